Background: an optimization exercise with open tools, aiming at small area and few clock cycles. Do not read the settings as production practice. Function was checked by simulation only, so behaviour that the tests miss may differ from the original. Runs are listed by start time; runs that overlapped did not see each other's results, and the first one shown may already differ from the original design. The series may have gaps, and a smaller design here may also do less where the tests do not look. Power figures rest on the tool's default switching activity, not on a simulated workload.

$ cat flow/config.mk
export PLATFORM = sky130hd
export DESIGN_NAME = dcache
export DESIGN_NICKNAME = dcache
export VERILOG_FILES = /design/flow/design.v
export SDC_FILE = /design/flow/constraint.sdc
export NUM_CORES = 4
export LEC_CHECK = 0
export ABC_AREA = 1
export CAP_MARGIN = 20
export CORE_MARGIN = 2
export CORE_UTILIZATION = 40
export SLEW_MARGIN = 20
$ cat flow/constraint.sdc
create_clock -name core_clock -period 12.0 [get_ports {CLK}]
set_input_delay 2.4000 -clock core_clock [delete_from_list [all_inputs] [get_ports {CLK}]]
set_output_delay 2.4000 -clock core_clock [all_outputs]
set_load 0.01 [all_outputs]
$ cat flow/design.v
package dcache_pkg;
  typedef logic [31:0] word_t;
  localparam int WORDS_PER_BLK = 2;
  localparam int WSEL_W        = $clog2(WORDS_PER_BLK);  
  localparam int BLKOFF_W      = WSEL_W + 2;             
  localparam word_t HIT_CNT_ADDR = 32'h0000_3100;
  typedef enum logic [2:0] {
    IDLE,        
    WB,          
    FILL,        
    FLUSH_SCAN,  
    FLUSH_WB,    
    HIT_STORE,   
    HALTED       
  } ctrl_state_t;
  typedef enum logic [1:0] {
    MEM_NONE,  
    MEM_WB,    
    MEM_FILL,  
    MEM_CNT    
  } mem_op_t;
endpackage
`timescale 1ns/1ps
module dcache (
  input  logic        CLK,
  input  logic        nRST,
  input  logic        dmemren,
  input  logic        dmemwen,
  input  logic [31:0] dmemaddr,
  input  logic [31:0] dmemstore,
  input  logic        halt,
  output logic        dhit,
  output logic [31:0] dmemload,
  output logic        flushed,
  output logic        dren,
  output logic        dwen,
  output logic [31:0] daddr,
  output logic [31:0] dstore,
  input  logic [31:0] dload,
  input  logic        dwait
);
  localparam logic [29:0] HC_WORD = 30'h0000_0C40;   
  localparam logic [1:0] G_NONE = 2'd0, G_DEM = 2'd1, G_VB = 2'd2, G_CNT = 2'd3;
  logic [25:0] tag_q  [0:15];
  logic [31:0] dat0_q [0:15];
  logic [31:0] dat1_q [0:15];
  logic [15:0] wv0_q, wv1_q;    
  logic [15:0] wd0_q, wd1_q;    
  logic [7:0]  lru_q;           
  logic [28:0] vb_blk_q;
  logic [31:0] vb_w0_q, vb_w1_q;
  logic [1:0]  vb_d_q;          
  logic [31:0] hit_cnt_q;
  logic        cnt_done_q;
  logic [2:0]  ridx;
  logic [25:0] rtag;
  logic        rw;
  logic [15:0] fd;              
  logic        any_fd;
  logic [3:0]  pe_f;            
  logic [2:0]  sidx;
  logic [25:0] tag0, tag1;
  logic        v0, v1, m0, m1, thit, hway, vway, away;
  logic        xway;
  logic [3:0]  xf;
  logic [31:0] s0_w0, s0_w1, s1_w0, s1_w1;
  logic [31:0] s0_rd, s1_rd, x_w0, x_w1;
  logic [25:0] x_tag;
  logic [1:0]  x_d, v_d;
  logic        ok0, ok1, word_ok;
  assign ridx = dmemaddr[5:3];
  assign rtag = dmemaddr[31:6];
  assign rw   = dmemaddr[2];
  assign fd     = wd0_q | wd1_q;
  assign any_fd = |fd;
  always_comb begin
    pe_f = 4'd0;
    for (int i = 15; i >= 0; i--) begin
      if (fd[i]) pe_f = 4'(i);
    end
  end
  assign sidx = halt ? pe_f[3:1] : ridx;
  assign tag0 = tag_q[{sidx, 1'b0}];
  assign tag1 = tag_q[{sidx, 1'b1}];
  assign v0   = wv0_q[{sidx, 1'b0}] | wv1_q[{sidx, 1'b0}];
  assign v1   = wv0_q[{sidx, 1'b1}] | wv1_q[{sidx, 1'b1}];
  assign m0   = v0 && (tag0 == rtag);
  assign m1   = v1 && (tag1 == rtag);
  assign thit = m0 || m1;
  assign hway = m1;
  assign vway = !v0 ? 1'b0 : !v1 ? 1'b1 : lru_q[sidx];
  assign away = thit ? hway : vway;
  assign xway = halt ? pe_f[0] : thit ? !hway : vway;
  assign xf   = {sidx, xway};
  assign s0_w0 = dat0_q[{sidx, 1'b0}];
  assign s0_w1 = dat1_q[{sidx, 1'b0}];
  assign s1_w0 = dat0_q[{sidx, 1'b1}];
  assign s1_w1 = dat1_q[{sidx, 1'b1}];
  assign s0_rd = rw ? s0_w1 : s0_w0;
  assign s1_rd = rw ? s1_w1 : s1_w0;
  assign x_w0  = xway ? s1_w0 : s0_w0;
  assign x_w1  = xway ? s1_w1 : s0_w1;
  assign x_tag = xway ? tag1 : tag0;
  assign x_d   = {wd1_q[xf], wd0_q[xf]};
  assign v_d   = {wd1_q[{sidx, vway}], wd0_q[{sidx, vway}]};
  assign ok0 = m0 && (rw ? wv1_q[{sidx, 1'b0}] : wv0_q[{sidx, 1'b0}]);
  assign ok1 = m1 && (rw ? wv1_q[{sidx, 1'b1}] : wv0_q[{sidx, 1'b1}]);
  assign word_ok = ok0 || ok1;
  logic        vb_busy, vb_wsel, vb_last, vb_hazard;
  logic        dem_rd;
  logic [1:0]  gnt;
  assign vb_busy   = |vb_d_q;
  assign vb_wsel   = !vb_d_q[0];
  assign vb_last   = (vb_d_q != 2'b11);
  assign vb_hazard = vb_busy && (vb_blk_q == {rtag, ridx});
  assign dem_rd = dmemren && (thit ? !word_ok : ((v_d == 2'b00) || !vb_busy) && !vb_hazard);
  always_comb begin
    if (dem_rd)                               gnt = G_DEM;
    else if (vb_busy)                         gnt = G_VB;
    else if (halt && !any_fd && !cnt_done_q)  gnt = G_CNT;
    else                                      gnt = G_NONE;
  end
  assign dren = !dwait && (gnt == G_DEM);
  assign dwen = !dwait && ((gnt == G_VB) || (gnt == G_CNT));
  assign daddr  = dem_rd ? {dmemaddr[31:2], 2'b00} :
                  vb_busy ? {vb_blk_q, vb_wsel, 2'b00} : {HC_WORD, 2'b00};
  assign dstore = !vb_busy ? hit_cnt_q : (vb_wsel ? vb_w1_q : vb_w0_q);
  logic vb_free, dhit_r, dhit_w, alloc, dem_done, vb_load;
  assign vb_free  = !vb_busy || ((gnt == G_VB) && !dwait && vb_last);
  assign dem_done = (gnt == G_DEM) && !dwait;
  assign dhit_r = dmemren && (word_ok || dem_done);
  assign dhit_w = dmemwen && (thit || (((v_d == 2'b00) || !vb_busy || (!dwait && vb_last)) && !vb_hazard));
  assign dhit   = dhit_r || dhit_w;
  assign alloc  = dhit && !thit;
  assign dmemload = ok1 ? s1_rd : ok0 ? s0_rd : dload;
  logic        dw_en, dw_word;
  logic [3:0]  dw_f;
  logic [31:0] dw_data;
  assign dw_en   = dhit_w || dem_done;
  assign dw_f    = {ridx, away};
  assign dw_word = rw;
  assign dw_data = dmemwen ? dmemstore : dload;
  assign vb_load = vb_free && (halt ? any_fd : ((dmemren || dmemwen) && (x_d != 2'b00)));
  always_ff @(posedge CLK) begin
    if (dw_en && !dw_word) dat0_q[dw_f] <= dw_data;
    if (dw_en &&  dw_word) dat1_q[dw_f] <= dw_data;
    if (alloc) tag_q[{ridx, vway}] <= rtag;
    if (vb_load) begin
      vb_blk_q <= {x_tag, sidx};
      vb_w0_q  <= x_w0;
      vb_w1_q  <= x_w1;
    end
  end
  always_ff @(posedge CLK) begin
    if (!nRST) begin
      wv0_q      <= '0;
      wv1_q      <= '0;
      wd0_q      <= '0;
      wd1_q      <= '0;
      lru_q      <= '0;
      vb_d_q     <= '0;
      hit_cnt_q  <= '0;
      cnt_done_q <= 1'b0;
    end else begin
      if (vb_load) begin
        wd0_q[xf] <= 1'b0;
        wd1_q[xf] <= 1'b0;
      end
      if (alloc) begin
        wv0_q[{ridx, vway}] <= !rw;
        wv1_q[{ridx, vway}] <=  rw;
        wd0_q[{ridx, vway}] <= dmemwen && !rw;
        wd1_q[{ridx, vway}] <= dmemwen &&  rw;
      end else if (dw_en) begin
        if (!dw_word) wv0_q[dw_f] <= 1'b1;
        if ( dw_word) wv1_q[dw_f] <= 1'b1;
        if (dhit_w && !dw_word) wd0_q[dw_f] <= 1'b1;
        if (dhit_w &&  dw_word) wd1_q[dw_f] <= 1'b1;
      end
      if (dhit) begin
        lru_q[ridx] <= !away;
        if (thit) hit_cnt_q <= hit_cnt_q + 32'd1;
      end
      if (vb_load) begin
        vb_d_q <= x_d;
      end else if ((gnt == G_VB) && !dwait) begin
        vb_d_q[vb_wsel] <= 1'b0;
      end
      if ((gnt == G_CNT) && !dwait) cnt_done_q <= 1'b1;
    end
  end
  assign flushed = cnt_done_q;
endmodule
$ cat flow/run.sh
#!/bin/bash
# synth_recipe.tcl (not shown) runs the flow's synth.tcl, then flattens the netlist and writes it again
# the make line also repeats each setting of config.mk as NAME=value (left out here)
make -C /OpenROAD-flow-scripts/flow DESIGN_CONFIG=/design/flow/config.mk WORK_HOME=/design/flow/orfs CLKGATE_MAP_FILE= SYNTH_SCRIPT=/design/flow/synth_recipe.tcl finish
==> results.yml, run 1 <==
timing:
  final-max-slew-violation-count: 0
  timing.fmax_ghz: 0.08938
  finClkSkew_ns: 0.05077
  tightestPinTransition_ns: 1.124
  fin_tns_setup_ns: 0
  max_slew_margin_pct: 24.97
  setup_violations: 0
  rsz0062_at_grt: "no"
  post-route-min-period_ns: 11.19
  hold_viol_final: 0
  period_share_pct: 93.24
  setup_ws_ns: 0.8118
finish:
  fillers: 16280
  drive_gt1_share_pct: 8.083
  area_growth_pct: 14.17
  antennaDiodeCount: 0
  nets: 6872
power:
  power.density_nw_per_um2: 230.7
  p_leak_nw: 28.23
  irDropWorstVdd_mv: 0.2146
synth:
  seq_area_frac_synth_pct: 66.74
  synthDominantCellAreaShare_pct: 63.77
  ys_ff_latch: 1640
  post-synth-top-area-cell: "edfxtp_1"
  synth_area_leaders: "edfxtp_1 (64%), nand2_1 (5.8%), o21ai_0 (5.1%)"
  synthFlopType: "edfxtp_1"
  netlist_area_um2: 72180
  synthDistinctLibCells: 63
  async_reset_ff_share_pct: 0
  synth_enable_flop_cells: 1533
  synthCells: 6692
  avgSynthCellArea_um2: 10.79
  ys.warnings.count: 1
floorplanning:
  fp.coreArea_um2: 178800
  die_area_um2: 183900
  die_h_um: 428.8
  start_util_pct: 40.37
  die_w_um: 428.8
  ioPinCount: 202
  rows: 155
routing:
  via_per_inst: 5.823
  drtPass1Iterations: 6
  ant_nets: 0
  post_drt_wl_per_cell_um: 25.24
  vias: 53770
  wirelength_mm: 233.0
  drt-initial-drc-count: 6504
  route.detailed.drc: 0
global_route:
  overflow: 0
  grt_max_degree: 186
  grt_first_pass_wirelength_mm: 338.2
  antenna_found_initial: 7
  first_global_vias: 49680
  gr-usage-all-layers_pct: 24.60
worst_setup_path:
  cp_common_cell: "nand2_1"
  timing.rr.start: "wd1_q[13]"
  crit_path_start_kind: "input port"
  r2r_cells: 32
  crit_path_end_kind: "primary output"
  cp_top_family: "buffers and inverters"
  crit_path_start: "halt"
  crit_slowest_cell: "clkdlybuf4s50_1"
  reg2reg_slack_ns: 4.75
  crit_path_max_fanout: 150
  path_class: "input port to primary output"
  crit_buf_inv: 8
  required_ns: 9.60
  r2r_end: "vb_w1_q[11]"
  cp.arrival_ns: 8.79
  crit_path_max_incr_delay_ns: 0.65
clocking:
  post_cts_buffers: 0
  cts_made_buffers: 170
  insertion_delay_ns: 0.84
  htreeDepth: 4
  cts.path.max_buffers: 3
  root_buffer: "clkbuf_16"
  cts_tree: "done"
  cts_hold_buf: 0
  ctsResizeCount: 0
  cts.sinks: 1640
  path_clk_slew_ns: 0.06
worst_hold_path:
  hp-start: "hit_cnt_q[31]"
  worstHoldPathCells: 2
  hold_path.class: "flop to flop"
  min_to: "hit_cnt_q[31]"
place:
  dp_hpwl_mm: 131.6
  pre_cts_slack_ns: 0.9385
  portBuffers: 197
  gp_congestion: 0.9162
run:
  cap_violations: 0
run_status:
  outcome: "complete, no violations"
[final cells by class]
cell class,count,area [um^2],area share [%]
multi-input cells,4345,21690,26.31
clock inverters,89,802.0,0.9732
inverters,264,1011,1.227
repair buffers,332,3318,4.026
well taps,2355,2947,3.575
flip-flops and latches,1640,48180,58.46
clock buffers,209,4472,5.426
[Yosys cell counts (33+ instances only)]
cell / count
o22ai_1: 167
a21oi_1: 86
mux2i_1: 33
o221ai_1: 66
o211ai_1: 96
clkbuf_1: 303
a31oi_1: 95
buf_2: 75
nand3_1: 682
o21ai_0: 732
nand2_1: 1109
edfxtp_1: 1533
nor2_1: 892
or2_2: 69
inv_1: 238
dfxtp_1: 107
nor3_1: 89
[worst register-to-register path, delay by kind of cell (launching register included)]
family                 cells  cell delay (ns)
AO/OA/AOI/OAI              1             0.32
flip-flops                 1             0.35
buffers and inverters      6             2.79
AND/OR/NAND/NOR           25             3.53
[routing by layer]
metal	track usage [%]	up-vias	wire, um
li1	-	24160	-
met1	33.81	26730	96490
met2	39.07	2446	108400
met3	3.865	429	18650
met4	9.836	10	9459
met5	0	-	63
[cell usage in the layout (no fill, tap or decap), drive strengths merged, types with 4 or more instances in the layout]
| cell type | count |
|---|---|
| nand2 | 1118 |
| mux2i | 33 |
| nor4 | 19 |
| o221ai | 66 |
| o21ai | 741 |
| ha | 17 |
| clkinv | 74 |
| nand3b | 24 |
| bufinv | 7 |
| dfxtp | 107 |
| a31oi | 95 |
| inv | 268 |
| nand3 | 683 |
| clkinvlp | 4 |
| buf | 139 |
| nor3b | 5 |
| edfxtp | 1533 |
| a211oi | 9 |
| clkdlybuf4s50 | 193 |
| nor3 | 91 |
| o211ai | 96 |
| o311ai | 32 |
| or2 | 71 |
| nor2 | 895 |
| clkbuf | 209 |
| o22ai | 168 |
| o31ai | 5 |
| nand4 | 29 |
| xor2 | 31 |
| a21oi | 87 |
[worst max path at each step]
stage,to,slack [ns],cells after the start
after floorplan,dat1_q[10][0],4.16,26
after global placement,dmemload[4],1.01,19
after detailed placement,dmemload[4],0.94,19
after CTS,dmemload[4],0.94,19
after global routing,dmemload[4],0.74,19
final,daddr[13],0.81,28
[kinds of logic after synthesis]
kind of cell | Yosys count | share of synthesized area, %
and+or+nand+nor | 2938 | 17.31
DFF | 1640 | 66.74
AOI/OAI and AO/OA | 1321 | 10.64
buffers and inverters | 708 | 4.139
xor gates and xnor gates | 34 | 0.4125
muxes | 33 | 0.4576
adders and majority gates | 17 | 0.2947
other | 1 | 0.005195
[stage by stage]
| step | std cells | total power [mW] | hold slack, ns | util, % | area, um^2 |
|---|---|---|---|---|---|
| after detailed placement | 8926 | 13.90 | 0.4572 | 42.90 | 76720 |
| final | 9234 | 19.01 | 0.4630 | 46.09 | 82410 |
| after CTS | 9224 | 18.95 | 0.4663 | 45.85 | 81990 |
| after floorplan | 6693 | 11.58 | 0.4401 | - | 72190 |
| after global placement | 8926 | 13.79 | 0.4480 | 42.90 | 76700 |
| after global routing | 9234 | 19.91 | 0.4863 | 46.09 | 82410 |
[registers in the layout (all words and copies together) (netlist names)]
name and count:
dat0_q 512, dat1_q 512, tag_q 416, hit_cnt_q 32, vb_w0_q 32, vb_w1_q 32, vb_blk_q 29, wd0_q 16
wd1_q 16, wv0_q 16, wv1_q 16, lru_q 8, vb_d_q 2, cnt_done_q 1
[power by group]
| group | total (mW) | leakage, nW | internal [mW] | switching (mW) |
|---|---|---|---|---|
| clock | 5.08 | 2.56 | 2.81 | 2.27 |
| combinational | 6.81 | 10.8 | 1.84 | 4.96 |
| sequential | 7.13 | 14.8 | 6.94 | 0.188 |
| total | 19.0 | 28.2 | 11.6 | 7.42 |
Testbench counts, summed over its fixed seeds: cycles 4,131.
==> inputs of run 2 (changes only) <==
--- a/flow/config.mk
+++ b/flow/config.mk
@@ -5,7 +5,6 @@
 export SDC_FILE = /design/flow/constraint.sdc
 export NUM_CORES = 4
 export LEC_CHECK = 0
-export ABC_AREA = 1
 export CAP_MARGIN = 20
 export CORE_MARGIN = 2
 export CORE_UTILIZATION = 40
==> run 2 against run 1 <==
  * Still clean
  * Register-to-register slack got worse by 1.0 ns
  * Combinational power decreased by 18%
  * Synthesized cell count decreased by 9.4%
  * Sequential power decreased by 3%
  * Critical path depth decreased by 11
  * Global-route usage decreased by 0.47 points
  * Die area decreased by 0.26%
  * Final area decreased by 0.13%
  * Non-clock buffer count increased by 20
  * Worst hold slack improved by 0.016 ns
  * Critical path type unchanged
  * Critical endpoint is now daddr[17]
  * Largest power group unchanged
==> results.yml, run 2 <==
worst_hold_path:
  worstHoldPathCells: 1
  hold_path.class: "flop to flop"
clocking:
  root_buffer: "clkbuf_16"
  cts.sinks: 1640
  path_clk_slew_ns: 0.06
  cts_made_buffers: 173
  cts_hold_buf: 0
  post_cts_buffers: 0
  cts.path.max_buffers: 3
  ctsResizeCount: 0
  htreeDepth: 4
  cts_tree: "done"
  insertion_delay_ns: 0.82
worst_setup_path:
  cp_top_family: "compound AO/OA/AOI/OAI gates"
  crit_end: "daddr[17]"
  path_class: "input port to primary output"
  required_ns: 9.60
  crit_path_start: "halt"
  r2r_end: "dat0_q[2][8]"
  r2r_cells: 17
  cp.arrival_ns: 8.97
  reg2reg_slack_ns: 3.74
  cp_cell_sequence: "clkdlybuf4s50_1 > nand4_1 > o32a_2 > clkinv_8 > a21oi_2 > a22oi_1 > nand2_1 > xnor2_1 > or4_4 > a2111oi_4 > and3_2 > nor3_2 > nor2_4 > buf_4 > nand2_1 > o21ai_0 > clkdlybuf4s50_1"
  crit_buf_inv: 4
  worst-path-stages: 17
  crit_path_end_kind: "primary output"
  timing.rr.start: "wd0_q[8]"
  crit_slowest_cell: "a21oi_2"
  crit_path_start_kind: "input port"
  crit_path_max_incr_delay_ns: 0.91
  crit_path_max_fanout: 37
run:
  cap_violations: 0
synth:
  async_reset_ff_share_pct: 0
  synth_area_leaders: "edfxtp_1 (64%), nand2_1 (7.8%), mux2i_1 (4.2%)"
  seq_area_frac_synth_pct: 66.91
  ys_ff_latch: 1640
  synthDominantCellAreaShare_pct: 63.94
  synthCells: 6060
  synth_enable_flop_cells: 1533
  yosysMostFrequentCell: "edfxtp_1"
  yosys-top-cells-count: "edfxtp_1 (1,533), nand2_1 (1,494), nand3_1 (588)"
  synthFlopType: "edfxtp_1"
  synthDistinctLibCells: 95
  ys.warnings.count: 1
  post-synth-top-area-cell: "edfxtp_1"
  netlist_area_um2: 72000
  avgSynthCellArea_um2: 11.88
place:
  portBuffers: 197
  gp_congestion: 0.8748
  dpl.cell_count: 8344
  dp_hpwl_mm: 132.6
  pre_cts_slack_ns: 0.7582
timing:
  timing.fmax_ghz: 0.08797
  max_slew_margin_pct: 23.56
  hold_viol_final: 0
  setup_ws_ns: 0.6325
  period_share_pct: 94.73
  post-route-min-period_ns: 11.37
  fin_tns_setup_ns: 0
  finClkSkew_ns: 0.06923
  final-max-slew-violation-count: 0
  rsz0062_at_grt: "no"
  setup_violations: 0
  tightestPinTransition_ns: 1.144
routing:
  vias: 50140
  wirelength_mm: 228.1
  drtPass1Iterations: 6
  drt-initial-drc-count: 5817
  route.detailed.drc: 0
  post_drt_wl_per_cell_um: 26.34
  ant_nets: 0
  via_per_inst: 5.789
finish:
  fin_cells: 8660
  drive_gt1_share_pct: 8.503
  fillers: 16100
  layout_commonest_cell: "edfxtp_1"
  reg_top3: "dat0_q: 512 flops, dat1_q: 512 flops, tag_q: 416 flops"
  nets: 6283
  area_growth_pct: 14.32
  final_cell_mix: "edfxtp_1 (1,533), nand2_1 (1,493), nand3_1 (588)"
floorplanning:
  die_area_um2: 183400
  die_h_um: 428.3
  fp.coreArea_um2: 178600
  ioPinCount: 202
  start_util_pct: 40.31
  die_w_um: 428.3
  rows: 155
global_route:
  gr-usage-all-layers_pct: 24.13
  use_met1_pct: 32.63
  antenna_found_initial: 3
  overflow: 0
  grt_first_pass_wirelength_mm: 327.9
  first_global_vias: 47090
  grt-busiest-layer: "met2"
  grt_max_degree: 161
  use_met2_pct: 38.97
  grtUsageMet3_pct: 3.673
power:
  irDropWorstVdd_mv: 0.2448
  power.density_nw_per_um2: 214.4
  p_leak_nw: 28.22
run_status:
  outcome: "complete, no violations"
run 2: cells by family after synthesis:
kind of cell	count (synthesis)	share of synthesized area [%]
AO/OA/AOI/OAI	810	7.459
XOR/XNOR	105	1.277
adder cells (fa/ha/maj)	19	0.3232
buffers and inverters	461	2.643
flip-flops	1640	66.91
multiplexers	366	5.450
other	1	0.005208
AND/OR/NAND/NOR	2658	15.93
run 2: through the flow:
| stage | hold WS, ns | total power, mW | util (%) | area (um^2) |
|---|---|---|---|---|
| global route | 0.5144 | 18.38 | 46.08 | 82310 |
| detailed placement | 0.4622 | 12.59 | 43.06 | 76910 |
| floorplan | 0.4373 | 10.68 | - | 72000 |
| CTS | 0.4758 | 17.68 | 46.08 | 82300 |
| global placement | 0.4566 | 12.52 | 43.06 | 76910 |
| finish | 0.4787 | 17.64 | 46.08 | 82310 |
run 2: power by group:
group	internal [mW]	switching (mW)
Clock	2.86	2.25
Combinational	1.73	3.86
Sequential	6.78	0.158
run 2: area by class of cell:
cell class	count	area, um^2	share of cell area, %
antenna	1	2.502	0.003040
clock buffer	237	4703	5.714
clock inverter	78	686.9	0.8346
inverter	37	175.2	0.2128
multi-input combinational	3960	22310	27.10
sequential	1640	48180	58.54
tap	2355	2947	3.580
timing repair buffer	352	3301	4.010
run 2: metal layers:
metal | part of all wire [%] | up-vias | wire length, um
met5 | 0.0079 | - | 18
met4 | 4.2 | 2 | 9518
met3 | 7.4 | 400 | 16940
met2 | 47 | 2159 | 107800
met1 | 41 | 25150 | 93840
li1 | - | 22430 | -
run 2: worst min path at each step:
stage	start	to	slack [ns]
after floorplan	wv0_q[0]	wv0_q[0]	0.44
after global placement	wv1_q[0]	wv1_q[0]	0.46
after detailed placement	wv1_q[0]	wv1_q[0]	0.46
after CTS	wv1_q[0]	wv1_q[0]	0.48
after global routing	wv1_q[0]	wv1_q[0]	0.51
final	wv1_q[0]	wv1_q[0]	0.48
==> inputs of run 3 (changes only) <==
--- a/flow/config.mk
+++ b/flow/config.mk
@@ -7,5 +7,7 @@
 export LEC_CHECK = 0
 export CAP_MARGIN = 20
 export CORE_MARGIN = 2
-export CORE_UTILIZATION = 40
+export CORE_UTILIZATION = 60
+export CTS_BUF_LIST = sky130_fd_sc_hd__clkbuf_4 sky130_fd_sc_hd__clkbuf_8
+export PLACE_DENSITY = 0.7
 export SLEW_MARGIN = 20
==> run 3 against run 2 <==
  * First-iteration DRC count is 19% higher
  * Utilization increased by 22 points
  * Total power fell by 1.5%
  * Worst hold slack better by 0.0016 ns
  * Critical path type unchanged
  * Largest power group unchanged
==> results.yml, run 3 <==
run_status:
  outcome: "complete, no violations"
floorplanning:
  fp.coreArea_um2: 119500
  die_area_um2: 122800
  die_h_um: 350.4
  rows: 127
  start_util_pct: 60.25
  ioPinCount: 202
  die_w_um: 350.4
timing:
  hold_viol_final: 0
  setup_violations: 0
  post-route-min-period_ns: 11.27
  setup_ws_ns: 0.7269
  timing.fmax_ghz: 0.08871
  fin_tns_setup_ns: 0
  tightestPinTransition_ns: 1.191
  finClkSkew_ns: 0.06186
  rsz0062_at_grt: "no"
  final-max-slew-violation-count: 0
  period_share_pct: 93.94
  max_slew_margin_pct: 19.84
global_route:
  grt_max_degree: 177
  use_met1_pct: 47.90
  grt-busiest-layer: "met2"
  gr-usage-all-layers_pct: 35.27
  first_global_vias: 48690
  overflow: 0
  grt_first_pass_wirelength_mm: 315.8
  antenna_found_initial: 11
  grtUsageMet3_pct: 7.189
  use_met2_pct: 55.24
run:
  cap_violations: 0
synth:
  synth_enable_flop_cells: 1533
  avgSynthCellArea_um2: 11.88
  yosysMostFrequentCell: "edfxtp_1"
  ys.warnings.count: 1
  synth_area_leaders: "edfxtp_1 (64%), nand2_1 (7.8%), mux2i_1 (4.2%)"
  ys_ff_latch: 1640
  seq_area_frac_synth_pct: 66.91
  synthFlopType: "edfxtp_1"
  netlist_area_um2: 72000
  synthDominantCellAreaShare_pct: 63.94
  yosys-top-cells-count: "edfxtp_1 (1,533), nand2_1 (1,494), nand3_1 (588)"
  synthDistinctLibCells: 95
  post-synth-top-area-cell: "edfxtp_1"
  synthCells: 6060
  async_reset_ff_share_pct: 0
clocking:
  cts.path.max_buffers: 4
  ctsResizeCount: 0
  insertion_delay_ns: 1.00
  path_clk_slew_ns: 0.05
  root_buffer: "clkbuf_8"
  cts_tree: "done"
  cts_made_buffers: 284
  cts.sinks: 1640
  cts_hold_buf: 0
  htreeDepth: 5
  post_cts_buffers: 0
worst_setup_path:
  required_ns: 9.60
  cp_common_cell: "buf_4"
  crit_path_max_incr_delay_ns: 0.72
  cp.arrival_ns: 8.87
  path_class: "input port to primary output"
  r2r_end: "wd0_q[12]"
  worst-path-stages: 20
  crit_slowest_cell: "clkdlybuf4s50_1"
  reg2reg_slack_ns: 3.86
  cp_cell_sequence: "clkdlybuf4s50_1 > nor2b_1 > and3b_1 > a21o_4 > inv_8 > buf_4 > buf_4 > mux2i_1 > nand2_1 > a32oi_1 > o2111a_1 > nand4_1 > a2111oi_4 > and3_2 > nor3_2 > nor2_4 > buf_4 > nand2_1 > o21ai_0 > clkdlybuf4s50_1"
  crit_path_start_kind: "input port"
  r2r_cells: 20
  crit_buf_inv: 6
  cp_top_family: "buffers and inverters"
  crit_path_max_fanout: 51
  crit_path_end_kind: "primary output"
  timing.rr.start: "wd1_q[14]"
finish:
  layout_commonest_cell: "edfxtp_1"
  drive_gt1_share_pct: 11.49
  nets: 6412
  reg_top3: "dat0_q: 512 flops, dat1_q: 512 flops, tag_q: 416 flops"
  seqCellArea_um2: 48180
  fillers: 8730
  final_cell_mix: "edfxtp_1 (1,533), nand2_1 (1,493), nand3_1 (588)"
  multi_input_area_um2: 22310
  fin_cells: 8100
  area_growth_pct: 13.23
routing:
  vias: 51960
  via_per_inst: 6.415
  drt-initial-drc-count: 6921
  post_drt_wl_per_cell_um: 26.93
  wirelength_mm: 218.1
  route.detailed.drc: 0
  drtPass1Iterations: 7
  ant_nets: 0
place:
  gp_congestion: 0.9252
  dpl.cell_count: 7619
  dp_hpwl_mm: 129.8
  pre_cts_slack_ns: 0.7776
  portBuffers: 197
power:
  irDropWorstVdd_mv: 0.1642
  power.density_nw_per_um2: 213.1
  p_leak_nw: 28.52
worst_hold_path:
  min_to: "wv0_q[0]"
  hold_path.class: "flop to flop"
  worstHoldPathCells: 1
  hp-start: "wv0_q[0]"
==> run 3: cell counts after synthesis <==
Identical to the previous run, type by type.
==> run 3: final cells by class <==
cell class                 count  share of cell area [%]
inverter                      37                  0.2103
clock buffer                 396                   5.949
clock inverter                79                  0.4482
antenna                        6                 0.01842
multi-input combinational   3960                   27.37
timing repair buffer         370                   4.433
tap                         1612                   2.474
sequential                  1640                   59.10
==> run 3: worst max-delay path by stage <==
stage          startpoint           to  slack (ns)
6_report             halt     daddr[2]        0.73
5_1_grt              halt     daddr[2]        0.36
4_1_cts              halt     daddr[2]        0.75
3_5_place_dp         halt     daddr[2]        0.78
3_3_place_gp         halt     daddr[2]        0.84
2_1_floorplan        halt  vb_blk_q[0]        3.38
==> run 3: power breakdown <==
part / total [mW] / switching, mW / internal [mW]
Combinational: 5.65 / 3.89 / 1.76
Clock: 4.78 / 2.17 / 2.61
Sequential: 6.94 / 0.165 / 6.78
Total: 17.4 / 6.23 / 11.1
==> run 3: kinds of logic (layout without fill, tap and decap cells) <==
kind of cell    Yosys count  count (layout)  synth area share (%)
buf+inv                 461             882                 2.643
simple gates           2658            2658                 15.93
xor+xnor                105             105                 1.277
flops                  1640            1640                 66.91
other cells               1               8              0.005208
mux                     366             366                 5.450
fa+ha+maj                19              19                0.3232
compound gates          810             810                 7.459
==> run 3: stage by stage <==
step,instance area [um^2],hold slack [ns],util (%),total power [mW]
2_1_floorplan,72000,0.4373,-,10.68
3_3_place_gp,76280,0.4512,63.84,12.49
3_5_place_dp,76280,0.4712,63.84,12.58
4_1_cts,81500,0.4828,68.20,17.31
5_1_grt,81520,0.4867,68.22,18.06
6_report,81520,0.4804,68.22,17.37
==> run 3: metal layers <==
layer,up-vias,share of wire (%)
met1,25370,38
met2,3285,46
met5,-,0.012
met4,4,4.4
met3,576,11
li1,22730,-
==> inputs of run 4 (changes only) <==
==> flow/config.mk (replaced) <==
export PLATFORM = sky130hd
export DESIGN_NAME = dcache
export DESIGN_NICKNAME = dcache
export VERILOG_FILES = /design/flow/design.v
export SDC_FILE = /design/flow/constraint.sdc
export NUM_CORES = 4
export LEC_CHECK = 0
export CAP_MARGIN = 20
export CORE_MARGIN = 2
export CORE_UTILIZATION = 40
export CTS_BUF_LIST = sky130_fd_sc_hd__clkbuf_8
export CTS_CLUSTER_DIAMETER = 50
export CTS_CLUSTER_SIZE = 14
export SLEW_MARGIN = 20
==> run 4 against run 3 <==
  * Non-clock buffer count decreased by 18
  * Cell count increased by 6.4%
  * Setup slack got worse by 0.066 ns
  * Die area up 49%
  * Flip-flop and latch count unchanged
  * Sequential power about the same
  * Area after synthesis stayed put
  * Global-route usage fell by 11 points
  * Wire length rose by 4.5%
  * Register-to-register slack lost 0.09 ns
  * Largest power group unchanged
  * Highest routed layer unchanged
==> results.yml, run 4 <==
clocking:
  insertion_delay_ns: 0.98
  cts.sinks: 1640
  root_buffer: "clkbuf_8"
  cts.path.max_buffers: 3
  cts_hold_buf: 0
  post_cts_buffers: 0
  cts_tree: "done"
  htreeDepth: 4
  cts_made_buffers: 159
  ctsResizeCount: 0
  path_clk_slew_ns: 0.07
power:
  switching_share_pct: 37.90
  p_seq_share_pct: 43.0
  total_power_mw: 16.10
  combPwrFrac_pct: 34.8
  clock_power_share_pct: 22.2
  irDropWorstVdd_mv: 0.2402
  power.density_nw_per_um2: 201.0
  p_leak_nw: 27.35
  intPower_mw: 9.996
  p_sw_mw: 6.101
global_route:
  first_global_vias: 46850
  grt_first_pass_wirelength_mm: 327.1
  grt_max_degree: 161
  overflow: 0
  gr-usage-all-layers_pct: 24.09
  antenna_found_initial: 4
floorplanning:
  start_util_pct: 40.31
  die_w_um: 428.3
  fp.coreArea_um2: 178600
  rows: 155
  die_area_um2: 183400
  die_h_um: 428.3
  ioPinCount: 202
routing:
  post_drt_wl_per_cell_um: 26.44
  drt-initial-drc-count: 5910
  ant_nets: 0
  vias: 50230
  route.detailed.drc: 0
  via_per_inst: 5.827
  wirelength_mm: 227.9
  drtPass1Iterations: 7
synth:
  netlist_area_um2: 72000
  synth_enable_flop_cells: 1533
  avgSynthCellArea_um2: 11.88
  synthFlopType: "edfxtp_1"
  synth_area_leaders: "edfxtp_1 (64%), nand2_1 (7.8%), mux2i_1 (4.2%)"
  yosysMostFrequentCell: "edfxtp_1"
  synthCells: 6060
  synthDominantCellAreaShare_pct: 63.94
  post-synth-top-area-cell: "edfxtp_1"
  ys.warnings.count: 1
  seq_area_frac_synth_pct: 66.91
  synthDistinctLibCells: 95
  async_reset_ff_share_pct: 0
  ys_ff_latch: 1640
  yosys-top-cells-count: "edfxtp_1 (1,533), nand2_1 (1,494), nand3_1 (588)"
timing:
  rsz0062_at_grt: "no"
  tightestPinTransition_ns: 1.158
  post-route-min-period_ns: 11.34
  max_slew_margin_pct: 22.61
  setup_violations: 0
  timing.fmax_ghz: 0.08819
  period_share_pct: 94.49
  fin_tns_setup_ns: 0
  finClkSkew_ns: 0.07795
  hold_viol_final: 0
  final-max-slew-violation-count: 0
  setup_ws_ns: 0.6612
worst_setup_path:
  reg2reg_slack_ns: 3.77
  crit_path_max_incr_delay_ns: 0.75
  timing.rr.start: "wd0_q[8]"
  crit_path_end_kind: "primary output"
  crit_path_start_kind: "input port"
  crit_buf_inv: 5
  cp.arrival_ns: 8.94
  r2r_end: "dat0_q[2][25]"
  r2r_cells: 17
  crit_path_start: "halt"
  path_class: "input port to primary output"
  cp_cell_sequence: "clkdlybuf4s50_1 > nor2b_1 > and3b_1 > a21o_4 > inv_8 > buf_4 > mux2i_1 > mux2i_1 > a21boi_0 > mux4_2 > o21ai_0 > a21oi_1 > and3_2 > nor3_2 > nor2_4 > buf_4 > o21ai_0 > clkdlybuf4s50_1"
  required_ns: 9.60
  crit_slowest_cell: "clkdlybuf4s50_1"
  crit_path_max_fanout: 41
  cp_top_family: "buffers and inverters"
finish:
  final_cell_mix: "edfxtp_1 (1,533), nand2_1 (1,493), nand3_1 (588)"
  fin_area_um2: 80090
  nets: 6269
  drive_gt1_share_pct: 8.606
  layout_commonest_cell: "edfxtp_1"
  fin_cells: 8620
  area_growth_pct: 11.24
  reg_top3: "dat0_q: 512 flops, dat1_q: 512 flops, tag_q: 416 flops"
worst_hold_path:
  hp-start: "wv1_q[0]"
  hold_path.class: "flop to flop"
  worstHoldPathCells: 1
  min_to: "wv1_q[0]"
place:
  portBuffers: 197
  pre_cts_slack_ns: 0.7582
  gp_congestion: 0.8748
  dp_hpwl_mm: 132.6
  post_dp_cell_area_um2: 76910
  dpl.cell_count: 8344
run_status:
  outcome: "complete, no violations"
run:
  cap_violations: 0
==> run 4: layout make-up <==
cell class              instances  area [um^2]
fillers                     16320        98530
well taps                    2355         2947
diodes                          2        5.005
flip-flops and latches       1640        48180
inverters                      37        175.2
multi-input cells            3960        22300
clock inverters               110        919.6
clock buffers                 164         2257
repair buffers                352         3301
==> run 4: worst max-delay path by stage <==
stage          cells after the start     endpoint  slack, ns
2_1_floorplan                     17  vb_blk_q[0]       3.38
3_3_place_gp                      19    daddr[17]       0.82
5_1_grt                           18     daddr[2]       0.35
4_1_cts                           18     daddr[6]       0.73
6_report                          18     daddr[6]       0.66
3_5_place_dp                      19    daddr[17]       0.76
==> run 4: layer usage <==
metal | up-vias | track usage (%) | part of all wire, %
met5 | - | 0 | 0.0057
met4 | 2 | 10.16 | 4.4
met3 | 435 | 3.572 | 7.7
met2 | 2269 | 38.74 | 47
met1 | 25190 | 32.64 | 41
li1 | 22340 | - | -
==> run 4: kinds of logic after synthesis <==
| logic type | share of synthesized area, % |
|---|---|
| AOI/OAI and AO/OA | 7.459 |
| xor gates and xnor gates | 1.277 |
| adders and majority gates | 0.3232 |
| buffers and inverters | 2.643 |
| DFF | 66.91 |
| muxes | 5.450 |
| other | 0.005208 |
| and+or+nand+nor | 15.93 |
==> run 4: per-stage QoR <==
| stage | hold WS (ns) | util, % |
|---|---|---|
| floorplan | 0.4373 | - |
| global placement | 0.4566 | 43.06 |
| detailed placement | 0.4622 | 43.06 |
| CTS | 0.4801 | 44.84 |
| global route | 0.5196 | 44.84 |
| finish | 0.4762 | 44.84 |
==> run 4: power groups by stage <==
stage,registers (mW),clock network (mW),logic (mW)
6_report,6.92,3.57,5.60
5_1_grt,6.95,3.83,6.02
4_1_cts,6.92,3.63,5.56
3_5_place_dp,7.05,0,5.54
3_3_place_gp,7.04,0,5.48
2_1_floorplan,6.99,0,3.69
==> run 4: worst reg2reg max path: stages, from the launching register on <==
cell and delay, ns:
dfxtp_1 0.38, or4_4 0.57, nor4_2 0.43, o32a_2 0.40, clkinv_8 0.30, a21oi_2 0.93
a22oi_1 0.24, nand2_1 0.16, xnor2_1 0.12, or4_4 0.59, a2111oi_4 0.52, and3_2 0.38
nor3_2 0.11, o32a_1 0.48, nor2_1 0.35, nand2_1 0.36, nor2_4 0.97, buf_4 0.56
==> inputs of run 5 (changes only) <==
--- a/flow/config.mk
+++ b/flow/config.mk
@@ -8,7 +8,7 @@
 export CAP_MARGIN = 20
 export CORE_MARGIN = 2
 export CORE_UTILIZATION = 40
-export CTS_BUF_LIST = sky130_fd_sc_hd__clkbuf_8
-export CTS_CLUSTER_DIAMETER = 50
-export CTS_CLUSTER_SIZE = 14
+export CTS_BUF_LIST = sky130_fd_sc_hd__clkbuf_4
+export CTS_CLUSTER_DIAMETER = 40
+export CTS_CLUSTER_SIZE = 8
 export SLEW_MARGIN = 20
==> run 5 against run 4 <==
  * Die area unchanged
  * Clock skew increased by 0.070 ns
  * Cell count increased by 1.9%
  * Total power increased by 1.6%
  * Utilization increased by 0.19 points
  * Largest cell class unchanged
  * Wire length increased by 0.53%
  * Flip-flop and latch count unchanged
  * Setup slack improved by 0.052 ns
  * Largest power group unchanged
  * Highest routed layer unchanged
  * Area after synthesis unchanged
  * Final area increased by 0.42%
==> results.yml, run 5 <==
power:
  p_leak_nw: 27.67
  clock_power_share_pct: 23.5
  power.density_nw_per_um2: 203.3
  irDropWorstVdd_mv: 0.2409
  total_power_mw: 16.36
  intPower_mw: 10.25
  switching_share_pct: 37.31
  p_seq_share_pct: 42.3
  p_sw_mw: 6.103
  combPwrFrac_pct: 34.2
synth:
  async_reset_ff_share_pct: 0
  netlist_area_um2: 72000
  ys.warnings.count: 1
  synth_area_leaders: "edfxtp_1 (64%), nand2_1 (7.8%), mux2i_1 (4.2%)"
  synth_enable_flop_cells: 1533
  synthFlopType: "edfxtp_1"
  ys_ff_latch: 1640
  synthDominantCellAreaShare_pct: 63.94
  post-synth-top-area-cell: "edfxtp_1"
  synthDistinctLibCells: 95
  synthCells: 6060
  avgSynthCellArea_um2: 11.88
  seq_area_frac_synth_pct: 66.91
  yosys-top-cells-count: "edfxtp_1 (1,533), nand2_1 (1,494), nand3_1 (588)"
  yosysMostFrequentCell: "edfxtp_1"
run_status:
  outcome: "complete, no violations"
worst_setup_path:
  crit_path_start_kind: "input port"
  path_class: "input port to primary output"
  crit_path_end_kind: "primary output"
  cp.arrival_ns: 8.89
  required_ns: 9.60
  crit_path_max_fanout: 40
clocking:
  cts_tree: "done"
  ctsResizeCount: 0
  insertion_delay_ns: 1.36
  htreeDepth: 5
  post_cts_buffers: 0
  cts_made_buffers: 290
  root_buffer: "clkbuf_4"
  cts_hold_buf: 0
  cts.path.max_buffers: 4
  path_clk_slew_ns: 0.09
  cts.sinks: 1640
global_route:
  grt_first_pass_wirelength_mm: 329.8
  gr-usage-all-layers_pct: 24.26
  overflow: 0
  first_global_vias: 48000
  grt_max_degree: 161
  antenna_found_initial: 6
worst_hold_path:
  hold_path.class: "flop to flop"
floorplanning:
  rows: 155
  ioPinCount: 202
  die_area_um2: 183400
  fp.coreArea_um2: 178600
  start_util_pct: 40.31
  die_h_um: 428.3
  die_w_um: 428.3
timing:
  period_share_pct: 94.06
  timing.fmax_ghz: 0.08860
  setup_violations: 0
  fin_tns_setup_ns: 0
  post-route-min-period_ns: 11.29
  rsz0062_at_grt: "no"
  max_slew_margin_pct: 23.92
  hold_viol_final: 0
  tightestPinTransition_ns: 1.141
  finClkSkew_ns: 0.1476
  final-max-slew-violation-count: 0
  whs_ns: 0.4821
finish:
  area_growth_pct: 11.71
  fin_area_um2: 80430
  fin_cells: 8787
  reg_top3: "dat0_q: 512 flops, dat1_q: 512 flops, tag_q: 416 flops"
  layout_commonest_cell: "edfxtp_1"
  fillers: 16480
  nets: 6400
  drive_gt1_share_pct: 11.28
  final_cell_mix: "edfxtp_1 (1,533), nand2_1 (1,493), nand3_1 (588)"
place:
  portBuffers: 197
  dpl.cell_count: 8344
  dp_hpwl_mm: 132.6
  post_dp_cell_area_um2: 76910
  gp_congestion: 0.8748
routing:
  via_per_inst: 5.812
  route.detailed.drc: 0
  ant_nets: 0
  vias: 51070
  wirelength_mm: 229.1
  post_drt_wl_per_cell_um: 26.08
  drtPass1Iterations: 6
  drt-initial-drc-count: 5960
run:
  cap_violations: 0
run 5: cell counts after synthesis:
No cell type changed its count.
run 5: layer usage:
| layer | global-route usage (%) | vias up | part of all wire [%] |
|---|---|---|---|
| li1 | - | 22750 | - |
| met1 | 32.61 | 25400 | 41 |
| met2 | 38.97 | 2465 | 47 |
| met3 | 4.004 | 445 | 8.1 |
| met4 | 10.26 | 2 | 4.2 |
| met5 | 0 | - | 0.0057 |
run 5: through the flow:
stage	util, %	setup slack (ns)
floorplan	-	3.377
global placement	43.06	0.8197
detailed placement	43.06	0.7582
CTS	45.02	0.7533
global route	45.03	0.3796
finish	45.03	0.7133
run 5: cells by family after synthesis:
family	Yosys count	synth area share (%)
AOI/OAI and AO/OA	810	7.459
other	1	0.005208
muxes	366	5.450
and+or+nand+nor	2658	15.93
xor gates and xnor gates	105	1.277
adders and majority gates	19	0.3232
buffers and inverters	461	2.643
DFF	1640	66.91
run 5: path summary, 6_finish.rpt:
check	slack, ns	endpoint	from	cells past startpoint
worst max-delay path	0.71	daddr[17]	halt	19
worst min-delay path	0.48	wv1_q[0]	wv1_q[0]	1
worst max register to register	3.77	dat0_q[10][12]	wd0_q[8]	17
worst min register to register	0.48	wv1_q[0]	wv1_q[0]	1
run 5: power by group through the flow:
stage | logic, mW | registers (mW) | clock network, mW
CTS | 5.56 | 6.92 | 3.91
detailed placement | 5.54 | 7.05 | 0
floorplan | 3.69 | 6.99 | 0
global placement | 5.48 | 7.04 | 0
finish | 5.59 | 6.93 | 3.84
global route | 6.02 | 6.95 | 4.15
run 5: worst max-delay path: stages:
cell and delay, ns:
clkdlybuf4s50_1 0.74, nor2b_1 0.29, and3b_1 0.21, a21o_4 0.25
inv_8 0.28, buf_4 0.55, mux2i_1 0.33, mux2i_1 0.11
a32oi_1 0.25, o2111a_1 0.36, nand4_1 0.21, a2111oi_4 0.52
and3_2 0.38, nor3_2 0.12, nor2_4 0.41, buf_4 0.33
nand2_1 0.07, o21ai_0 0.30, clkdlybuf4s50_1 0.69
run 5: layout make-up:
| type | instances | area (um^2) | area share [%] |
|---|---|---|---|
| diodes | 6 | 15.01 | 0.01867 |
| clock buffers | 359 | 2695 | 3.351 |
| clock inverters | 78 | 804.5 | 1.000 |
| inverters | 37 | 175.2 | 0.2178 |
| multi-input cells | 3960 | 22310 | 27.74 |
| flip-flops and latches | 1640 | 48180 | 59.91 |
| well taps | 2355 | 2947 | 3.664 |
| repair buffers | 352 | 3301 | 4.104 |
==> inputs of run 6 (changes only) <==
--- a/flow/config.mk
+++ b/flow/config.mk
@@ -8,7 +8,7 @@
 export CAP_MARGIN = 20
 export CORE_MARGIN = 2
 export CORE_UTILIZATION = 40
-export CTS_BUF_LIST = sky130_fd_sc_hd__clkbuf_4
-export CTS_CLUSTER_DIAMETER = 40
-export CTS_CLUSTER_SIZE = 8
+export CTS_BUF_LIST = sky130_fd_sc_hd__clkbuf_8
+export CTS_CLUSTER_DIAMETER = 60
+export CTS_CLUSTER_SIZE = 18
 export SLEW_MARGIN = 20
==> run 6 against run 5 <==
  * Still clean on timing, DRC and antenna
  * Clock-buffer cell count is 224 lower
  * Setup slack worse by 0.061 ns
  * Total power is 3.1% lower
  * Sequential power hardly changed
  * Critical endpoint unchanged
  * Largest cell class unchanged
  * Largest power group unchanged
==> results.yml, run 6 <==
run_status:
  outcome: "complete, no violations"
timing:
  whs_ns: 0.4835
  fin_tns_setup_ns: 0
  max_slew_margin_pct: 23.32
  setup_violations: 0
  final-max-slew-violation-count: 0
  hold_viol_final: 0
  tightestPinTransition_ns: 1.147
  finClkSkew_ns: 0.07642
  rsz0062_at_grt: "no"
  timing.fmax_ghz: 0.08812
  period_share_pct: 94.56
  post-route-min-period_ns: 11.35
floorplanning:
  die_area_um2: 183400
  rows: 155
  start_util_pct: 40.31
  fp.coreArea_um2: 178600
  die_h_um: 428.3
  ioPinCount: 202
  die_w_um: 428.3
worst_setup_path:
  crit_path_end_kind: "primary output"
  cp.arrival_ns: 8.95
  crit_path_start_kind: "input port"
  crit_path_max_fanout: 37
  required_ns: 9.60
  path_class: "input port to primary output"
place:
  dpl.cell_count: 8344
  dp_hpwl_mm: 132.6
  gp_congestion: 0.8748
  portBuffers: 197
finish:
  fillers: 16360
  area_growth_pct: 10.67
  nets: 6241
  layout_commonest_cell: "edfxtp_1"
  final_cell_mix: "edfxtp_1 (1,533), nand2_1 (1,493), nand3_1 (588)"
  drive_gt1_share_pct: 8.253
  utilization_pct: 44.61
  fin_cells: 8573
  reg_top3: "dat0_q: 512 flops, dat1_q: 512 flops, tag_q: 416 flops"
synth:
  synthFlopType: "edfxtp_1"
  synth_enable_flop_cells: 1533
  yosys-top-cells-count: "edfxtp_1 (1,533), nand2_1 (1,494), nand3_1 (588)"
  synthDistinctLibCells: 95
  synth_area_leaders: "edfxtp_1 (64%), nand2_1 (7.8%), mux2i_1 (4.2%)"
  netlist_area_um2: 72000
  synthDominantCellAreaShare_pct: 63.94
  ys_ff_latch: 1640
  async_reset_ff_share_pct: 0
  synthCells: 6060
  ys.warnings.count: 1
  seq_area_frac_synth_pct: 66.91
  post-synth-top-area-cell: "edfxtp_1"
  avgSynthCellArea_um2: 11.88
  yosysMostFrequentCell: "edfxtp_1"
routing:
  post_drt_wl_per_cell_um: 26.48
  route.detailed.drc: 0
  drtPass1Iterations: 6
  drt-initial-drc-count: 5529
  wirelength_mm: 227.0
  via_per_inst: 5.817
  ant_nets: 0
  vias: 49870
clocking:
  cts_hold_buf: 0
  cts.sinks: 1640
  path_clk_slew_ns: 0.10
  insertion_delay_ns: 0.96
  post_cts_buffers: 0
  cts_tree: "done"
  cts.path.max_buffers: 3
  root_buffer: "clkbuf_8"
  htreeDepth: 4
  ctsResizeCount: 0
  cts_made_buffers: 131
global_route:
  grt_first_pass_wirelength_mm: 325.3
  overflow: 0
  first_global_vias: 46440
  grt_max_degree: 161
  gr-usage-all-layers_pct: 23.96
  antenna_found_initial: 5
power:
  p_leak_nw: 27.06
  total_power_mw: 15.85
  irDropWorstVdd_mv: 0.2398
  power.density_nw_per_um2: 198.9
worst_hold_path:
  hold_path.class: "flop to flop"
run:
  cap_violations: 0
run 6: cell types whose count changed in the layout (fill, tap and decap cells not counted), sizes merged:
cell | previous run | this run
inv | 38 | 79
clkinv | 55 | 31
clkbuf | 359 | 135
diode | 6 | 2
clkinvlp | 6 | 10
bufinv | 16 | 9
run 6: final cells by class:
type                            instances  area (um^2)  share of cell area, %
Clock buffer                          135         1858                  2.332
Sequential cell                      1640        48180                  60.47
Inverter                               37        175.2                 0.2198
Tap cell                             2355         2947                  3.698
Timing Repair Buffer                  352         3301                  4.142
Antenna cell                            2        5.005               0.006281
Clock inverter                         92        903.4                  1.134
Multi-Input combinational cell       3960        22310                  28.00
run 6: routing by layer:
metal,share of wire (%),vias up,track usage [%],wire length [um]
li1,-,22260,-,-
met1,41,24990,32.65,93230
met2,47,2249,38.82,107100
met3,7.7,374,3.307,17380
met4,4.1,2,9.371,9293
met5,0.0057,-,0,13
run 6: where the power goes:
group	switching [mW]	leakage, nW	internal, mW
Sequential	0.157	14.8	6.77
Clock	2.02	1.45	1.32
Combinational	3.86	10.9	1.73
run 6: critical path, stage by stage:
cell	delay, ns
clkdlybuf4s50_1	0.74
nand4_1	0.25
o32a_2	0.33
clkinv_8	0.30
a21oi_2	0.91
a22oi_1	0.22
nand2_1	0.16
xnor2_1	0.11
or4_4	0.59
a2111oi_4	0.54
and3_2	0.38
nor3_2	0.12
nor2_4	0.41
buf_4	0.33
nand2_1	0.07
o21ai_0	0.32
clkdlybuf4s50_1	0.70
run 6: worst paths after layout:
| path | startpoint | endpoint | slack, ns | cells after the start |
|---|---|---|---|---|
| worst max register to register | wd0_q[8] | dat0_q[2][27] | 3.72 | 17 |
| worst min register to register | wv1_q[0] | wv1_q[0] | 0.48 | 1 |
| worst max-delay path | halt | daddr[17] | 0.65 | 17 |
| worst min-delay path | wv1_q[0] | wv1_q[0] | 0.48 | 1 |
run 6: logic make-up after synthesis:
family          after synthesis  share of synthesized area, %
compound gates              810                         7.459
xor+xnor                    105                         1.277
simple gates               2658                         15.93
flops                      1640                         66.91
other cells                   1                      0.005208
buf+inv                     461                         2.643
mux                         366                         5.450
fa+ha+maj                    19                        0.3232
run 6: metrics by stage:
step	area (um^2)	setup slack, ns
6_report	79680	0.6523
5_1_grt	79680	0.3835
4_1_cts	79670	0.7535
3_5_place_dp	76910	0.7582
2_1_floorplan	72000	3.377
3_3_place_gp	76910	0.8197
==> inputs of run 7 (changes only) <==
--- a/flow/config.mk
+++ b/flow/config.mk
@@ -8,7 +8,7 @@
 export CAP_MARGIN = 20
 export CORE_MARGIN = 2
 export CORE_UTILIZATION = 40
-export CTS_BUF_LIST = sky130_fd_sc_hd__clkbuf_8
-export CTS_CLUSTER_DIAMETER = 60
-export CTS_CLUSTER_SIZE = 18
+export CTS_BUF_LIST = sky130_fd_sc_hd__clkbuf_4
+export CTS_CLUSTER_DIAMETER = 50
+export CTS_CLUSTER_SIZE = 10
 export SLEW_MARGIN = 20
==> run 7 against run 6 <==
  * Total power shrank 1.7%
  * Wire length increased by 0.45%
  * First-iteration DRC count up 6.0%
  * Synthesized cell count stayed put
  * Sequential share of layout area grew 0.28 points
  * Clock-buffer cell count rose by 123
  * Area after synthesis did not move
  * Setup slack worse by 0.0064 ns
  * Critical endpoint is now daddr[2]
==> results.yml, run 7 <==
worst_setup_path:
  crit_path_start_kind: "input port"
  reg2reg_slack_ns: 3.72
  required_ns: 9.60
  r2r_end: "dat0_q[2][0]"
  crit_path_end_kind: "primary output"
  crit_path_max_fanout: 41
  crit_path_start: "halt"
  cp.arrival_ns: 8.95
  path_class: "input port to primary output"
  crit_end: "daddr[2]"
  r2r_cells: 17
  timing.rr.start: "wd0_q[8]"
routing:
  route.detailed.drc: 0
  wl_met1_mm: 93.52
  wl_met3_mm: 17.55
  wirelength_mm: 228.0
  top_layer_used: "met5"
  met2WireLength_mm: 107.2
  via_per_inst: 5.831
  post_drt_wl_per_cell_um: 26.34
  vias: 50470
  ant_nets: 0
  drtPass1Iterations: 6
  drt-initial-drc-count: 5860
power:
  p_leak_nw: 26.98
  p_seq_share_pct: 44.4
  intPower_mw: 9.615
  clock_power_share_pct: 19.7
  switching_share_pct: 38.30
  power.density_nw_per_um2: 196.5
  combPwrFrac_pct: 35.9
  p_sw_mw: 5.969
  irDropWorstVdd_mv: 0.2390
synth:
  avgSynthCellArea_um2: 11.88
  seq_area_frac_synth_pct: 66.91
  ys_ff_latch: 1640
  synth_area_leaders: "edfxtp_1 (64%), nand2_1 (7.8%), mux2i_1 (4.2%)"
  synthDistinctLibCells: 95
  synthFlopType: "edfxtp_1"
  yosysMostFrequentCell: "edfxtp_1"
  synthCells: 6060
  async_reset_ff_share_pct: 0
  post-synth-top-area-cell: "edfxtp_1"
  netlist_area_um2: 72000
  ys.warnings.count: 1
  synthDominantCellAreaShare_pct: 63.94
  yosys-top-cells-count: "edfxtp_1 (1,533), nand2_1 (1,494), nand3_1 (588)"
  synth_enable_flop_cells: 1533
finish:
  nets: 6305
  area_growth_pct: 10.16
  drive_gt1_share_pct: 9.587
  reg_top3: "dat0_q: 512 flops, dat1_q: 512 flops, tag_q: 416 flops"
  final_cell_mix: "edfxtp_1 (1,533), nand2_1 (1,493), nand3_1 (588)"
  layout_commonest_cell: "edfxtp_1"
  utilization_pct: 44.40
timing:
  timing.fmax_ghz: 0.08807
  final-max-slew-violation-count: 0
  post-route-min-period_ns: 11.35
  setup_ws_ns: 0.6460
  hold_viol_final: 0
  period_share_pct: 94.62
  setup_violations: 0
  tightestPinTransition_ns: 1.156
  fin_tns_setup_ns: 0
  rsz0062_at_grt: "no"
  max_slew_margin_pct: 22.76
  finClkSkew_ns: 0.1356
floorplanning:
  die_w_um: 428.3
  fp.coreArea_um2: 178600
  die_h_um: 428.3
  die_area_um2: 183400
  ioPinCount: 202
  start_util_pct: 40.31
  rows: 155
global_route:
  antenna_found_initial: 5
  gr-usage-all-layers_pct: 24.11
  grt_max_degree: 161
  overflow: 0
  first_global_vias: 46960
  grt_first_pass_wirelength_mm: 327.4
clocking:
  post_cts_buffers: 0
  ctsResizeCount: 0
  root_buffer: "clkbuf_4"
  cts_hold_buf: 0
  cts.sinks: 1640
  insertion_delay_ns: 1.36
  cts.path.max_buffers: 3
  cts_tree: "done"
  cts_made_buffers: 195
  htreeDepth: 4
  path_clk_slew_ns: 0.10
worst_hold_path:
  hold_path.class: "flop to flop"
run:
  cap_violations: 0
place:
  pre_cts_slack_ns: 0.7582
  gp_congestion: 0.8748
  portBuffers: 197
  dp_hpwl_mm: 132.6
run_status:
  outcome: "complete, no violations"
-- run 7: routing by layer --
layer,up-vias,global-route usage [%]
li1,22490,-
met1,25240,32.64
met2,2296,38.82
met3,440,3.687
met4,2,9.935
met5,-,0
-- run 7: through the flow --
step	instance area (um^2)	std cells	hold slack [ns]	total power [mW]
after floorplan	72000	6061	0.4373	10.68
after global placement	76910	8344	0.4566	12.52
after detailed placement	76910	8344	0.4622	12.59
after CTS	79280	8645	0.4849	15.61
after global routing	79300	8653	0.5272	16.30
final	79310	8656	0.4816	15.58
-- run 7: critical path, cell delays in order --
cell and delay, ns:
clkdlybuf4s50_1 0.76, nor2b_1 0.28, and3b_1 0.21, a21o_4 0.25, inv_8 0.29, buf_4 0.62
mux2i_1 0.40, mux2i_1 0.29, a21oi_1 0.10, mux4_2 0.48, o21ai_0 0.22, a21oi_1 0.20
and3_2 0.31, nor3_2 0.43, nor2_4 0.20, buf_4 0.26, o21ai_0 0.54, clkdlybuf4s50_1 0.65
-- run 7: power groups by stage --
stage          clock network (mW)  logic (mW)  registers [mW]
3_3_place_gp                    0        5.48            7.04
3_5_place_dp                    0        5.54            7.05
5_1_grt                      3.33        6.02            6.95
2_1_floorplan                   0        3.69            6.99
6_report                     3.07        5.59            6.92
4_1_cts                      3.13        5.56            6.92
-- run 7: cell type report --
cell class	instances	area [um^2]
Sequential cell	1640	48180
Timing Repair Buffer	352	3301
Fill cell	16440	99310
Inverter	37	175.2
Clock buffer	258	1937
Clock inverter	43	430.4
Antenna cell	11	27.53
Tap cell	2355	2947
Multi-Input combinational cell	3960	22310
-- run 7: cell families after synthesis --
family,share of synthesized area [%]
compound gates,7.459
xor+xnor,1.277
fa+ha+maj,0.3232
buf+inv,2.643
flops,66.91
mux,5.450
other cells,0.005208
simple gates,15.93
-- run 7: how the worst min path moves through the flow --
stage,startpoint,end,slack (ns),cells past startpoint
finish,wv1_q[0],wv1_q[0],0.48,1
CTS,wv1_q[0],wv1_q[0],0.48,1
floorplan,wv0_q[0],wv0_q[0],0.44,1
detailed placement,wv1_q[0],wv1_q[0],0.46,1
global route,wv1_q[0],wv1_q[0],0.53,1
global placement,wv1_q[0],wv1_q[0],0.46,1
==> inputs of run 8 (changes only) <==
--- a/flow/config.mk
+++ b/flow/config.mk
@@ -9,6 +9,6 @@
 export CORE_MARGIN = 2
 export CORE_UTILIZATION = 40
 export CTS_BUF_LIST = sky130_fd_sc_hd__clkbuf_4
-export CTS_CLUSTER_DIAMETER = 50
-export CTS_CLUSTER_SIZE = 10
+export CTS_CLUSTER_DIAMETER = 45
+export CTS_CLUSTER_SIZE = 9
 export SLEW_MARGIN = 20
==> run 8 against run 7 <==
  * Still clean
  * Final area is 0.58% higher
  * Worst hold slack better by 0.0029 ns
  * First-iteration DRC count is 1.9% lower
  * Clock skew is 0.013 ns lower
  * Setup slack better by 0.056 ns
  * Sequential power hardly changed
  * Utilization is 0.26 points higher
  * Cell count is 0.62% higher
  * Synthesized cell count stayed put
  * Combinational power hardly changed
  * Critical path depth is 1 higher
  * Clock-buffer cell count is 37 higher
  * Critical path type unchanged
==> results.yml, run 8 <==
run_status:
  outcome: "complete, no violations"
finish:
  nets: 6330
  area_growth_pct: 10.80
  reg_top3: "dat0_q: 512 flops, dat1_q: 512 flops, tag_q: 416 flops"
  fin_cells: 8710
  final_cell_mix: "edfxtp_1 (1,533), nand2_1 (1,493), nand3_1 (588)"
  drive_gt1_share_pct: 10.22
  layout_commonest_cell: "edfxtp_1"
clocking:
  insertion_delay_ns: 1.32
  root_buffer: "clkbuf_4"
  htreeDepth: 4
  cts.sinks: 1640
  ctsResizeCount: 0
  cts_tree: "done"
  path_clk_slew_ns: 0.10
  post_cts_buffers: 0
  cts_made_buffers: 220
  cts.path.max_buffers: 3
  cts_hold_buf: 0
synth:
  synthDistinctLibCells: 95
  yosysMostFrequentCell: "edfxtp_1"
  post-synth-top-area-cell: "edfxtp_1"
  ys_ff_latch: 1640
  async_reset_ff_share_pct: 0
  netlist_area_um2: 72000
  synthDominantCellAreaShare_pct: 63.94
  synthCells: 6060
  synth_enable_flop_cells: 1533
  synthFlopType: "edfxtp_1"
  seq_area_frac_synth_pct: 66.91
  synth_area_leaders: "edfxtp_1 (64%), nand2_1 (7.8%), mux2i_1 (4.2%)"
  ys.warnings.count: 1
  avgSynthCellArea_um2: 11.88
  yosys-top-cells-count: "edfxtp_1 (1,533), nand2_1 (1,494), nand3_1 (588)"
global_route:
  first_global_vias: 47170
  overflow: 0
  antenna_found_initial: 7
  grt_first_pass_wirelength_mm: 327.6
  gr-usage-all-layers_pct: 24.10
  grt_max_degree: 161
worst_hold_path:
  hold_path.class: "flop to flop"
  hp-start: "wv1_q[0]"
routing:
  wl_met3_mm: 18.01
  route.detailed.drc: 0
  wirelength_mm: 228.2
  top_layer_used: "met5"
  via_per_inst: 5.832
  wl_met1_mm: 93.37
  drt-initial-drc-count: 5747
  ant_nets: 0
  met2WireLength_mm: 107.2
  vias: 50800
  post_drt_wl_per_cell_um: 26.20
  drtPass1Iterations: 7
power:
  clock_power_share_pct: 21.1
  p_seq_share_pct: 43.6
  p_sw_mw: 6.000
  intPower_mw: 9.878
  p_leak_nw: 27.26
  combPwrFrac_pct: 35.3
  switching_share_pct: 37.79
  irDropWorstVdd_mv: 0.2416
  power.density_nw_per_um2: 199.0
worst_setup_path:
  cp.arrival_ns: 8.90
  crit_path_max_fanout: 41
  crit_path_start_kind: "input port"
  timing.rr.start: "wd0_q[8]"
  crit_path_end_kind: "primary output"
  path_class: "input port to primary output"
  required_ns: 9.60
  crit_path_start: "halt"
timing:
  hold_viol_final: 0
  fin_tns_setup_ns: 0
  max_slew_margin_pct: 22.82
  final-max-slew-violation-count: 0
  timing.fmax_ghz: 0.08851
  tightestPinTransition_ns: 1.155
  finClkSkew_ns: 0.1227
  period_share_pct: 94.15
  rsz0062_at_grt: "no"
  setup_violations: 0
  post-route-min-period_ns: 11.30
floorplanning:
  start_util_pct: 40.31
  die_h_um: 428.3
  die_w_um: 428.3
  fp.coreArea_um2: 178600
  rows: 155
  ioPinCount: 202
  die_area_um2: 183400
place:
  dpl.cell_count: 8344
  portBuffers: 197
  gp_congestion: 0.8748
  dp_hpwl_mm: 132.6
run:
  cap_violations: 0
[run 8: cell counts after synthesis]
No cell type changed its count.
[run 8: cell families after synthesis]
family                   count (synthesis)  synth area share (%)
buffers and inverters                  461                 2.643
adder cells (fa/ha/maj)                 19                0.3232
flip-flops                            1640                 66.91
AO/OA/AOI/OAI                          810                 7.459
multiplexers                           366                 5.450
XOR/XNOR                               105                 1.277
AND/OR/NAND/NOR                       2658                 15.93
other                                    1              0.005208
[run 8: area by class of cell]
cell class / instances / area [um^2]
flip-flops and latches: 1640 / 48180
clock buffers: 295 / 2215
clock inverters: 59 / 610.6
multi-input cells: 3960 / 22310
repair buffers: 352 / 3301
inverters: 37 / 175.2
fillers: 16450 / 98840
diodes: 12 / 30.03
well taps: 2355 / 2947
[run 8: worst max-delay path, stage by stage]
cell and delay (ns):
clkdlybuf4s50_1 0.75, nor2b_1 0.27, and3b_1 0.21, a21o_4 0.25, inv_8 0.29, buf_4 0.62, mux2i_1 0.16, mux2i_1 0.32
xor2_1 0.16, a221oi_1 0.40, nand4_1 0.20, a211oi_2 0.58, and3_1 0.34, nor3_2 0.12, nor2_4 0.42, buf_4 0.34
nand2_1 0.07, o21ai_0 0.26, clkdlybuf4s50_1 0.68
[run 8: routing by layer]
metal	track usage, %	vias to the layer above
li1	-	22590
met1	32.66	25390
met2	38.88	2372
met3	3.617	447
met4	9.772	2
met5	0	-
[run 8: worst paths after layout]
| path | to | slack [ns] | cells after the start |
|---|---|---|---|
| hold / removal | wv1_q[0] | 0.48 | 1 |
| setup / recovery | daddr[17] | 0.70 | 19 |
| setup reg to reg | dat0_q[2][0] | 3.81 | 17 |
| hold reg to reg | wv1_q[0] | 0.48 | 1 |
[run 8: power by group through the flow]
stage               Combinational, mW  Clock [mW]  Sequential, mW
floorplan                        3.69           0            6.99
global placement                 5.48           0            7.04
detailed placement               5.54           0            7.05
CTS                              5.56        3.43            6.92
global route                     6.02        3.64            6.95
finish                           5.60        3.36            6.92
[run 8: metrics by stage]
step	util [%]	hold WS [ns]	worst slack (ns)	area (um^2)	total power [mW]
after floorplan	-	0.4373	3.377	72000	10.68
final	44.66	0.4845	0.7021	79770	15.88
after CTS	44.64	0.4863	0.7514	79740	15.90
after detailed placement	43.06	0.4622	0.7582	76910	12.59
after global routing	44.66	0.5256	0.3777	79770	16.61
after global placement	43.06	0.4566	0.8197	76910	12.52
==> inputs of run 9 (changes only) <==
==> flow/config.mk (replaced) <==
export PLATFORM = sky130hd
export DESIGN_NAME = dcache
export DESIGN_NICKNAME = dcache
export VERILOG_FILES = /design/flow/design.v
export SDC_FILE = /design/flow/constraint.sdc
export NUM_CORES = 4
export LEC_CHECK = 0
export CAP_MARGIN = 10
export CORE_MARGIN = 2
export CORE_UTILIZATION = 55
export CTS_BUF_LIST = sky130_fd_sc_hd__clkbuf_4
export CTS_CLUSTER_DIAMETER = 45
export CTS_CLUSTER_SIZE = 9
export PLACE_DENSITY = 0.65
export SLEW_MARGIN = 10
==> run 9 against run 8 <==
  * Global-route usage rose by 8.5 points
  * Combinational power rose by 0.9%
  * Still clean on timing, DRC and antenna
  * Register-to-register slack barely moved
  * Setup slack got worse by 0.14 ns
  * Non-clock buffer count rose by 6
  * Area after synthesis did not move
  * Final area fell by 1.4%
  * Wire length fell by 2.8%
  * Utilization rose by 16 points
  * Flip-flop and latch count did not move
  * Total power fell by 1.6%
==> results.yml, run 9 <==
floorplanning:
  ioPinCount: 202
  die_w_um: 365.8
  die_h_um: 365.8
  start_util_pct: 55.53
  rows: 132
  die_area_um2: 133800
  fp.coreArea_um2: 129600
worst_setup_path:
  crit_path_max_fanout: 55
  required_ns: 9.60
  crit_slowest_cell: "clkdlybuf4s50_1"
  cp_cell_sequence: "clkdlybuf4s50_1 > nor2b_1 > and3b_1 > a21o_4 > inv_8 > buf_4 > mux2i_1 > mux2i_1 > a21boi_0 > mux4_2 > o21ai_0 > a211oi_2 > nand4_1 > buf_12 > a211oi_1 > a21oi_1 > a21oi_1 > clkdlybuf4s50_1"
  cp.arrival_ns: 9.04
  crit_path_start_kind: "input port"
  path_class: "input port to primary output"
  crit_path_max_incr_delay_ns: 0.78
  crit_path_end_kind: "primary output"
synth:
  synthFlopType: "edfxtp_1"
  seq_area_frac_synth_pct: 66.91
  synth_area_leaders: "edfxtp_1 (64%), nand2_1 (7.8%), mux2i_1 (4.2%)"
  ys_ff_latch: 1640
  synthDominantCellAreaShare_pct: 63.94
  yosysMostFrequentCell: "edfxtp_1"
  post-synth-top-area-cell: "edfxtp_1"
  netlist_area_um2: 72000
  ys.warnings.count: 1
  async_reset_ff_share_pct: 0
  yosys-top-cells-count: "edfxtp_1 (1,533), nand2_1 (1,494), nand3_1 (588)"
  avgSynthCellArea_um2: 11.88
  synth_enable_flop_cells: 1533
  synthDistinctLibCells: 95
  synthCells: 6060
clocking:
  cts_tree: "done"
  post_cts_buffers: 0
  cts_made_buffers: 209
  insertion_delay_ns: 1.30
  root_buffer: "clkbuf_4"
  cts_hold_buf: 0
  ctsResizeCount: 0
  cts.sinks: 1640
  htreeDepth: 4
  cts.path.max_buffers: 3
  path_clk_slew_ns: 0.11
routing:
  drt-initial-drc-count: 6256
  ant_nets: 0
  wirelength_mm: 221.7
  drtPass1Iterations: 7
  via_per_inst: 6.259
  route.detailed.drc: 0
  post_drt_wl_per_cell_um: 27.53
  vias: 50420
run_status:
  outcome: "complete, no violations"
timing:
  max_slew_margin_pct: 9.395
  final-max-slew-violation-count: 0
  hold_viol_final: 0
  fin_tns_setup_ns: 0
  timing.fmax_ghz: 0.08743
  rsz0062_at_grt: "no"
  tightestPinTransition_ns: 1.345
  period_share_pct: 95.31
  post-route-min-period_ns: 11.44
  setup_violations: 0
  finClkSkew_ns: 0.06512
power:
  irDropWorstVdd_mv: 0.2056
  total_power_mw: 15.62
  p_leak_nw: 27.09
  power.density_nw_per_um2: 198.6
global_route:
  gr-usage-all-layers_pct: 32.58
  antenna_found_initial: 4
  grt_max_degree: 166
  first_global_vias: 46910
  overflow: 0
  grt_first_pass_wirelength_mm: 320.5
finish:
  nets: 6325
  final_cell_mix: "edfxtp_1 (1,533), nand2_1 (1,493), nand3_1 (588)"
  reg_top3: "dat0_q: 512 flops, dat1_q: 512 flops, tag_q: 416 flops"
  area_growth_pct: 9.252
  fillers: 10370
  drive_gt1_share_pct: 9.735
  layout_commonest_cell: "edfxtp_1"
place:
  portBuffers: 197
  gp_congestion: 0.9177
  dp_hpwl_mm: 130.7
worst_hold_path:
  hold_path.class: "flop to flop"
run:
  cap_violations: 0
[run 9: cell counts after synthesis]
No cell type changed its count.
[run 9: through the flow]
stage | cells | hold slack, ns | util [%] | worst slack (ns) | instance area (um^2)
6_report | 8055 | 0.4823 | 60.67 | 0.5627 | 78660
5_1_grt | 8055 | 0.4961 | 60.67 | 0.5060 | 78660
4_1_cts | 8049 | 0.4868 | 60.66 | 0.8098 | 78640
3_5_place_dp | 7737 | 0.4602 | 58.81 | 0.9118 | 76250
3_3_place_gp | 7737 | 0.4539 | 58.81 | 1.005 | 76250
2_1_floorplan | 6061 | 0.4373 | - | 3.377 | 72000
[run 9: layout make-up]
| type | instances | area [um^2] | share of cell area, % |
|---|---|---|---|
| multi-input combinational | 3960 | 22300 | 28.35 |
| sequential | 1640 | 48180 | 61.26 |
| inverter | 37 | 171.4 | 0.2179 |
| tap | 1742 | 2180 | 2.771 |
| clock buffer | 278 | 2087 | 2.653 |
| clock inverter | 34 | 310.3 | 0.3945 |
| timing repair buffer | 358 | 3411 | 4.336 |
| antenna | 6 | 15.01 | 0.01909 |
[run 9: worst paths after layout]
path | start | end | slack, ns | cells past startpoint
max reg2reg | wd0_q[7] | wd0_q[8] | 3.82 | 19
min | wv0_q[0] | wv0_q[0] | 0.48 | 1
min reg2reg | wv0_q[0] | wv0_q[0] | 0.48 | 1
max | halt | dmemload[28] | 0.56 | 18
[run 9: routing by layer]
metal,GRT usage (%),wire length (um),vias to the layer above
li1,-,-,22540
met1,44.95,87130,24660
met2,50.98,102300,2732
met3,6.413,23220,480
met4,13.30,9051,0
met5,0,0,-
[run 9: logic make-up (layout without fill, tap and decap cells)]
| group | after synthesis | after routing | share of synthesized area, % |
|---|---|---|---|
| buffers and inverters | 461 | 707 | 2.643 |
| XOR/XNOR | 105 | 105 | 1.277 |
| multiplexers | 366 | 366 | 5.450 |
| flip-flops | 1640 | 1640 | 66.91 |
| AND/OR/NAND/NOR | 2658 | 2658 | 15.93 |
| other | 1 | 8 | 0.005208 |
| adder cells (fa/ha/maj) | 19 | 19 | 0.3232 |
| AO/OA/AOI/OAI | 810 | 810 | 7.459 |
[run 9: critical path: cells and delay by family]
kind / cells / cell delay, ns
and+or+nand+nor: 3 / 0.82
muxes: 3 / 0.80
buffers and inverters: 5 / 2.66
AOI/OAI and AO/OA: 7 / 2.18
[run 9: report_power, final]
part           total, mW  switching (mW)  internal (mW)
Sequential          6.91           0.147           6.77
Clock               3.06            1.87           1.19
Combinational       5.65            3.91           1.74
Total               15.6            5.93           9.69
==> inputs of run 10 (changes only) <==
--- a/flow/config.mk
+++ b/flow/config.mk
@@ -5,11 +5,11 @@
 export SDC_FILE = /design/flow/constraint.sdc
 export NUM_CORES = 4
 export LEC_CHECK = 0
-export CAP_MARGIN = 10
+export CAP_MARGIN = 20
 export CORE_MARGIN = 2
 export CORE_UTILIZATION = 55
 export CTS_BUF_LIST = sky130_fd_sc_hd__clkbuf_4
 export CTS_CLUSTER_DIAMETER = 45
 export CTS_CLUSTER_SIZE = 9
 export PLACE_DENSITY = 0.65
-export SLEW_MARGIN = 10
+export SLEW_MARGIN = 20
==> run 10 against run 9 <==
  * Sequential power barely moved
  * Via count barely moved
  * Synthesized cell count did not move
  * Final area did not move
  * Setup slack improved by 0.0081 ns
  * Sequential share of layout area did not move
  * Global-route usage did not move
  * Flip-flop and latch count did not move
  * Maximum frequency barely moved
  * Critical path depth did not move
==> results.yml, run 10 <==
finish:
  area_growth_pct: 9.252
  final_cell_mix: "edfxtp_1 (1,533), nand2_1 (1,493), nand3_1 (588)"
  layout_commonest_cell: "edfxtp_1"
  drive_gt1_share_pct: 9.735
  nets: 6325
  reg_top3: "dat0_q: 512 flops, dat1_q: 512 flops, tag_q: 416 flops"
clocking:
  cts.path.max_buffers: 3
  cts_hold_buf: 0
  path_clk_slew_ns: 0.11
  cts_tree: "done"
  root_buffer: "clkbuf_4"
  htreeDepth: 4
  insertion_delay_ns: 1.30
  cts.sinks: 1640
  ctsResizeCount: 0
  post_cts_buffers: 0
  cts_made_buffers: 209
synth:
  avgSynthCellArea_um2: 11.88
  seq_area_frac_synth_pct: 66.91
  synthDistinctLibCells: 95
  ys.warnings.count: 1
  async_reset_ff_share_pct: 0
  ys_ff_latch: 1640
  synthFlopType: "edfxtp_1"
  yosysMostFrequentCell: "edfxtp_1"
  netlist_area_um2: 72000
  synthDominantCellAreaShare_pct: 63.94
  synth_enable_flop_cells: 1533
  synth_area_leaders: "edfxtp_1 (64%), nand2_1 (7.8%), mux2i_1 (4.2%)"
  yosys-top-cells-count: "edfxtp_1 (1,533), nand2_1 (1,494), nand3_1 (588)"
  post-synth-top-area-cell: "edfxtp_1"
  synthCells: 6060
floorplanning:
  fp.coreArea_um2: 129600
  die_w_um: 365.8
  ioPinCount: 202
  rows: 132
  die_h_um: 365.8
  die_area_um2: 133800
  start_util_pct: 55.53
timing:
  post-route-min-period_ns: 11.43
  tightestPinTransition_ns: 1.231
  timing.fmax_ghz: 0.08750
  max_slew_margin_pct: 17.16
  final-max-slew-violation-count: 0
  period_share_pct: 95.24
  fin_tns_setup_ns: 0
  setup_violations: 0
  finClkSkew_ns: 0.06434
  rsz0062_at_grt: "no"
  hold_viol_final: 0
run:
  cap_violations: 0
global_route:
  gr-usage-all-layers_pct: 32.58
  grt_first_pass_wirelength_mm: 320.5
  grt_max_degree: 166
  antenna_found_initial: 4
  overflow: 0
  first_global_vias: 46910
routing:
  via_per_inst: 6.262
  vias: 50440
  wirelength_mm: 221.7
  post_drt_wl_per_cell_um: 27.53
  ant_nets: 0
  route.detailed.drc: 0
  drt-initial-drc-count: 6262
  drtPass1Iterations: 7
worst_hold_path:
  hold_path.class: "flop to flop"
worst_setup_path:
  cp_top_family: "buffers and inverters"
  cp_cell_sequence: "clkdlybuf4s50_1 > nor2b_1 > and3b_1 > a21o_4 > inv_8 > buf_4 > mux2i_1 > mux2i_1 > a21boi_0 > mux4_2 > o21ai_0 > a211oi_2 > nand4_1 > buf_12 > a211oi_1 > a21oi_1 > a21oi_1 > clkdlybuf4s50_1"
  crit_path_start_kind: "input port"
  required_ns: 9.60
  crit_path_max_fanout: 55
  crit_path_max_incr_delay_ns: 0.77
  path_class: "input port to primary output"
  crit_slowest_cell: "clkdlybuf4s50_1"
  crit_path_end_kind: "primary output"
  cp.arrival_ns: 9.03
  crit_buf_inv: 5
power:
  irDropWorstVdd_mv: 0.2057
  combPwrFrac_pct: 36.1
  p_sw_mw: 5.931
  intPower_mw: 9.689
  clock_power_share_pct: 19.6
  p_seq_share_pct: 44.3
  switching_share_pct: 37.97
  total_power_mw: 15.62
  p_leak_nw: 27.09
  power.density_nw_per_um2: 198.6
run_status:
  outcome: "complete, no violations"
place:
  portBuffers: 197
  gp_congestion: 0.9177
  dp_hpwl_mm: 130.7
[run 10: cell type report]
class,instances,area [um^2]
Clock inverter,34,310.3
Sequential cell,1640,48180
Multi-Input combinational cell,3960,22300
Timing Repair Buffer,358,3411
Inverter,37,171.4
Fill cell,10370,50990
Antenna cell,6,15.01
Tap cell,1742,2180
Clock buffer,278,2087
[run 10: cells by family after synthesis]
family / share of synthesized area, %
other cells: 0.005208
flops: 66.91
xor+xnor: 1.277
buf+inv: 2.643
simple gates: 15.93
fa+ha+maj: 0.3232
compound gates: 7.459
mux: 5.450
[run 10: worst reg2reg max path, delay by kind of cell, from the launching register on]
family	cells	cell delay [ns]
flops	1	0.43
mux	3	0.81
buf+inv	4	2.17
compound gates	9	2.87
fa+ha+maj	1	0.54
simple gates	3	1.23
[run 10: worst paths after layout]
path	start	to	slack [ns]	cells after the start
worst max-delay path	halt	dmemload[28]	0.57	18
worst min-delay path	wv0_q[0]	wv0_q[0]	0.48	1
worst max register to register	wd1_q[3]	wd0_q[8]	3.85	20
worst min register to register	wv0_q[0]	wv0_q[0]	0.48	1
[run 10: per-layer routing]
| metal | GRT usage (%) | part of all wire (%) |
|---|---|---|
| met1 | 44.95 | 39 |
| met2 | 50.98 | 46 |
| met3 | 6.413 | 10 |
| met4 | 13.30 | 4.1 |
| met5 | 0 | 0 |
[run 10: per-stage QoR]
stage               worst slack [ns]  cells  hold slack (ns)  utilization [%]  cell area [um^2]
finish                        0.5708   8055           0.4825            60.67             78660
global route                  0.5060   8055           0.4961            60.67             78660
CTS                           0.8098   8049           0.4868            60.66             78640
detailed placement            0.9118   7737           0.4602            58.81             76250
global placement               1.005   7737           0.4539            58.81             76250
floorplan                      3.377   6061           0.4373                -             72000
[run 10: power by group through the flow]
stage	logic, mW	clock network (mW)	registers, mW
finish	5.65	3.06	6.91
CTS	5.59	3.10	6.91
floorplan	3.69	0	6.99
global route	6.07	3.32	6.94
detailed placement	5.57	0	7.04
global placement	5.51	0	7.03
==> inputs of run 11 (changes only) <==
--- a/flow/config.mk
+++ b/flow/config.mk
@@ -7,9 +7,9 @@
 export LEC_CHECK = 0
 export CAP_MARGIN = 20
 export CORE_MARGIN = 2
-export CORE_UTILIZATION = 55
+export CORE_UTILIZATION = 65
 export CTS_BUF_LIST = sky130_fd_sc_hd__clkbuf_4
-export CTS_CLUSTER_DIAMETER = 45
-export CTS_CLUSTER_SIZE = 9
-export PLACE_DENSITY = 0.65
+export CTS_CLUSTER_DIAMETER = 40
+export CTS_CLUSTER_SIZE = 8
+export PLACE_DENSITY = 0.75
 export SLEW_MARGIN = 20
==> run 11 against run 10 <==
  * Combinational power decreased by 0.9%
  * Total power up 1.1%
  * First-iteration DRC count grew 21%
  * Critical path depth decreased by 3
  * Setup slack improved by 0.085 ns
  * Clock power is 6.5% higher
==> results.yml, run 11 <==
run_status:
  outcome: "complete, no violations"
timing:
  fin_tns_setup_ns: 0
  finClkSkew_ns: 0.09660
  hold_viol_final: 0
  tightestPinTransition_ns: 1.233
  final-max-slew-violation-count: 0
  rsz0062_at_grt: "no"
  period_share_pct: 94.53
  max_slew_margin_pct: 17.60
  post-route-min-period_ns: 11.34
  timing.fmax_ghz: 0.08815
  setup_violations: 0
synth:
  netlist_area_um2: 72000
  ys_ff_latch: 1640
  post-synth-top-area-cell: "edfxtp_1"
  yosys-top-cells-count: "edfxtp_1 (1,533), nand2_1 (1,494), nand3_1 (588)"
  ys.warnings.count: 1
  seq_area_frac_synth_pct: 66.91
  synth_area_leaders: "edfxtp_1 (64%), nand2_1 (7.8%), mux2i_1 (4.2%)"
  synthCells: 6060
  async_reset_ff_share_pct: 0
  synthDominantCellAreaShare_pct: 63.94
  yosysMostFrequentCell: "edfxtp_1"
  avgSynthCellArea_um2: 11.88
  synthDistinctLibCells: 95
  synthFlopType: "edfxtp_1"
  synth_enable_flop_cells: 1533
finish:
  final_cell_mix: "edfxtp_1 (1,533), nand2_1 (1,493), nand3_1 (588)"
  multi_input_area_um2: 22300
  fin_area_um2: 78820
  reg_top3: "dat0_q: 512 flops, dat1_q: 512 flops, tag_q: 416 flops"
  drive_gt1_share_pct: 10.04
  seqCellArea_um2: 48180
  fillers: 7625
  utilization_pct: 71.52
  layout_commonest_cell: "edfxtp_1"
  area_growth_pct: 9.478
  nets: 6344
worst_hold_path:
  hold_path.class: "flop to flop"
  hp-start: "wv1_q[0]"
clocking:
  cts_tree: "done"
  cts_made_buffers: 233
  root_buffer: "clkbuf_4"
  cts.path.max_buffers: 3
  cts.sinks: 1640
  insertion_delay_ns: 1.24
  path_clk_slew_ns: 0.10
  post_cts_buffers: 0
  htreeDepth: 4
  ctsResizeCount: 0
  cts_hold_buf: 0
worst_setup_path:
  crit_path_start: "halt"
  crit_path_end_kind: "primary output"
  required_ns: 9.60
  timing.rr.start: "wd0_q[9]"
  path_class: "input port to primary output"
  cp.arrival_ns: 8.94
  crit_path_start_kind: "input port"
  crit_path_max_fanout: 39
  reg2reg_slack_ns: 3.79
power:
  p_leak_nw: 27.30
  switching_share_pct: 37.27
  p_seq_share_pct: 43.9
  power.density_nw_per_um2: 200.4
  p_sw_mw: 5.888
  intPower_mw: 9.911
  total_power_mw: 15.80
  irDropWorstVdd_mv: 0.2014
  clock_power_share_pct: 20.7
  combPwrFrac_pct: 35.4
place:
  gp_congestion: 0.9486
  dp_hpwl_mm: 125.5
  portBuffers: 197
  post_dp_cell_area_um2: 75950
routing:
  vias: 51880
  route.detailed.drc: 0
  wirelength_mm: 214.9
  post_drt_wl_per_cell_um: 27.49
  drt-initial-drc-count: 7596
  drtPass1Iterations: 9
  via_per_inst: 6.635
  ant_nets: 0
floorplanning:
  die_w_um: 336.8
  fp.coreArea_um2: 110200
  start_util_pct: 65.33
  die_area_um2: 113400
  die_h_um: 336.8
  rows: 122
  ioPinCount: 202
run:
  cap_violations: 0
global_route:
  grt_max_degree: 209
  overflow: 0
  grt_first_pass_wirelength_mm: 311.4
  first_global_vias: 48290
  antenna_found_initial: 8
  gr-usage-all-layers_pct: 37.77
==> run 11: final cells by class <==
class,count,share of cell area [%]
antenna,6,0.01905
clock buffer,300,2.857
clock inverter,36,0.6191
inverter,37,0.2175
multi-input combinational,3960,28.29
sequential,1640,61.13
tap,1488,2.362
timing repair buffer,353,4.505
==> run 11: worst max-delay path, cell delays in order <==
cell,delay (ns)
clkdlybuf4s50_1,0.79
nand4_1,0.18
o32a_2,0.47
buf_4,0.25
nor3_2,0.83
a22oi_1,0.15
nand2_1,0.14
xnor2_1,0.14
or4_4,0.58
a2111oi_4,0.57
nand4_1,0.29
buf_4,0.33
buf_4,0.38
o21ai_0,0.65
clkdlybuf4s50_1,0.72
==> run 11: metrics by stage <==
stage,std cells,worst slack (ns),hold WS (ns)
after floorplan,6061,3.377,0.4373
after global placement,7466,0.9736,0.4575
after detailed placement,7473,0.9627,0.4619
after CTS,7809,0.9631,0.4841
after global routing,7820,0.5532,0.5165
final,7820,0.6560,0.4877
==> run 11: power by group through the flow <==
stage,sequential (mW),clock [mW],combinational (mW)
finish,6.94,3.26,5.60
global route,6.96,3.51,5.97
CTS,6.93,3.29,5.47
detailed placement,7.06,0,5.46
global placement,7.05,0,5.35
floorplan,6.99,0,3.69
==> run 11: final timing paths <==
check	cells after the start	end
max	15	dmemload[0]
min reg2reg	1	wv1_q[0]
max reg2reg	19	vb_blk_q[17]
min	1	wv1_q[0]
==> run 11: logic make-up (layout without fill, tap and decap cells) <==
kind of cell | count (synthesis) | after routing | share of synthesized area, %
buffers and inverters | 461 | 726 | 2.643
adder cells (fa/ha/maj) | 19 | 19 | 0.3232
multiplexers | 366 | 366 | 5.450
other | 1 | 8 | 0.005208
AND/OR/NAND/NOR | 2658 | 2658 | 15.93
flip-flops | 1640 | 1640 | 66.91
AO/OA/AOI/OAI | 810 | 810 | 7.459
XOR/XNOR | 105 | 105 | 1.277
==> run 11: layer usage <==
| metal | share of wire (%) | vias up | global-route usage [%] |
|---|---|---|---|
| met5 | 0.011 | - | 0 |
| met4 | 4.5 | 4 | 16.36 |
| met3 | 14 | 582 | 8.840 |
| met2 | 45 | 3801 | 57.43 |
| met1 | 37 | 24910 | 52.71 |
| li1 | - | 22590 | - |
==> inputs of run 12 (changes only) <==
--- a/flow/design.v
+++ b/flow/design.v
@@ -90,7 +90,11 @@
   assign hway = m1;
   assign vway = !v0 ? 1'b0 : !v1 ? 1'b1 : lru_q[sidx];
   assign away = thit ? hway : vway;
-  assign xway = halt ? pe_f[0] : thit ? !hway : vway;
+  logic [1:0] o_d;
+  assign o_d  = {wd1_q[{sidx, !hway}], wd0_q[{sidx, !hway}]};
+  assign xway = halt ? pe_f[0] :
+                thit ? (((o_d != 2'b00) || dmemwen) ? !hway : hway) :
+                       ((v_d != 2'b00) ? vway : !vway);
   assign xf   = {sidx, xway};
   assign s0_w0 = dat0_q[{sidx, 1'b0}];
   assign s0_w1 = dat1_q[{sidx, 1'b0}];
@@ -112,8 +116,8 @@
   assign vb_busy   = |vb_d_q;
   assign vb_wsel   = !vb_d_q[0];
   assign vb_last   = (vb_d_q != 2'b11);
-  assign vb_hazard = vb_busy && (vb_blk_q == {rtag, ridx});
-  assign dem_rd = dmemren && (thit ? !word_ok : ((v_d == 2'b00) || !vb_busy) && !vb_hazard);
+  assign vb_hazard = (vb_blk_q == {rtag, ridx}) && (rw ? vb_d_q[1] : vb_d_q[0]);
+  assign dem_rd = dmemren && !vb_hazard && (thit ? !word_ok : ((v_d == 2'b00) || !vb_busy));
   always_comb begin
     if (dem_rd)                               gnt = G_DEM;
     else if (vb_busy)                         gnt = G_VB;
@@ -129,7 +133,7 @@
   assign vb_free  = !vb_busy || ((gnt == G_VB) && !dwait && vb_last);
   assign dem_done = (gnt == G_DEM) && !dwait;
   assign dhit_r = dmemren && (word_ok || dem_done);
-  assign dhit_w = dmemwen && (thit || (((v_d == 2'b00) || !vb_busy || (!dwait && vb_last)) && !vb_hazard));
+  assign dhit_w = dmemwen && (thit || (v_d == 2'b00) || !vb_busy || (!dwait && vb_last));
   assign dhit   = dhit_r || dhit_w;
   assign alloc  = dhit && !thit;
   assign dmemload = ok1 ? s1_rd : ok0 ? s0_rd : dload;
--- a/flow/config.mk
+++ b/flow/config.mk
@@ -7,9 +7,9 @@
 export LEC_CHECK = 0
 export CAP_MARGIN = 20
 export CORE_MARGIN = 2
-export CORE_UTILIZATION = 65
+export CORE_UTILIZATION = 55
 export CTS_BUF_LIST = sky130_fd_sc_hd__clkbuf_4
-export CTS_CLUSTER_DIAMETER = 40
-export CTS_CLUSTER_SIZE = 8
-export PLACE_DENSITY = 0.75
+export CTS_CLUSTER_DIAMETER = 45
+export CTS_CLUSTER_SIZE = 9
+export PLACE_DENSITY = 0.65
 export SLEW_MARGIN = 20
==> run 12 against run 11 <==
  * Area after synthesis up 2.1%
  * First-iteration DRC count down 0.97%
  * Clock skew up 0.0088 ns
  * Register-to-register slack worse by 1.9 ns
  * Cell count up 8.6%
  * Flip-flop and latch count unchanged
  * Critical endpoint is now daddr[28]
  * Highest routed layer unchanged
  * Maximum frequency down 3.0%
  * Worst hold slack worse by 0.0096 ns
  * Critical path type unchanged
  * Via count up 4.4%
==> results.yml, run 12 <==
clocking:
  cts.sinks: 1640
  cts.path.max_buffers: 3
  insertion_delay_ns: 1.32
  path_clk_slew_ns: 0.08
  cts_hold_buf: 0
  htreeDepth: 4
  post_cts_buffers: 0
  root_buffer: "clkbuf_4"
  cts_made_buffers: 216
  cts_tree: "done"
  ctsResizeCount: 0
worst_setup_path:
  reg2reg_slack_ns: 1.92
  required_ns: 9.60
  worst-path-stages: 18
  r2r_end: "vb_w1_q[5]"
  cp_top_family: "simple AND/OR/NAND/NOR gates"
  crit_path_start: "dmemaddr[3]"
  cp.arrival_ns: 9.30
  crit_slowest_cell: "clkdlybuf4s50_1"
  crit_buf_inv: 5
  crit_path_start_kind: "input port"
  crit_path_end_kind: "primary output"
  path_class: "input port to primary output"
  crit_path_max_incr_delay_ns: 0.75
  r2r_cells: 22
  crit_end: "daddr[28]"
  crit_path_max_fanout: 63
  timing.rr.start: "wd1_q[9]"
  cp_cell_sequence: "clkdlybuf4s50_1 > buf_4 > nand2b_1 > nand2b_2 > buf_4 > and3_1 > a211o_1 > a21boi_0 > a2111oi_0 > a31oi_1 > or4b_1 > nor4_2 > nor3_1 > a2111oi_4 > buf_12 > nand2_1 > o21ai_0 > clkdlybuf4s50_1"
routing:
  route.detailed.drc: 0
  via_per_inst: 6.379
  drt-initial-drc-count: 7522
  vias: 54170
  drtPass1Iterations: 7
  ant_nets: 0
  wirelength_mm: 234.8
  post_drt_wl_per_cell_um: 27.65
run:
  cap_violations: 0
global_route:
  use_met2_pct: 50.39
  grt_max_degree: 205
  grt_first_pass_wirelength_mm: 338.4
  grt-busiest-layer: "met2"
  gr-usage-all-layers_pct: 33.91
  use_met1_pct: 49.91
  antenna_found_initial: 9
  grtUsageMet3_pct: 7.256
  overflow: 0
  first_global_vias: 49630
synth:
  post-synth-top-area-cell: "edfxtp_1"
  async_reset_ff_share_pct: 0
  synthDistinctLibCells: 100
  synthCells: 6434
  yosys-top-cells-count: "nand2_1 (1,579), edfxtp_1 (1,533), nand3_1 (834)"
  seq_area_frac_synth_pct: 65.52
  yosysMostFrequentCell: "nand2_1"
  avgSynthCellArea_um2: 11.43
  synthFlopType: "edfxtp_1"
  ys.warnings.count: 1
  synth_area_leaders: "edfxtp_1 (63%), nand2_1 (8.1%), nand3_1 (5.7%)"
  synthDominantCellAreaShare_pct: 62.61
  synth_enable_flop_cells: 1533
  ys_ff_latch: 1640
  netlist_area_um2: 73530
finish:
  layout_commonest_cell: "nand2_1"
  reg_top3: "dat0_q: 512 flops, dat1_q: 512 flops, tag_q: 416 flops"
  area_growth_pct: 10.14
  drive_gt1_share_pct: 11.05
  final_cell_mix: "nand2_1 (1,579), edfxtp_1 (1,533), nand3_1 (834)"
  nets: 6710
floorplanning:
  die_w_um: 369.6
  ioPinCount: 202
  rows: 134
  fp.coreArea_um2: 133100
  start_util_pct: 55.23
  die_area_um2: 136600
  die_h_um: 369.6
worst_hold_path:
  hold_path.class: "flop to flop"
place:
  portBuffers: 197
  dp_hpwl_mm: 141.2
  gp_congestion: 0.9795
run_status:
  outcome: "complete, no violations"
timing:
  post-route-min-period_ns: 11.70
  timing.fmax_ghz: 0.08548
  tightestPinTransition_ns: 1.258
  fin_tns_setup_ns: 0
  finClkSkew_ns: 0.1054
  final-max-slew-violation-count: 0
  hold_viol_final: 0
  period_share_pct: 97.49
  rsz0062_at_grt: "no"
  max_slew_margin_pct: 15.80
  setup_violations: 0
run 12: worst min-delay path by stage:
| stage | from | to | slack, ns | cells past startpoint |
|---|---|---|---|---|
| 6_report | wv1_q[0] | wv1_q[0] | 0.48 | 1 |
| 5_1_grt | lru_q[6] | lru_q[6] | 0.50 | 2 |
| 4_1_cts | wv1_q[0] | wv1_q[0] | 0.48 | 1 |
| 3_5_place_dp | wv1_q[0] | wv1_q[0] | 0.46 | 1 |
| 3_3_place_gp | lru_q[6] | lru_q[6] | 0.45 | 2 |
| 2_1_floorplan | wv0_q[0] | wv0_q[0] | 0.44 | 1 |
run 12: logic make-up after synthesis:
logic type | synth area share, %
compound gates | 7.496
xor+xnor | 1.155
fa+ha+maj | 0.3029
buf+inv | 2.663
flops | 65.52
mux | 4.208
other cells | 0.005100
simple gates | 18.65
run 12: layer usage:
layer	part of all wire (%)	vias up
met2	44	2978
met1	42	26850
met5	0.021	-
li1	-	23900
met4	3.2	8
met3	11	445
run 12: worst register-to-register path: stages (launching register included):
cell and delay [ns]:
dfxtp_1 0.36, nor4_1 0.86, o21ai_0 0.50, o21ai_4 1.01
buf_4 0.40, and3_1 0.18, a211o_1 0.13, a21boi_0 0.13
a2111oi_0 0.63, a31oi_1 0.17, or4b_1 0.64, nor4_2 0.50
buf_4 0.33, mux2_2 0.38, nor4bb_1 0.55, o21ai_2 0.24
nand2_8 0.30, mux4_2 0.58, a221oi_2 0.42, o22ai_2 0.21
a21oi_4 0.47, nor2_4 0.05, buf_4 0.32
run 12: per-stage QoR:
step	area [um^2]	instances	utilization, %	hold slack [ns]	setup slack [ns]
after floorplan	73530	6435	-	0.4356	0.1837
after global placement	78240	8141	58.77	0.4529	0.4033
after detailed placement	78240	8141	58.77	0.4588	0.2624
after CTS	80950	8484	60.81	0.4775	0.2415
after global routing	80970	8488	60.82	0.4977	0.3020
final	80980	8492	60.83	0.4782	0.3016
run 12: cell type report:
cell class	count	area, um^2
timing repair buffer	393	3834
clock inverter	54	545.5
tap	1768	2212
antenna	8	20.02
inverter	35	156.4
fill	10750	52140
multi-input combinational	4305	23860
sequential	1640	48180
clock buffer	289	2170
Testbench counts for the RTL of run 12, summed over its fixed seeds: cycles 3,978.
Power of run 12 is not shown: the default activity estimate is doubtful for this run.
==> inputs of run 13 (changes only) <==
--- a/flow/config.mk
+++ b/flow/config.mk
@@ -11,5 +11,6 @@
 export CTS_BUF_LIST = sky130_fd_sc_hd__clkbuf_4
 export CTS_CLUSTER_DIAMETER = 45
 export CTS_CLUSTER_SIZE = 9
+export GPL_TIMING_DRIVEN = 0
 export PLACE_DENSITY = 0.65
 export SLEW_MARGIN = 20
==> run 13 against run 12 <==
  * The layout now fails its checks (setup timing)
  * Clock-buffer cell count fell by 42
  * Global-route usage rose by 10 points
  * Critical path depth rose by 4
  * Maximum frequency fell by 4.6%
  * Final area rose by 1.9%
  * Largest cell class unchanged
  * Highest routed layer unchanged
==> results.yml, run 13 <==
finish:
  final_cell_mix: "nand2_1 (1,579), edfxtp_1 (1,533), nand3_1 (834)"
  utilization_pct: 61.99
  area_growth_pct: 12.24
  fin_cells: 8771
  reg_top3: "dat0_q: 512 flops, dat1_q: 512 flops, tag_q: 416 flops"
  layout_commonest_cell: "nand2_1"
  drive_gt1_share_pct: 11.43
  nets: 7039
global_route:
  antenna_found_initial: 14
  grt_max_degree: 33
  gr-usage-all-layers_pct: 44.35
  first_global_vias: 54310
  overflow: 0
  grt_first_pass_wirelength_mm: 418.4
clocking:
  cts.sinks: 1640
  path_clk_slew_ns: 0.10
  htreeDepth: 4
  cts_tree: "done"
  cts_made_buffers: 217
  root_buffer: "clkbuf_4"
  insertion_delay_ns: 1.35
  cts.path.max_buffers: 3
synth:
  ys_ff_latch: 1640
  yosys-top-cells-count: "nand2_1 (1,579), edfxtp_1 (1,533), nand3_1 (834)"
  seq_area_frac_synth_pct: 65.52
  yosysMostFrequentCell: "nand2_1"
  synthFlopType: "edfxtp_1"
  synthCells: 6434
  netlist_area_um2: 73530
  synth_enable_flop_cells: 1533
  synthDistinctLibCells: 100
  synth_area_leaders: "edfxtp_1 (63%), nand2_1 (8.1%), nand3_1 (5.7%)"
  synthDominantCellAreaShare_pct: 62.61
  ys.warnings.count: 1
  async_reset_ff_share_pct: 0
  post-synth-top-area-cell: "edfxtp_1"
  avgSynthCellArea_um2: 11.43
place:
  pre_cts_slack_ns: -2.741
  portBuffers: 194
  dpl.cell_count: 8466
  dp_hpwl_mm: 219.9
  gp_congestion: 1.074
routing:
  route.detailed.drc: 0
  drtPass1Iterations: 6
  post_drt_wl_per_cell_um: 34.94
  wirelength_mm: 306.4
  via_per_inst: 6.695
  vias: 58730
  drt-initial-drc-count: 10160
  ant_nets: 0
worst_setup_path:
  crit_path_end_kind: "primary output"
  r2r_end: "wd1_q[2]"
  cp_cell_sequence: "clkdlybuf4s50_1 > nor3b_1 > and2_1 > nor2_2 > buf_8 > nor2_4 > inv_2 > buf_2 > buf_2 > buf_2 > a211oi_1 > o211a_1 > a2111oi_1 > nand4b_1 > nor4_2 > and4_1 > nor3_1 > a2111oi_4 > buf_2 > nand2_1 > o21ai_0 > clkdlybuf4s50_1"
  required_ns: 9.60
  crit_path_max_fanout: 10
  r2r_cells: 27
  reg2reg_slack_ns: 0.48
  crit_slowest_cell: "clkdlybuf4s50_1"
  crit_path_start_kind: "input port"
  crit_path_start: "halt"
  cp_common_cell: "buf_2"
  timing.rr.start: "wd0_q[5]"
  cp.arrival_ns: 9.86
  path_class: "input port to primary output"
  crit_path_max_incr_delay_ns: 0.65
run_status:
  outcome: "complete, but fails checks"
  check.faults: "setup timing"
timing:
  max_slew_margin_pct: 14.58
  timing.fmax_ghz: 0.08155
  setup_ws_ns: -0.2631
  final-max-slew-violation-count: 0
  rsz0062_at_grt: "yes"
  finClkSkew_ns: 0.08694
  post-route-min-period_ns: 12.26
  period_share_pct: 102.2
  fin_tns_setup_ns: -3.890
  setup_violations: 35
  hold_viol_final: 0
  tightestPinTransition_ns: 1.281
floorplanning:
  die_h_um: 369.6
  ioPinCount: 202
  fp.coreArea_um2: 133100
  start_util_pct: 55.23
  die_area_um2: 136600
  rows: 134
  die_w_um: 369.6
worst_hold_path:
  hold_path.class: "flop to flop"
  worstHoldPathCells: 1
  min_to: "wv1_q[0]"
  hp-start: "wv1_q[0]"
run:
  cap_violations: 0
run 13: cell counts after synthesis:
Identical to the previous run, type by type.
run 13: critical path: cells and delay by family:
family | cells | cell delay, ns
buf+inv | 8 | 3.28
simple gates | 9 | 2.34
compound gates | 5 | 1.81
run 13: through the flow:
| stage | hold slack [ns] | cell area (um^2) |
|---|---|---|
| final | 0.4808 | 82530 |
| after global routing | 0.4971 | 82530 |
| after CTS | 0.4783 | 82410 |
| after detailed placement | 0.4559 | 79570 |
| after global placement | 0.4545 | 77690 |
| after floorplan | 0.4356 | 73530 |
run 13: what timing repair did:
item / 4_1_cts / 5_1_grt
hold buffers: 0 / 0
resized for setup: 164 / 86
pin swaps: 3 / 1
setup buffers: 6 / 0
endpoints found under the setup margin: 175 / 56
run 13: worst max-delay path by stage:
stage / end / slack (ns) / cells after the start
2_1_floorplan: vb_blk_q[0] / 0.18 / 23
3_3_place_gp: vb_w0_q[10] / -7.13 / 24
3_5_place_dp: dmemload[10] / -2.74 / 21
4_1_cts: dmemload[10] / -0.02 / 19
5_1_grt: dmemload[31] / -0.01 / 23
6_report: daddr[5] / -0.26 / 22
run 13: cells by family (layout without fill, tap and decap cells):
logic type	Yosys count	count (layout)	synth area share [%]
AOI/OAI and AO/OA	796	796	7.496
xor gates and xnor gates	97	97	1.155
adders and majority gates	18	18	0.3029
buffers and inverters	490	1053	2.663
DFF	1640	1640	65.52
muxes	286	286	4.208
other	1	7	0.005100
and+or+nand+nor	3106	3106	18.65
run 13: layer usage:
metal | global-route usage, % | wire, um | up-vias
met5 | 0 | 65 | -
met4 | 29.55 | 24640 | 10
met3 | 11.17 | 39050 | 958
met2 | 66.88 | 135200 | 4568
met1 | 56.97 | 107400 | 28680
li1 | - | - | 24510
run 13: cell type report:
| type | instances | area, um^2 |
|---|---|---|
| Fill cell | 10830 | 50590 |
| Sequential cell | 1640 | 48180 |
| Multi-Input combinational cell | 4305 | 24050 |
| Timing Repair Buffer | 269 | 3411 |
| Tap cell | 1768 | 2212 |
| Buffer | 452 | 2100 |
| Clock buffer | 247 | 1854 |
| Clock inverter | 50 | 578.1 |
| Inverter | 35 | 131.4 |
| Antenna cell | 5 | 12.51 |
Power of run 13 is not shown: the default activity estimate is doubtful for this run.
==> inputs of run 14 (changes only) <==
==> flow/config.mk (replaced) <==
export PLATFORM = sky130hd
export DESIGN_NAME = dcache
export DESIGN_NICKNAME = dcache
export VERILOG_FILES = /design/flow/design.v
export SDC_FILE = /design/flow/constraint.sdc
export NUM_CORES = 4
export LEC_CHECK = 0
export ABC_AREA = 1
export CAP_MARGIN = 20
export CORE_MARGIN = 2
export CORE_UTILIZATION = 55
export CTS_BUF_LIST = sky130_fd_sc_hd__clkbuf_4
export CTS_CLUSTER_DIAMETER = 40
export CTS_CLUSTER_SIZE = 8
export PLACE_DENSITY = 0.65
export SLEW_MARGIN = 20
==> run 14 against run 13 <==
  * The run now finishes clean
  * Cell count is 1.6% lower
  * Critical path depth grew 4
  * Clock-buffer cell count grew 25
  * Sequential share of layout area rose by 3.5 points
  * First-iteration DRC count decreased by 33%
  * Final area is 5.6% lower
  * Largest cell class unchanged
  * Register-to-register slack improved by 2.2 ns
  * Clock skew increased by 0.0025 ns
  * Maximum frequency up 6.2%
  * Flip-flop and latch count did not move
  * Critical endpoint is now daddr[24]
==> results.yml, run 14 <==
floorplanning:
  die_h_um: 364.0
  rows: 132
  fp.coreArea_um2: 129200
  die_w_um: 364.0
  start_util_pct: 55.20
  die_area_um2: 132500
  ioPinCount: 202
clocking:
  cts.sinks: 1640
  post_cts_buffers: 0
  cts_hold_buf: 0
  htreeDepth: 4
  root_buffer: "clkbuf_4"
  cts_tree: "done"
  cts_made_buffers: 239
  ctsResizeCount: 0
  path_clk_slew_ns: 0.09
  cts.path.max_buffers: 3
  insertion_delay_ns: 1.33
synth:
  post-synth-top-area-cell: "edfxtp_1"
  ys_ff_latch: 1640
  seq_area_frac_synth_pct: 67.58
  avgSynthCellArea_um2: 10.76
  synthFlopType: "edfxtp_1"
  synthDominantCellAreaShare_pct: 64.57
  synth_area_leaders: "edfxtp_1 (65%), o21ai_0 (6.6%), nand2_1 (5.7%)"
  synthDistinctLibCells: 56
  synthCells: 6626
  async_reset_ff_share_pct: 0
  synth_enable_flop_cells: 1533
  yosys-top-cells-count: "edfxtp_1 (1,533), nand2_1 (1,074), nor2_1 (948)"
  ys.warnings.count: 1
  yosysMostFrequentCell: "edfxtp_1"
  netlist_area_um2: 71290
timing:
  post-route-min-period_ns: 11.55
  hold_viol_final: 0
  tightestPinTransition_ns: 1.151
  timing.fmax_ghz: 0.08657
  period_share_pct: 96.26
  final-max-slew-violation-count: 0
  finClkSkew_ns: 0.08944
  rsz0062_at_grt: "no"
  setup_violations: 0
  max_slew_margin_pct: 23.08
  fin_tns_setup_ns: 0
worst_setup_path:
  cp.arrival_ns: 9.15
  crit_path_start_kind: "input port"
  crit_path_max_fanout: 110
  required_ns: 9.60
  path_class: "input port to primary output"
  crit_path_end_kind: "primary output"
global_route:
  first_global_vias: 48880
  grt_max_degree: 211
  overflow: 0
  gr-usage-all-layers_pct: 33.05
  antenna_found_initial: 8
  grt_first_pass_wirelength_mm: 321.2
place:
  gp_congestion: 0.9590
  dpl.cell_count: 8299
  dp_hpwl_mm: 133.3
  portBuffers: 197
routing:
  via_per_inst: 6.128
  post_drt_wl_per_cell_um: 25.62
  drt-initial-drc-count: 6797
  route.detailed.drc: 0
  ant_nets: 0
  vias: 52910
  wirelength_mm: 221.2
  drtPass1Iterations: 6
finish:
  layout_commonest_cell: "edfxtp_1"
  nets: 6918
  reg_top3: "dat0_q: 512 flops, dat1_q: 512 flops, tag_q: 416 flops"
  area_growth_pct: 9.267
  fin_cells: 8634
  drive_gt1_share_pct: 8.355
  final_cell_mix: "edfxtp_1 (1,533), nand2_1 (1,064), nor2_1 (928)"
  utilization_pct: 60.31
worst_hold_path:
  hold_path.class: "flop to flop"
run:
  cap_violations: 0
run_status:
  outcome: "complete, no violations"
[run 14: cell count changes after synthesis, sizes merged, moves of 48 or more]
| cell | before | now |
|---|---|---|
| o21ai | 183 | 999 |
| nor2 | 284 | 956 |
| nand2 | 1580 | 1082 |
| nand3 | 835 | 386 |
| inv | 33 | 286 |
| o22ai | 13 | 234 |
| mux2i | 173 | 28 |
| and3 | 114 | 2 |
| mux2 | 105 | 0 |
| a211oi | 120 | 18 |
| a21oi | 105 | 157 |
| o221ai | 7 | 58 |
| and2 | 50 | 2 |
[run 14: worst max-delay path, stage by stage]
cell	delay [ns]
clkdlybuf4s50_1	0.73
inv_1	0.25
a21oi_1	0.27
nand2_4	0.13
inv_8	0.56
buf_4	0.47
nand3_1	0.13
o21ai_0	0.10
nor2_1	0.06
a21oi_1	0.36
nand2_1	0.27
nand2_2	0.25
inv_2	0.18
a211oi_1	0.20
o21ai_0	0.10
nand3_1	0.15
nand2_1	0.14
inv_1	0.11
nand3_1	0.12
nand3_2	0.20
nand2_1	0.10
inv_1	0.50
buf_4	0.34
nand2_1	0.06
o21ai_0	0.20
clkdlybuf4s50_1	0.64
[run 14: cells by family (layout without fill, tap and decap cells)]
kind of cell    after synthesis  count (layout)  synth area share [%]
flops                      1640            1640                 67.58
other cells                   1              12              0.005260
buf+inv                     717             972                 4.081
simple gates               2604            2604                 14.95
fa+ha+maj                    17              17                0.2984
xor+xnor                     30              30                0.3686
compound gates             1589            1589                 12.32
mux                          28              28                0.3931
[run 14: per-stage QoR]
stage / setup slack (ns) / hold slack [ns] / area, um^2
finish: 0.4492 / 0.4499 / 77890
global route: 0.1351 / 0.4975 / 77880
CTS: 0.5480 / 0.4496 / 77770
detailed placement: 0.5677 / 0.4361 / 75330
global placement: 0.5943 / 0.4325 / 75300
floorplan: 3.631 / 0.4205 / 71290
[run 14: cell type report]
class | count | area (um^2)
inverter | 293 | 1132
timing repair buffer | 355 | 3266
antenna | 10 | 25.02
clock inverter | 52 | 402.9
multi-input combinational | 4270 | 20670
tap | 1742 | 2180
sequential | 1640 | 48180
fill | 10610 | 51260
clock buffer | 272 | 2042
[run 14: path summary, 6_finish.rpt]
kind	slack, ns	cells past startpoint	end	from
max reg2reg	2.63	44	vb_blk_q[25]	wd1_q[14]
max	0.45	26	daddr[24]	halt
min reg2reg	0.45	2	lru_q[6]	lru_q[6]
min	0.45	2	lru_q[6]	lru_q[6]
[run 14: layer usage]
metal	GRT usage (%)	vias to the layer above	routed length [um]
li1	-	24040	-
met1	46.29	25660	88850
met2	51.83	2755	102900
met3	6.011	452	21440
met4	12.51	0	8015
met5	0	-	0
Power of run 14 is not shown: the default activity estimate is doubtful for this run.
==> inputs of run 15 (changes only) <==
--- a/flow/config.mk
+++ b/flow/config.mk
@@ -8,9 +8,9 @@
 export ABC_AREA = 1
 export CAP_MARGIN = 20
 export CORE_MARGIN = 2
-export CORE_UTILIZATION = 55
+export CORE_UTILIZATION = 45
 export CTS_BUF_LIST = sky130_fd_sc_hd__clkbuf_4
-export CTS_CLUSTER_DIAMETER = 40
-export CTS_CLUSTER_SIZE = 8
-export PLACE_DENSITY = 0.65
+export CTS_CLUSTER_DIAMETER = 45
+export CTS_CLUSTER_SIZE = 9
+export PLACE_DENSITY = 0.6
 export SLEW_MARGIN = 20
==> run 15 against run 14 <==
  * Via count decreased by 0.21%
  * Critical endpoint is now dhit
  * Clock skew increased by 0.023 ns
  * Still clean on timing, DRC and antenna
  * Flip-flop and latch count unchanged
==> results.yml, run 15 <==
synth:
  seq_area_frac_synth_pct: 67.58
  synthDistinctLibCells: 56
  yosysMostFrequentCell: "edfxtp_1"
  yosys-top-cells-count: "edfxtp_1 (1,533), nand2_1 (1,074), nor2_1 (948)"
  synthCells: 6626
  avgSynthCellArea_um2: 10.76
  ys_ff_latch: 1640
  synthFlopType: "edfxtp_1"
  ys.warnings.count: 1
  synth_enable_flop_cells: 1533
  post-synth-top-area-cell: "edfxtp_1"
  synthDominantCellAreaShare_pct: 64.57
  netlist_area_um2: 71290
  synth_area_leaders: "edfxtp_1 (65%), o21ai_0 (6.6%), nand2_1 (5.7%)"
  async_reset_ff_share_pct: 0
routing:
  route.detailed.drc: 0
  via_per_inst: 5.907
  drt-initial-drc-count: 5916
  vias: 52790
  drtPass1Iterations: 8
  ant_nets: 0
  wirelength_mm: 229.9
  post_drt_wl_per_cell_um: 25.72
clocking:
  cts.path.max_buffers: 3
  cts.sinks: 1640
  path_clk_slew_ns: 0.10
  cts_hold_buf: 0
  cts_tree: "done"
  post_cts_buffers: 0
  root_buffer: "clkbuf_4"
  htreeDepth: 4
  cts_made_buffers: 213
  ctsResizeCount: 0
  insertion_delay_ns: 1.31
worst_setup_path:
  cp.arrival_ns: 9.09
  reg2reg_slack_ns: 3.54
  crit_path_end_kind: "primary output"
  crit_path_start_kind: "input port"
  cp_cell_sequence: "clkdlybuf4s50_1 > inv_1 > a21oi_1 > nand2_4 > inv_8 > o211ai_1 > nand3_1 > nand2_1 > nand2_1 > nand3_1 > nor2_1 > nand3_1 > nor2_4 > inv_1 > or2_2 > nand2_1 > inv_2 > nand3_2 > o21ai_2 > inv_2 > nand2_2 > nand2_2 > clkinv_1 > clkdlybuf4s50_1"
  crit_buf_inv: 8
  required_ns: 9.60
  crit_path_max_fanout: 112
  path_class: "input port to primary output"
  crit_path_max_incr_delay_ns: 0.68
  crit_slowest_cell: "inv_8"
  cp_top_family: "buffers and inverters"
timing:
  fin_tns_setup_ns: 0
  max_slew_margin_pct: 20.80
  hold_viol_final: 0
  final-max-slew-violation-count: 0
  setup_violations: 0
  period_share_pct: 95.75
  setup_ws_ns: 0.5104
  tightestPinTransition_ns: 1.182
  post-route-min-period_ns: 11.49
  whs_ns: 0.4498
  finClkSkew_ns: 0.1123
  timing.fmax_ghz: 0.08704
  rsz0062_at_grt: "no"
global_route:
  grt_first_pass_wirelength_mm: 333.5
  grt_max_degree: 160
  overflow: 0
  gr-usage-all-layers_pct: 27.90
  first_global_vias: 49340
  antenna_found_initial: 5
floorplanning:
  start_util_pct: 45.17
  die_area_um2: 161600
  die_w_um: 402.0
  rows: 146
  die_h_um: 402.0
  ioPinCount: 202
  fp.coreArea_um2: 157800
finish:
  fin_area_um2: 78310
  drive_gt1_share_pct: 8.239
  final_cell_mix: "edfxtp_1 (1,533), nand2_1 (1,070), nor2_1 (927)"
  nets: 6900
  layout_commonest_cell: "edfxtp_1"
  area_growth_pct: 9.850
  reg_top3: "dat0_q: 512 flops, dat1_q: 512 flops, tag_q: 416 flops"
place:
  dp_hpwl_mm: 139.6
  portBuffers: 197
  gp_congestion: 0.9395
  post_dp_cell_area_um2: 75850
  pre_cts_slack_ns: 0.6777
run:
  cap_violations: 0
run_status:
  outcome: "complete, no violations"
worst_hold_path:
  hold_path.class: "flop to flop"
==> run 15: cell counts after synthesis <==
No cell type changed its count.
==> run 15: path summary, 6_finish.rpt <==
kind	from	end	depth (start not counted)
setup / recovery	dmemaddr[4]	dhit	24
hold / removal	lru_q[6]	lru_q[6]	2
setup reg to reg	wd1_q[0]	vb_w1_q[7]	38
hold reg to reg	lru_q[6]	lru_q[6]	2
==> run 15: logic make-up after synthesis <==
logic type                 share of synthesized area, %
buffers and inverters                             4.081
xor gates and xnor gates                         0.3686
muxes                                            0.3931
DFF                                               67.58
other                                          0.005260
adders and majority gates                        0.2984
AOI/OAI and AO/OA                                 12.32
and+or+nand+nor                                   14.95
==> run 15: worst min-delay path: stages, from the launching register on <==
cell and delay [ns]:
dfxtp_1 0.32, inv_1 0.04, a21oi_1 0.05
==> run 15: layer usage <==
layer	share of wire (%)	GRT usage [%]
met1	42	38.83
met2	47	44.75
met3	8.6	4.328
met4	3.1	9.445
met5	0.021	0.2379
==> run 15: final cells by class <==
| cell class | count | area, um^2 |
|---|---|---|
| inverter | 293 | 1131 |
| clock inverter | 44 | 444.2 |
| fill | 14290 | 79520 |
| timing repair buffer | 363 | 3436 |
| clock buffer | 248 | 1862 |
| antenna | 8 | 20.02 |
| multi-input combinational | 4270 | 20650 |
| sequential | 1640 | 48180 |
| tap | 2072 | 2592 |
==> run 15: metrics by stage <==
step / instances / utilization [%]
6_report: 8938 / 49.62
5_1_grt: 8934 / 49.61
4_1_cts: 8926 / 49.52
3_5_place_dp: 8634 / 48.06
3_3_place_gp: 8632 / 48.02
2_1_floorplan: 6627 / -
Power of run 15 is not shown: the default activity estimate is doubtful for this run.
==> inputs of run 16 (changes only) <==
--- a/flow/design.v
+++ b/flow/design.v
@@ -40,7 +40,7 @@
   input  logic        dwait
 );
   localparam logic [29:0] HC_WORD = 30'h0000_0C40;   
-  localparam logic [1:0] G_NONE = 2'd0, G_DEM = 2'd1, G_VB = 2'd2, G_CNT = 2'd3;
+  localparam logic [2:0] G_NONE = 3'd0, G_DEM = 3'd1, G_VB = 3'd2, G_CNT = 3'd3, G_PF = 3'd4;
   logic [25:0] tag_q  [0:15];
   logic [31:0] dat0_q [0:15];
   logic [31:0] dat1_q [0:15];
@@ -111,22 +111,25 @@
   assign ok1 = m1 && (rw ? wv1_q[{sidx, 1'b1}] : wv0_q[{sidx, 1'b1}]);
   assign word_ok = ok0 || ok1;
   logic        vb_busy, vb_wsel, vb_last, vb_hazard;
-  logic        dem_rd;
-  logic [1:0]  gnt;
+  logic        dem_rd, pf_rd;
+  logic [2:0]  gnt;
   assign vb_busy   = |vb_d_q;
   assign vb_wsel   = !vb_d_q[0];
   assign vb_last   = (vb_d_q != 2'b11);
   assign vb_hazard = (vb_blk_q == {rtag, ridx}) && (rw ? vb_d_q[1] : vb_d_q[0]);
   assign dem_rd = dmemren && !vb_hazard && (thit ? !word_ok : ((v_d == 2'b00) || !vb_busy));
+  assign pf_rd = dmemren && ((ok0 && !(rw ? wv0_q[{sidx, 1'b0}] : wv1_q[{sidx, 1'b0}])) ||
+                             (ok1 && !(rw ? wv0_q[{sidx, 1'b1}] : wv1_q[{sidx, 1'b1}])));
   always_comb begin
     if (dem_rd)                               gnt = G_DEM;
     else if (vb_busy)                         gnt = G_VB;
     else if (halt && !any_fd && !cnt_done_q)  gnt = G_CNT;
+    else if (pf_rd)                           gnt = G_PF;
     else                                      gnt = G_NONE;
   end
-  assign dren = !dwait && (gnt == G_DEM);
+  assign dren = !dwait && ((gnt == G_DEM) || (gnt == G_PF));
   assign dwen = !dwait && ((gnt == G_VB) || (gnt == G_CNT));
-  assign daddr  = dem_rd ? {dmemaddr[31:2], 2'b00} :
+  assign daddr  = (dem_rd || (pf_rd && !vb_busy)) ? {dmemaddr[31:3], dmemaddr[2] ^ !dem_rd, 2'b00} :
                   vb_busy ? {vb_blk_q, vb_wsel, 2'b00} : {HC_WORD, 2'b00};
   assign dstore = !vb_busy ? hit_cnt_q : (vb_wsel ? vb_w1_q : vb_w0_q);
   logic vb_free, dhit_r, dhit_w, alloc, dem_done, vb_load;
@@ -140,9 +143,9 @@
   logic        dw_en, dw_word;
   logic [3:0]  dw_f;
   logic [31:0] dw_data;
-  assign dw_en   = dhit_w || dem_done;
+  assign dw_en   = dhit_w || dem_done || ((gnt == G_PF) && !dwait);
   assign dw_f    = {ridx, away};
-  assign dw_word = rw;
+  assign dw_word = rw ^ (gnt == G_PF);
   assign dw_data = dmemwen ? dmemstore : dload;
   assign vb_load = vb_free && (halt ? any_fd : ((dmemren || dmemwen) && (x_d != 2'b00)));
   always_ff @(posedge CLK) begin
==> run 16 against run 15 <==
  * Global-route usage about the same
  * Final area decreased by 0.79%
  * Utilization about the same
  * First-iteration DRC count increased by 1.6%
  * Via count increased by 0.35%
  * Area after synthesis decreased by 0.26%
  * Cell count decreased by 1.3%
  * Synthesized cell count decreased by 1.3%
  * Flip-flop and latch count unchanged
  * Die area decreased by 0.25%
==> results.yml, run 16 <==
synth:
  synth_enable_flop_cells: 1533
  seq_area_frac_synth_pct: 67.75
  synthDominantCellAreaShare_pct: 64.74
  synthFlopType: "edfxtp_1"
  yosysMostFrequentCell: "edfxtp_1"
  synthDistinctLibCells: 60
  post-synth-top-area-cell: "edfxtp_1"
  netlist_area_um2: 71110
  ys.warnings.count: 1
  synthCells: 6542
  synth_area_leaders: "edfxtp_1 (65%), nand2_1 (6.1%), o21ai_0 (5.9%)"
  async_reset_ff_share_pct: 0
  synth_comb_area_leader: "simple AND/OR/NAND/NOR gates"
  ys_ff_latch: 1640
  yosys-top-cells-count: "edfxtp_1 (1,533), nand2_1 (1,162), nor2_1 (934)"
  synthXorXnorAreaFrac_pct: 0.3079
  synth_compound_area_share_pct: 11.94
  synthSimpleGateAreaFrac_pct: 15.70
  synthAdderAreaFrac_pct: 0.2815
  synthMuxAreaShare_pct: 0.05631
  avgSynthCellArea_um2: 10.87
clocking:
  cts.path.max_buffers: 3
  cts.sinks: 1640
  cts_hold_buf: 0
  path_clk_slew_ns: 0.09
  insertion_delay_ns: 1.33
  ctsResizeCount: 0
  htreeDepth: 4
  cts_made_buffers: 211
  post_cts_buffers: 0
  root_buffer: "clkbuf_4"
  cts_tree: "done"
worst_setup_path:
  crit_slowest_cell: "buf_4"
  required_ns: 9.60
  cp_common_cell: "nand2_1"
  path_class: "input port to primary output"
  cp_top_family: "buffers and inverters"
  worst-path-stages: 25
  crit_path_max_fanout: 97
  crit_buf_inv: 7
  crit_path_max_incr_delay_ns: 0.70
  cp.arrival_ns: 8.63
  r2r_cells: 37
  crit_path_end_kind: "primary output"
  crit_path_start_kind: "input port"
timing:
  rsz0062_at_grt: "no"
  whs_ns: 0.4647
  period_share_pct: 91.92
  setup_violations: 0
  tightestPinTransition_ns: 1.145
  final-max-slew-violation-count: 0
  finClkSkew_ns: 0.1374
  post-route-min-period_ns: 11.03
  timing.fmax_ghz: 0.09066
  fin_tns_setup_ns: 0
  hold_viol_final: 0
  max_slew_margin_pct: 22.86
global_route:
  gr-usage-all-layers_pct: 27.86
  grt_first_pass_wirelength_mm: 332.9
  first_global_vias: 49130
  grt_max_degree: 166
  antenna_found_initial: 15
  overflow: 0
place:
  gp_congestion: 0.9112
  post_dp_cell_area_um2: 75290
  portBuffers: 197
  dp_hpwl_mm: 132.8
floorplanning:
  start_util_pct: 45.41
  fp.coreArea_um2: 156600
  ioPinCount: 202
  die_area_um2: 161200
  rows: 145
  die_w_um: 401.5
  die_h_um: 401.5
finish:
  final_cell_mix: "edfxtp_1 (1,533), nand2_1 (1,159), nor2_1 (913)"
  drive_gt1_share_pct: 8.515
  reg_top3: "dat0_q: 512 flops, dat1_q: 512 flops, tag_q: 416 flops"
  fillers: 14080
  fin_area_um2: 77690
  area_growth_pct: 9.265
  layout_commonest_cell: "edfxtp_1"
  seqCellArea_um2: 48180
  nets: 6791
  multi_input_area_um2: 20460
routing:
  drt-initial-drc-count: 6009
  drtPass1Iterations: 6
  wirelength_mm: 229.4
  route.detailed.drc: 0
  ant_nets: 0
  vias: 52980
  via_per_inst: 6.004
  post_drt_wl_per_cell_um: 26.00
power:
  power.density_nw_per_um2: 217.9
  intPower_mw: 9.898
  clock_power_share_pct: 18.1
  p_leak_nw: 26.16
  total_power_mw: 16.93
  p_seq_share_pct: 42.2
  combPwrFrac_pct: 39.8
  switching_share_pct: 41.55
  p_sw_mw: 7.035
  irDropWorstVdd_mv: 0.2607
run:
  cap_violations: 0
run_status:
  outcome: "complete, no violations"
worst_hold_path:
  hold_path.class: "flop to flop"
  worstHoldPathCells: 2
==> run 16: cell count changes in the layout (fill, tap and decap cells not counted), moves of 19 or more <==
cell      previous run  this run
o211ai_1            36        67
o21ai_0            922       838
a21oi_1            157       121
mux2i_1             28         4
inv_1              271       191
buf_4              151       130
a31oi_1             52        71
nand2_1           1070      1159
==> run 16: layout make-up <==
cell class                 instances  area share, %
multi-input combinational       4254          26.33
antenna                           13        0.04187
clock inverter                    42         0.5959
tap                             2058          3.314
sequential                      1640          62.01
timing repair buffer             342          4.174
clock buffer                     251          2.425
inverter                         224          1.108
==> run 16: metrics by stage <==
stage,utilization (%),cells,setup WS [ns]
after floorplan,-,6543,3.678
after global placement,48.09,8517,1.062
after detailed placement,48.09,8517,1.080
after CTS,49.59,8810,1.064
after global routing,49.62,8820,0.6412
final,49.62,8824,0.9697
==> run 16: cell families (layout without fill, tap and decap cells) <==
kind of cell / count (synthesis) / in the layout
other: 1 / 15
buffers and inverters: 649 / 859
xor gates and xnor gates: 25 / 25
AOI/OAI and AO/OA: 1507 / 1507
DFF: 1640 / 1640
muxes: 4 / 4
and+or+nand+nor: 2700 / 2700
adders and majority gates: 16 / 16
==> run 16: worst min-delay path, stage by stage (launching register included) <==
cell and delay, ns:
dfxtp_1 0.31, inv_1 0.05, a21oi_1 0.06
==> run 16: power by group through the flow <==
stage | clock network (mW) | logic [mW] | registers (mW)
after floorplan | 0 | 4.33 | 7.21
after global placement | 0 | 6.56 | 7.25
after detailed placement | 0 | 6.61 | 7.26
after CTS | 3.11 | 6.64 | 7.13
after global routing | 3.34 | 7.31 | 7.18
final | 3.06 | 6.73 | 7.14
==> run 16: path summary, 6_finish.rpt <==
| path | start | to | slack, ns |
|---|---|---|---|
| worst max-delay path | halt | daddr[16] | 0.97 |
| worst min register to register | lru_q[0] | lru_q[0] | 0.46 |
| worst min-delay path | lru_q[0] | lru_q[0] | 0.46 |
| worst max register to register | wd1_q[12] | vb_blk_q[5] | 4.38 |
==> run 16: routing by layer <==
metal | routed length [um] | vias up | global-route usage (%)
li1 | - | 23730 | -
met1 | 97250 | 26060 | 40.03
met2 | 102100 | 2795 | 41.93
met3 | 24160 | 395 | 6.664
met4 | 5842 | 8 | 8.448
met5 | 55 | - | 0
Testbench counts for the RTL of run 16, summed over its fixed seeds: cycles 3,963.

-- static timing again, ports no longer ideal --
No port has a modelled driver above. Below, the same layouts with a new extraction and two added sets of constraints.
Step 1 sets driving cells, clkbuf_16 on the clock port and buf_2 on the other inputs (assumed; they add their load-dependent delay and slew).
Step 2 moves the port delays by t, midway between the first and last clock arrival at a register: inputs arrive t later, outputs are due t later. That takes back most of the time a late clock gives input paths.
Three values: ideal, step 1, step 2; two values: the first two.
| run | shift t [ns] | setup WS [ns] | hold WS [ns] | cell pins on the clock port's net |
|---|---|---|---|---|
| run 1 | 0.906 | 0.812 / 0.743 / 0.743 | 0.463 / 0.463 / 0.463 | 1 |
| run 2 | 0.871 | 0.633 / 0.490 / 0.490 | 0.479 / 0.479 / 0.479 | 1 |
| run 3 | 1.047 | 0.727 / 0.703 / 0.703 | 0.480 / 0.480 / 0.480 | 1 |
| run 4 | 1.022 | 0.661 / 0.514 / 0.514 | 0.476 / 0.476 / 0.476 | 1 |
| run 5 | 1.351 | 0.713 / 0.572 / 0.572 | 0.482 / 0.482 / 0.482 | 1 |
| run 6 | 1.002 | 0.652 / 0.505 / 0.505 | 0.484 / 0.484 / 0.484 | 1 |
| run 7 | 1.372 | 0.646 / 0.517 / 0.517 | 0.482 / 0.482 / 0.482 | 1 |
| run 8 | 1.336 | 0.702 / 0.574 / 0.574 | 0.484 / 0.484 / 0.484 | 1 |
| run 9 | 1.344 | 0.563 / 0.496 / 0.496 | 0.482 / 0.482 / 0.482 | 1 |
| run 10 | 1.345 | 0.571 / 0.504 / 0.504 | 0.482 / 0.482 / 0.482 | 1 |
| run 11 | 1.272 | 0.656 / 0.509 / 0.509 | 0.488 / 0.488 / 0.488 | 1 |
| run 12 | 1.343 | 0.302 / 0.274 / 0.269 | 0.478 / 0.478 / 0.478 | 1 |
| run 13 | 1.385 | -0.263 / -0.287 / -0.999 | 0.481 / 0.481 / 0.481 | 1 |
| run 14 | 1.361 | 0.449 / 0.422 / 0.315 | 0.450 / 0.450 / 0.450 | 1 |
| run 15 | 1.344 | 0.510 / 0.469 / 0.469 | 0.450 / 0.450 / 0.450 | 1 |
| run 16 | 1.347 | 0.970 / 0.851 / 0.851 | 0.465 / 0.465 / 0.465 | 1 |
The setup slack of run 13, which loses most, moves by -0.024 ns with the drivers and by -0.736 ns with both steps.
